This is an optimization exercise on Yosys and OpenROAD, whose aim is small area, not a production implementation. RTL that was checked went through simulation tests only; none was proved equivalent to the original. Order is by start time. A run may have started before the one above it ended, and the first run may already hold edits. Some runs may be left out. An edit can pass the tests and still lose a function that they never use. No functional check of the RTL was part of run 1. No activity file was given, so power comes from the tool's default toggle rates.

### design/flow/run.sh
#!/bin/bash
# synth_recipe.tcl (not shown) runs the flow's synth.tcl, then flattens the netlist and writes it again
# the make line also repeats each setting of config.mk as NAME=value (left out here)
make -C /OpenROAD-flow-scripts/flow DESIGN_CONFIG=/design/flow/config.mk WORK_HOME=/design/flow/orfs CLKGATE_MAP_FILE= SYNTH_SCRIPT=/design/flow/synth_recipe.tcl finish
### design/flow/constraint.sdc
create_clock -name core_clock -period 5.0 [get_ports {clk}]
set_input_delay 1.0000 -clock core_clock [delete_from_list [all_inputs] [get_ports {clk}]]
set_output_delay 1.0000 -clock core_clock [all_outputs]
set_load 0.01 [all_outputs]
### design/flow/design.v
module fu_cfg_sequencer #(
  parameter int CONFIG_ALL = 64,
  parameter int DEPTH      = 16,
  parameter int REP_W      = 8,
  parameter int LOOP_W     = 8,
  localparam int AW        = $clog2(DEPTH)
) (
  input  logic                  clk,
  input  logic                  rst,
  input  logic                  prog_we,
  input  logic [AW-1:0]         prog_addr,
  input  logic [CONFIG_ALL-1:0] prog_cfg,
  input  logic [REP_W-1:0]      prog_rep,
  input  logic                  start,
  input  logic [AW:0]           num_instr,
  input  logic [LOOP_W-1:0]     loop_cnt,
  input  logic                  stall,
  input  logic                  abort,
  output logic [CONFIG_ALL-1:0] config_o,
  output logic                  config_valid_o,
  output logic [AW-1:0]         pc_o,
  output logic                  busy_o,
  output logic                  done_o
);
  typedef enum logic [1:0] {
    ST_IDLE   = 2'd0,
    ST_RUN    = 2'd1,
    ST_FINISH = 2'd2
  } state_t;
  localparam logic [AW:0] MAX_INSTR = (AW+1)'(DEPTH);
  logic [CONFIG_ALL-1:0] mem_cfg [DEPTH];
  logic [REP_W-1:0]      mem_rep [DEPTH];
  state_t                state_q, state_d;
  logic [AW-1:0]         pc_q, pc_d;
  logic [AW-1:0]         last_q, last_d;
  logic [REP_W-1:0]      rep_q, rep_d;
  logic [LOOP_W-1:0]     loops_q, loops_d;
  logic [CONFIG_ALL-1:0] cfg_q, cfg_d;
  logic                  num_ok;
  logic [AW:0]           num_m1;
  logic [AW-1:0]         pc_inc;
  assign num_ok = (num_instr != '0) && (num_instr <= MAX_INSTR);
  assign num_m1 = num_instr - 1'b1;
  assign pc_inc = pc_q + 1'b1;
  always_ff @(posedge clk or posedge rst) begin
    if (rst) begin
      for (int i = 0; i < DEPTH; i++) begin
        mem_cfg[i] <= '0;
        mem_rep[i] <= '0;
      end
    end else if (prog_we && state_q == ST_IDLE) begin
      mem_cfg[prog_addr] <= prog_cfg;
      mem_rep[prog_addr] <= prog_rep;
    end
  end
  always_ff @(posedge clk or posedge rst) begin
    if (rst) begin
      state_q <= ST_IDLE;
      pc_q    <= '0;
      last_q  <= '0;
      rep_q   <= '0;
      loops_q <= '0;
      cfg_q   <= '0;
    end else begin
      state_q <= state_d;
      pc_q    <= pc_d;
      last_q  <= last_d;
      rep_q   <= rep_d;
      loops_q <= loops_d;
      cfg_q   <= cfg_d;
    end
  end
  always_comb begin
    state_d = state_q;
    pc_d    = pc_q;
    last_d  = last_q;
    rep_d   = rep_q;
    loops_d = loops_q;
    cfg_d   = cfg_q;
    case (state_q)
      ST_IDLE: begin
        if (start && !prog_we && num_ok) begin
          state_d = ST_RUN;
          last_d  = num_m1[AW-1:0];
          loops_d = loop_cnt;
          pc_d    = '0;
          rep_d   = mem_rep[0];
          cfg_d   = mem_cfg[0];
        end
      end
      ST_RUN: begin
        if (abort) begin
          state_d = ST_IDLE;
        end else if (!stall) begin
          if (rep_q != '0) begin
            rep_d = rep_q - 1'b1;
          end else if (pc_q != last_q) begin
            pc_d  = pc_inc;
            rep_d = mem_rep[pc_inc];
            cfg_d = mem_cfg[pc_inc];
          end else if (loops_q != '0) begin
            loops_d = loops_q - 1'b1;
            pc_d    = '0;
            rep_d   = mem_rep[0];
            cfg_d   = mem_cfg[0];
          end else begin
            state_d = ST_FINISH;
          end
        end
      end
      ST_FINISH: begin
        state_d = ST_IDLE;
      end
      default: begin
        state_d = ST_IDLE;
      end
    endcase
  end
  assign config_o       = cfg_q;
  assign pc_o           = pc_q;
  assign config_valid_o = (state_q == ST_RUN) && !stall;
  assign busy_o         = (state_q != ST_IDLE);
  assign done_o         = (state_q == ST_FINISH);
endmodule
### design/flow/config.mk
export PLATFORM = sky130hd
export DESIGN_NAME = fu_cfg_sequencer
export DESIGN_NICKNAME = fu_cfg_sequencer
export VERILOG_FILES = /design/flow/design.v
export SDC_FILE = /design/flow/constraint.sdc
export NUM_CORES = 4
export LEC_CHECK = 0
export CAP_MARGIN = 20
export CORE_MARGIN = 2
export CORE_UTILIZATION = 40
export SLEW_MARGIN = 20
==> metrics.md, run 1 <==
| Metric | Value |
|---|---|
| Final wirelength | `a little under 200000 um` |
| Initial antenna violation count | `5` |
| Largest net degree at the start of global routing | `between 100 and 150` |
| Minimum clock period | `between 4 and 5 ns` |
| Slew of the pin with the lowest slew margin | `~1.2 ns` |
| Overall Power | `between 20 and 30 mW` |
| H-tree Lvls | `4` |
| Number of distinct library cells after synthesis | `79` |
| TritonCTS clock tree | `built` |
| Vias in the first global route | `40000` |
| IO Pins | `166` |
| Via count | `39900` |
| EDFF count, synth | `0` |
| Routability cong. | `0.897` |
| Sequential element share of the synthesized area | `around 56%` |
| Pwr dens | `451 nW/um^2` |
| Die Y | `376 um` |
| Core Rows | `roughly 140` |
| Fraction of layout instances using a drive strength above 1 | `36.2%` |
| Setup TNS | `0 ns` |
| TritonCTS Buffers | `between 100 and 150` |
| CP Launch Type | `flip-flop` |
| Peak supply drop | `0.316 mV` |
| Skew final | `0.0293 ns` |
| Synthesized area | `55400 sq um` |
| Clock-pin slew on the worst setup and hold paths | `0.06 ns` |
| ANT nets after route | `0` |
| Gate Count Post-Synth | `4230` |
| Worst skew pair latency | `0.79 ns` |
| Placed Area | `60000 sq um` |
| Fin. max-slew vios | `0` |
| Synth area leaders | `dfrtp_1, mux2_2, a22oi_1, a222oi_1, clkbuf_1` |
| Kind of critical path | `flip-flop to flip-flop` |
| Status | `timing/DRC/antenna clean` |
| Iteration-0 DRC Markers | `4861` |
| Initial Util | `40.3%` |
| Worst hold path type | `flip-flop to flip-flop` |
| Synth warn | `3` |
| Synthesized Nets | `4334` |
| Net count, final | `about 4400` |
| Post-cts hold buffer count | `0` |
| Drt pass-1 iters | `8` |
| Post-route cell area | `around 64000 sq um` |
| Die width | `376 um` |
| Die area | `approximately 140000 sq um` |
| #FFs+latches synth | `1242` |
| Post-synth ARST share | `100%` |
| RSZ-0062 raised after global routing | `no` |
| # clock sinks | `1242` |
| Post-cts resize count | `0` |
| Final hold vios | `0` |
| Core Area | `137000 sq um` |
| GRT overflow | `0` |
| Longest Clk Path Bufs | `3` |
| Final HPWL DP | `116000 um` |
| Critical Path AT | `between 4 and 5 ns` |
| CTS Root Cell | `clkbuf_16` |
| Area share of the largest cell type after synthesis | `56.1%` |
| Max Cap Viol | `0` |
| GRT Util Overall | `27.5%` |
| Count of input and output buffers | `165` |
| Synthesized area per cell | `about 13 sq um` |
| Worst Path Required | `5.68 ns` |
| Synth Flop Type | `dfrtp_1` |
| First-pass GRT wire length | `roughly 290000 um` |
| Fin crit share | `83.5%` |
| Post-CTS setup buffers | `0` |
| Area grow syn2layout | `16.3%` |
| WL per Instance | `31.4 um` |
| Remaining DRCs | `0` |
| P_leak | `27.4 nW` |
| Setup crit end kind | `flip-flop` |
| F_max | `240 MHz` |
| Crit path max fanout | `20` |
| Setup-failing EPs final | `0` |
| Cell taking the most area after synthesis | `dfrtp_1` |
| Vias per cell | `approximately 6.4` |
| Relative slew slack | `19.3%` |
[area by class of cell]
| class | instances | area [sq um] |
|---|---|---|
| Clock buffer | 204 | 3970 |
| Antenna cell | 2 | 5.00 |
| Multi-Input combinational cell | 2594 | 23000 |
| Tap cell | 1794 | 2240 |
| Clock inverter | 37 | 415 |
| Timing Repair Buffer | 347 | 3630 |
| Fill cell | 12200 | 73000 |
| Sequential cell | 1242 | 31100 |
| Inverter | 22 | 86.3 |
[where the power goes]
group,leakage (nW),internal [mW],total (mW),switching [mW]
combinational,9.89,2.70,4.67,1.98
clock,2.14,5.68,9.94,4.26
sequential,15.4,12.7,14.4,1.71
total,27.4,21.1,29.1,7.94
[flip-flops by register name (all words and copies together), names as in the netlist]
| signal | cells |
|---|---|
| mem_cfg | 1024 |
| mem_rep | 128 |
| cfg_q | 64 |
| loops_q | 8 |
| rep_q | 8 |
| last_q | 4 |
| pc_q | 4 |
| state_q | 2 |
[metrics by stage]
step,util (%),setup WS (ns),hold slack (ns),cells
CTS,46.9,1.04,0.482,6240
finish,46.9,0.827,0.481,6242
floorplan,-,-13.16,0.451,4230
global route,46.9,0.874,0.495,6240
detailed placement,43.7,0.644,0.470,5999
global placement,43.7,0.627,0.463,5998
[critical path, cell delays in order, from the launching register on]
cell      delay, ns
dfrtp_1        0.36
buf_4          0.27
ha_2           0.66
nor2b_1        0.85
a21o_2         0.96
buf_4          0.35
a22o_1         0.15
a221oi_1       0.04
and3_1         0.25
a31oi_1        0.16
[path summary, 6_finish.rpt]
check                                            from                          to  slack [ns]  cells after the start
max reg2reg                       pc_q[0]$_DFFE_PP0P_        cfg_q[4]$_DFFE_PP0P_        0.83                      9
max in group asynchronous                         rst  mem_cfg[4][39]$_DFFE_PP0P_        3.08                      5
min                        mem_cfg[0][56]$_DFFE_PP0P_  mem_cfg[0][56]$_DFFE_PP0P_        0.48                      1
max                               pc_q[0]$_DFFE_PP0P_        cfg_q[4]$_DFFE_PP0P_        0.83                      9
min in group asynchronous                         rst  mem_cfg[2][61]$_DFFE_PP0P_        1.02                      3
min reg2reg                mem_cfg[0][56]$_DFFE_PP0P_  mem_cfg[0][56]$_DFFE_PP0P_        0.48                      1
[kinds of logic (layout without fill, tap and decap cells)]
family | Yosys count | after routing | synth area share [%]
DFF | 1242 | 1242 | 56.1
adders and majority gates | 9 | 9 | 0.203
buffers and inverters | 394 | 610 | 2.98
and+or+nand+nor | 568 | 568 | 5.13
xor gates and xnor gates | 8 | 8 | 0.126
muxes | 1164 | 1164 | 23.6
other | 0 | 2 | 0
AOI/OAI and AO/OA | 845 | 845 | 11.8
[cell usage in the layout (no fill, tap or decap), types with 17 or more instances in the layout]
master | synthesis | final
buf_4 | 4 | 133
a21oi_1 | 46 | 46
clkbuf_16 | 0 | 137
a221oi_1 | 49 | 49
a22oi_1 | 261 | 261
a211oi_1 | 22 | 21
inv_1 | 22 | 21
mux2_2 | 1151 | 1151
nand2_1 | 188 | 182
a22o_1 | 69 | 69
a2111oi_0 | 29 | 29
and3_1 | 21 | 20
o21ai_1 | 29 | 28
dfrtp_1 | 1242 | 1241
nor2_1 | 64 | 47
clkbuf_8 | 0 | 29
clkinv_2 | 0 | 17
nand3_1 | 79 | 77
nor3_1 | 55 | 50
o21ai_0 | 92 | 92
buf_12 | 0 | 49
nand4_1 | 72 | 72
a222oi_1 | 128 | 128
clkdlybuf4s50_1 | 0 | 165
clkbuf_1 | 254 | 38
[routing by layer]
| layer | track usage (%) | wire, um |
|---|---|---|
| met1 | 38.7 | 85000 |
| met2 | 42.1 | 87900 |
| met3 | 5.86 | 16300 |
| met4 | 9.63 | 6880 |
| met5 | 0 | 13 |
[synth_stat cells, types with 8 or more instances]
cell and number:
a2111oi_0 29, a211oi_1 22, a21o_1 10, a21oi_1 46, a221o_1 13, a221oi_1 49, a222oi_1 128, a22o_1 69
a22oi_1 261, a32o_1 11, a32oi_1 11, and3_1 21, buf_1 17, buf_2 91, clkbuf_1 254, dfrtp_1 1242
ha_1 9, inv_1 22, mux2_2 1151, nand2_1 188, nand3_1 79, nand4_1 72, nor2_1 64, nor2b_1 12
nor3_1 55, nor3b_1 10, nor4_1 15, o21ai_0 92, o21ai_1 29, o22ai_1 8, or3_1 13, xnor2_1 8
==> run 2: changes to the inputs <==
==> design/flow/design.v (replaced) <==
module fu_cfg_sequencer #(
  parameter int CONFIG_ALL = 64,
  parameter int DEPTH      = 16,
  parameter int REP_W      = 8,
  parameter int LOOP_W     = 8,
  localparam int AW        = $clog2(DEPTH)
) (
  input  logic                  clk,
  input  logic                  rst,
  input  logic                  prog_we,
  input  logic [AW-1:0]         prog_addr,
  input  logic [CONFIG_ALL-1:0] prog_cfg,
  input  logic [REP_W-1:0]      prog_rep,
  input  logic                  start,
  input  logic [AW:0]           num_instr,
  input  logic [LOOP_W-1:0]     loop_cnt,
  input  logic                  stall,
  input  logic                  abort,
  output logic [CONFIG_ALL-1:0] config_o,
  output logic                  config_valid_o,
  output logic [AW-1:0]         pc_o,
  output logic                  busy_o,
  output logic                  done_o
);
  localparam int W = CONFIG_ALL + REP_W;
  logic [W-1:0]     mem [DEPTH];
  logic [DEPTH-1:0] valid_q;
  logic             run_q, fin_q;
  logic [AW-1:0]    pc_q;
  logic [AW-1:0]    num_q;      
  logic [REP_W-1:0] cnt_q;      
  logic [LOOP_W-1:0] loops_q;
  logic             idle;
  logic             num_ok;
  logic             go;
  logic             adv;
  logic [AW-1:0]    pc_inc;
  logic [W-1:0]     rd;
  logic [REP_W-1:0] rep_cur;
  logic             rep_done, is_last, loop_done;
  assign idle   = !run_q && !fin_q;
  assign num_ok = (num_instr != '0) && (num_instr <= (AW+1)'(DEPTH));
  assign go     = idle && start && !prog_we && num_ok;
  assign pc_inc = pc_q + 1'b1;
  always_ff @(posedge clk) begin
    if (idle && prog_we) mem[prog_addr] <= {prog_rep, prog_cfg};
  end
  always_ff @(posedge clk or posedge rst) begin
    if (rst) valid_q <= '0;
    else if (idle && prog_we) valid_q[prog_addr] <= 1'b1;
  end
  always_comb begin
    rd = '0;
    for (int i = 0; i < DEPTH; i++)
      if (pc_q == AW'(i) && valid_q[i]) rd = rd | mem[i];
  end
  assign rep_cur   = rd[W-1:CONFIG_ALL];
  assign rep_done  = (cnt_q == rep_cur);
  assign is_last   = (pc_inc == num_q);
  assign loop_done = (loops_q == '0);
  assign adv       = run_q && !abort && !stall;
  always_ff @(posedge clk or posedge rst) begin
    if (rst) begin
      run_q <= 1'b0;
      fin_q <= 1'b0;
    end else begin
      fin_q <= adv && rep_done && is_last && loop_done;
      if (go)
        run_q <= 1'b1;
      else if (run_q && (abort || (!stall && rep_done && is_last && loop_done)))
        run_q <= 1'b0;
    end
  end
  always_ff @(posedge clk) begin
    if (go) begin
      pc_q    <= '0;
      cnt_q   <= '0;
      num_q   <= num_instr[AW-1:0];
      loops_q <= loop_cnt;
    end else if (adv) begin
      if (!rep_done) begin
        cnt_q <= cnt_q + 1'b1;
      end else begin
        cnt_q <= '0;
        if (!is_last) begin
          pc_q <= pc_inc;
        end else if (!loop_done) begin
          pc_q    <= '0;
          loops_q <= loops_q - 1'b1;
        end
      end
    end
  end
  assign config_o       = rd[CONFIG_ALL-1:0];
  assign pc_o           = pc_q;
  assign config_valid_o = run_q && !stall;
  assign busy_o         = run_q || fin_q;
  assign done_o         = fin_q;
endmodule
==> metrics.md, run 2 <==
| Metric | Value |
|---|---|
| Worst skew pair latency | `0.71 ns (was 0.79 ns)` |
| Vias per cell | `6.10 (was 6.40)` |
| Final instance count without filler cells | `3898 (was 6242)` |
| Hold Crit Depth | `1 (unchanged)` |
| CTS Root Cell | `clkbuf_16 (unchanged)` |
| IO Pins | `166 (unchanged)` |
| Longest Clk Path Bufs | `3 (unchanged)` |
| Die Y | `332 um (was 376 um)` |
| Min-delay src | `valid_q[13]$_DFFE_PP0P_ (was mem_cfg[0][56]$_DFFE_PP0P_)` |
| Most common cell after layout, fill and taps aside | `edfxtp_1 (was dfrtp_1)` |
| Crit path max fanout | `38 (was 20)` |
| Pwr dens | `435 nW/um^2 (was 451 nW/um^2)` |
| Slowest cell on the critical path | `and4b_4 (was a21o_2)` |
| TritonCTS clock tree | `built (unchanged)` |
| Largest registers | `mem x1152, valid_q x16 (was mem_cfg x1024, mem_rep x128, cfg_q x64)` |
| Final HPWL DP | `59900 um (was 116000 um)` |
| GRT Util Overall | `21.5% (was 27.5%)` |
| Synthesized area per cell | `19.8 sq um (was 13.1 sq um)` |
| Synth area leaders | `edfxtp_1, a22o_1, a221oi_1, nand4_1, dfrtp_1 (was dfrtp_1, mux2_2, a22oi_1, a222oi_1, clkbuf_1)` |
| Iteration-0 DRC Markers | `2816 (was 4861)` |
| Setup slack, reg-to-reg | `0.93 ns (was 0.83 ns)` |
| Remaining DRCs | `0 (unchanged)` |
| Max Cap Viol | `0 (unchanged)` |
| Net count, final | `2506 (was 4446)` |
| EDFF count, synth | `1164 (was 0)` |
| Status | `timing/DRC/antenna clean (unchanged)` |
| Reg2Reg Depth | `13 (was 9)` |
| Setup-failing EPs final | `0 (unchanged)` |
| Worst r2r dst | `loops_q[4]$_DFFE_PP_ (was cfg_q[4]$_DFFE_PP0P_)` |
| Die area | `110000 sq um (was 142000 sq um)` |
| Post-CTS setup buffers | `0 (unchanged)` |
| Cell taking the most area after synthesis | `edfxtp_1 (was dfrtp_1)` |
| Kind of critical path | `flip-flop to output port (was flip-flop to flip-flop)` |
| Post-cts resize count | `0 (unchanged)` |
| Core Rows | `120 (was 136)` |
| Count of input and output buffers | `165 (unchanged)` |
| Worst hold path type | `flip-flop to flip-flop (unchanged)` |
| First-pass GRT wire length | `172000 um (was 287000 um)` |
| Synthesized area | `43000 sq um (was 55400 sq um)` |
| Placed cell count | `3685 (was 5999)` |
| Crit path max-delay family | `buffers and inverters (was compound AO/OA/AOI/OAI gates)` |
| WL per Instance | `30.8 um (was 31.4 um)` |
| Synthesized Nets | `2275 (was 4334)` |
| GRT overflow | `0 (unchanged)` |
| Fraction of layout instances using a drive strength above 1 | `11.9% (was 36.2%)` |
| P_leak | `16.1 nW (was 27.4 nW)` |
| Most frequent cell after synthesis | `edfxtp_1 (was dfrtp_1)` |
| Combined buffer and inverter count along the critical path | `3 (was 2)` |
| Final wirelength | `120000 um (was 196000 um)` |
| Setup TNS | `0 ns (unchanged)` |
| Minimum clock period | `4.83 ns (was 4.17 ns)` |
| Vias in the first global route | `23700 (was 40000)` |
| Most flops, register | `mem (was mem_cfg)` |
| Peak supply drop | `0.281 mV (was 0.316 mV)` |
| Core Area | `107000 sq um (was 137000 sq um)` |
| Launch point of the worst reg-to-reg path | `pc_q[0]$_SDFFE_PP0P_ (was pc_q[0]$_DFFE_PP0P_)` |
| # clock sinks | `1194 (was 1242)` |
| Post-synth ARST share | `1.51% (was 100%)` |
| ANT nets after route | `0 (unchanged)` |
| Fin crit share | `96.6% (was 83.5%)` |
| Relative slew slack | `35.4% (was 19.3%)` |
| Synth warn | `1 (was 3)` |
| Final hold vios | `0 (unchanged)` |
| CP Launch Type | `flip-flop (unchanged)` |
| Number of distinct library cells after synthesis | `42 (was 79)` |
| Most frequent cells in the layout | `edfxtp_1, a22o_1, a221oi_1 (was dfrtp_1, mux2_2, a22oi_1)` |
| Sequential element share of the synthesized area | `82.9% (was 56.1%)` |
| H-tree Lvls | `3 (was 4)` |
| Worst Path Required | `4.00 ns (was 5.68 ns)` |
| Overall Power | `22.3 mW (was 29.1 mW)` |
| Initial antenna violation count | `19 (was 5)` |
| RSZ-0062 raised after global routing | `no (unchanged)` |
| Largest net degree at the start of global routing | `73 (was 128)` |
| Fin. max-slew vios | `0 (unchanged)` |
| Area grow syn2layout | `19.2% (was 16.3%)` |
| Synth Flop Type | `edfxtp_1 (was dfrtp_1)` |
| Largest stage delay, worst path | `0.91 ns (was 0.96 ns)` |
| F_max | `207 MHz (was 240 MHz)` |
| Clock-pin slew on the worst setup and hold paths | `0.06 ns (about the same)` |
| Critical Path AT | `3.83 ns (was 4.86 ns)` |
| Filler cell count | `8629 (was 12200)` |
| Drt pass-1 iters | `7 (was 8)` |
| Die width | `332 um (was 376 um)` |
| Gate Count Post-Synth | `2169 (was 4230)` |
| CP cell instances | `inv_1 > ha_1 > and4b_4 > buf_4 > a22o_1 > a221oi_1 > nand4_1 > clkdlybuf4s50_1 (was buf_4 > ha_2 > nor2b_1 > a21o_2 > buf_4 > a22o_1 > a221oi_1 > and3_1 > a31oi_1)` |
| #FFs+latches synth | `1194 (was 1242)` |
| Via count | `23800 (was 39900)` |
| Initial Util | `40.2% (was 40.3%)` |
| Synth top cells by count | `edfxtp_1, a22o_1, a221oi_1 (was dfrtp_1, mux2_2, a22oi_1)` |
| Max reg flops | `1152 (was 1024)` |
| Slew of the pin with the lowest slew margin | `0.970 ns (was 1.21 ns)` |
| Routability cong. | `0.795 (was 0.897)` |
| WHS Endpoint | `valid_q[13]$_DFFE_PP0P_ (was mem_cfg[0][56]$_DFFE_PP0P_)` |
| Setup crit end kind | `output port (was flip-flop)` |
| TritonCTS Buffers | `115 (was 135)` |
| Area share of the largest cell type after synthesis | `81.3% (was 56.1%)` |
| Post-cts hold buffer count | `0 (unchanged)` |
| Skew final | `0.0207 ns (was 0.0293 ns)` |
==> run 2: how the worst max path moves through the flow <==
stage / from / to / slack (ns) / depth (start not counted)
global route: pc_q[0]$_SDFFE_PP0P_ / config_o[31] / 0.001 / 8
CTS: pc_q[0]$_SDFFE_PP0P_ / config_o[57] / 0.08 / 7
finish: pc_q[0]$_SDFFE_PP0P_ / config_o[27] / 0.17 / 8
floorplan: prog_addr[3] / mem[14][0]$_DFFE_PP_ / -0.07 / 3
detailed placement: pc_q[0]$_SDFFE_PP0P_ / config_o[57] / 0.85 / 7
global placement: pc_q[0]$_SDFFE_PP0P_ / config_o[39] / 0.89 / 7
==> run 2: power breakdown <==
part           switching (mW)  internal [mW]  leakage, nW
logic                    1.06          0.786         3.36
clock network            3.69           5.53         1.96
registers              0.0702           11.2         10.8
==> run 2: worst reg2reg max path, stage by stage (launching register included) <==
cell      delay (ns)
dfxtp_1         0.46
inv_1           0.13
ha_1            0.29
and4b_4         0.47
buf_12          0.32
a22o_1          0.27
a221oi_1        0.26
nand4_1         0.27
xor2_1          0.24
nor4_4          0.29
buf_4           0.20
nand3_1         0.10
o31ai_1         0.28
buf_4           0.21
==> run 2: area by class of cell <==
type | count | area [sq um] | area share, %
Timing Repair Buffer | 249 | 2770 | 5.39
Sequential cell | 1194 | 35600 | 69.5
Antenna cell | 1 | 2.50 | 0.00488
Multi-Input combinational cell | 829 | 7040 | 13.7
Tap cell | 1403 | 1760 | 3.42
Clock inverter | 72 | 990 | 1.93
Inverter | 11 | 41.3 | 0.0805
Clock buffer | 139 | 3030 | 5.91
==> run 2: per-stage QoR <==
step | area (sq um) | hold WS, ns | util (%) | setup slack, ns
after floorplan | 43000 | 0.419 | - | -0.0728
after global placement | 47200 | 0.463 | 44.2 | 0.893
after detailed placement | 47200 | 0.462 | 44.2 | 0.846
after CTS | 51200 | 0.481 | 47.9 | 0.0834
after global routing | 51300 | 0.492 | 48.0 | 0.00136
final | 51300 | 0.481 | 48.0 | 0.171
==> run 2: layer usage <==
metal | vias up | global-route usage [%] | wire [um]
li1 | 9866 | - | -
met1 | 12500 | 30.0 | 50100
met2 | 1154 | 34.2 | 56500
met3 | 189 | 4.83 | 10900
met4 | 34 | 5.54 | 2250
met5 | - | 0 | 213
==> run 2: cell families after synthesis <==
logic type	share of synthesized area, %
and+or+nand+nor	2.51
adders and majority gates	0.320
DFF	82.9
buffers and inverters	1.33
AOI/OAI and AO/OA	12.4
xor gates and xnor gates	0.631
==> run 3: changes to the inputs <==
==> design/flow/flow/run.sh (new file) <==
#!/bin/bash
# Layout flow: the standard flow (standard synthesis, floorplan, power grid,
# placement, CTS, routing) with one change: the buffers that the standard flow
# puts on every input and output port are the small sky130_fd_sc_hd__buf_1
# instead of the default clkdlybuf4s50_1 that buffer_ports picks.
# The whole make run's output goes to flow_make.log in this folder.
set -uo pipefail
bash standard.sh "BUFFER_PORTS_ARGS=-buffer_cell sky130_fd_sc_hd__buf_1" finish > flow_make.log 2>&1
rc=$?
tail -n 40 flow_make.log
exit $rc
==> design/flow/standard.sh (new file) <==
#!/bin/bash
# synth_recipe.tcl (not shown) runs the flow's synth.tcl, then flattens the netlist and writes it again
# the make line also repeats each setting of config.mk as NAME=value (left out here)
make -C /OpenROAD-flow-scripts/flow DESIGN_CONFIG=/design/flow/config.mk WORK_HOME=/design/flow/orfs CLKGATE_MAP_FILE= SYNTH_SCRIPT=/design/flow/synth_recipe.tcl "${@:-finish}"
--- a/design/flow/config.mk
+++ b/design/flow/config.mk
@@ -10,2 +10,4 @@
 export CORE_UTILIZATION = 40
+export CTS_CLUSTER_DIAMETER = 100
+export CTS_CLUSTER_SIZE = 25
 export SLEW_MARGIN = 20
removed: design/flow/run.sh
==> metrics.md, run 3 <==
| Metric | Value |
|---|---|
| P_int | `13.6 mW (was 17.5 mW)` |
| Slew of the pin with the lowest slew margin | `1.02 ns (was 0.970 ns)` |
| F_max | `214 MHz (was 207 MHz)` |
| Clock-pin slew on the worst setup and hold paths | `0.10 ns (was 0.06 ns)` |
| # clock sinks | `1194 (unchanged)` |
| #FFs+latches synth | `1194 (unchanged)` |
| Longest Clk Path Bufs | `3 (unchanged)` |
| Die Y | `332 um (unchanged)` |
| Fin. max-slew vios | `0 (unchanged)` |
| First-pass GRT wire length | `165000 um (was 172000 um)` |
| WL per Instance | `31.1 um (was 30.8 um)` |
| Gate Count Post-Synth | `2169 (unchanged)` |
| CTS Root Cell | `clkbuf_16 (unchanged)` |
| Most frequent cell after synthesis | `edfxtp_1 (unchanged)` |
| Most flops, register | `mem (unchanged)` |
| Synth area leaders | `edfxtp_1, a22o_1, a221oi_1, nand4_1, dfrtp_1 (unchanged)` |
| Fraction of layout instances using a drive strength above 1 | `7.35% (was 11.9%)` |
| Iteration-0 DRC Markers | `3072 (was 2816)` |
| Post-cts resize count | `0 (unchanged)` |
| Sw power | `4.01 mW (was 4.83 mW)` |
| Largest registers | `mem x1152, valid_q x16 (unchanged)` |
| Remaining DRCs | `0 (unchanged)` |
| Most common cell after layout, fill and taps aside | `edfxtp_1 (unchanged)` |
| H-tree Lvls | `2 (was 3)` |
| Mux contribution to synthesized area | `0% (unchanged)` |
| RSZ-0062 raised after global routing | `no (unchanged)` |
| Synth warn | `1 (unchanged)` |
| Minimum clock period | `4.68 ns (was 4.83 ns)` |
| Comb pwr share | `8.7% (was 8.3%)` |
| Core Rows | `120 (unchanged)` |
| Status | `timing/DRC/antenna clean (unchanged)` |
| Synthesized Nets | `2275 (unchanged)` |
| Clock power frac | `27.6% (was 41.4%)` |
| TritonCTS clock tree | `built (unchanged)` |
| Skew final | `0.0206 ns (was 0.0207 ns)` |
| CP Launch Type | `flip-flop (unchanged)` |
| Max Cap Viol | `0 (unchanged)` |
| Count of input and output buffers | `165 (unchanged)` |
| Overall Power | `17.6 mW (was 22.3 mW)` |
| Post-synthesis xor/xnor area fraction | `0.631% (unchanged)` |
| Die area | `110000 sq um (unchanged)` |
| Via count | `23200 (was 23800)` |
| ANT nets after route | `0 (unchanged)` |
| Initial Util | `40.2% (unchanged)` |
| Worst Path Required | `4.00 ns (about the same)` |
| Sequential element share of the synthesized area | `82.9% (unchanged)` |
| Reg power frac | `63.8% (was 50.3%)` |
| Drt pass-1 iters | `7 (unchanged)` |
| Cell taking the most area after synthesis | `edfxtp_1 (unchanged)` |
| Area share of the largest cell type after synthesis | `81.3% (unchanged)` |
| Synthesized-area fraction occupied by adder cells | `0.320% (unchanged)` |
| EDFF count, synth | `1164 (unchanged)` |
| Peak supply drop | `0.261 mV (was 0.281 mV)` |
| P_leak | `14.3 nW (was 16.1 nW)` |
| Final hold vios | `0 (unchanged)` |
| Synthesized area | `43000 sq um (unchanged)` |
| Max reg flops | `1152 (unchanged)` |
| Worst hold path type | `input pin to asynchronous set/reset pin (was flip-flop to flip-flop)` |
| Main combinational cell family by area after synthesis | `compound AO/OA/AOI/OAI gates (unchanged)` |
| Compound-Gate Fraction of Synth Area | `12.4% (unchanged)` |
| Crit path max fanout | `34 (was 38)` |
| Final WS setup | `0.319 ns (was 0.171 ns)` |
| Die width | `332 um (unchanged)` |
| Setup crit end kind | `output port (unchanged)` |
| Synthesized area per cell | `19.8 sq um (unchanged)` |
| Vias in the first global route | `22500 (was 23700)` |
| IO Pins | `166 (unchanged)` |
| Area occupied by multi-input gates | `7040 sq um (unchanged)` |
| Placement Setup Slack | `0.999 ns (was 0.846 ns)` |
| Final wirelength | `116000 um (was 120000 um)` |
| Core Area | `107000 sq um (unchanged)` |
| Sw Ratio | `22.8% (was 21.7%)` |
| Setup-failing EPs final | `0 (unchanged)` |
| Storage cell area | `35600 sq um (unchanged)` |
| Filler cell count | `9110 (was 8629)` |
| Kind of critical path | `flip-flop to output port (unchanged)` |
| Vias per cell | `6.20 (was 6.10)` |
| Net count, final | `2433 (was 2506)` |
| GRT overflow | `0 (unchanged)` |
| Fin crit share | `93.6% (was 96.6%)` |
| GRT Util Overall | `20.7% (was 21.5%)` |
| Largest net degree at the start of global routing | `73 (unchanged)` |
| Routability cong. | `0.788 (was 0.795)` |
| Pwr dens | `371 nW/um^2 (was 435 nW/um^2)` |
| Most frequent cells in the layout | `edfxtp_1, a22o_1, a221oi_1 (unchanged)` |
| Area grow syn2layout | `10.1% (was 19.2%)` |
| Synth top cells by count | `edfxtp_1, a22o_1, a221oi_1 (unchanged)` |
| Placed Area | `45900 sq um (was 47200 sq um)` |
| Post-route cell area | `47400 sq um (was 51300 sq um)` |
| Worst skew pair latency | `0.68 ns (was 0.71 ns)` |
| Critical Path AT | `3.68 ns (was 3.83 ns)` |
| Synth Flop Type | `edfxtp_1 (unchanged)` |
| Post-CTS setup buffers | `0 (unchanged)` |
| Final HPWL DP | `59000 um (was 59900 um)` |
| Number of distinct library cells after synthesis | `42 (unchanged)` |
| Relative slew slack | `31.7% (was 35.4%)` |
| Post-synth ARST share | `1.51% (unchanged)` |
| TritonCTS Buffers | `53 (was 115)` |
| Simple-Gate Fraction of Synth Area | `2.51% (unchanged)` |
| Initial antenna violation count | `21 (was 19)` |
| Post-cts hold buffer count | `0 (unchanged)` |
run 3: cell counts after synthesis:
No cell type changed its count.
run 3: area by class of cell:
type                            instances  area share, %
Sequential cell                      1194           75.2
Multi-Input combinational cell        829           14.9
Tap cell                             1403           3.71
Timing Repair Buffer                  238           3.10
Clock buffer                           63           2.90
Clock inverter                          4         0.0977
Inverter                               11         0.0872
Antenna cell                            2         0.0106
run 3: final timing paths:
| kind | startpoint | endpoint | slack (ns) | cells after the start |
|---|---|---|---|---|
| setup / recovery | pc_q[2]$_SDFFE_PP0P_ | config_o[8] | 0.32 | 6 |
| hold / removal | rst | run_q$_DFFE_PP0P_ | 0.46 | 2 |
| setup reg to reg | pc_q[2]$_SDFFE_PP0P_ | loops_q[6]$_DFFE_PP_ | 1.00 | 9 |
| hold reg to reg | valid_q[13]$_DFFE_PP0P_ | valid_q[13]$_DFFE_PP0P_ | 0.48 | 1 |
| max in group asynchronous | rst | valid_q[7]$_DFFE_PP0P_ | 4.05 | 2 |
| min in group core_clock | valid_q[13]$_DFFE_PP0P_ | valid_q[13]$_DFFE_PP0P_ | 0.48 | 1 |
run 3: per-layer routing:
layer	share of wire [%]	global-route usage, %
met5	0.18	0
met3	8.5	3.47
met1	42	29.4
met2	48	33.6
met4	1.9	4.44
run 3: through the flow:
stage          util [%]  setup TNS (ns)  hold slack [ns]  cells
2_1_floorplan         -          -40.87            0.419   2169
3_3_place_gp       43.0               0            0.445   3675
3_5_place_dp       43.0               0            0.450   3675
4_1_cts            44.3               0            0.460   3742
5_1_grt            44.3               0            0.495   3743
6_report           44.3               0            0.457   3744
run 3: cell families after synthesis:
| logic type | count (synthesis) |
|---|---|
| xor gates and xnor gates | 31 |
| AOI/OAI and AO/OA | 611 |
| and+or+nand+nor | 176 |
| DFF | 1194 |
| adders and majority gates | 11 |
| buffers and inverters | 146 |
run 3: worst max-delay path, cell delays in order (launching register included):
cell      delay [ns]
dfxtp_1         1.00
and4b_4         0.46
buf_4           0.38
a22o_1          0.32
a221oi_1        0.23
nand4_1         0.31
buf_1           0.23
run 3: power by group through the flow:
stage / Sequential, mW / Clock, mW / Combinational [mW]
floorplan: 11.4 / 0 / 0.746
detailed placement: 11.4 / 0 / 1.54
CTS: 11.2 / 4.92 / 1.55
finish: 11.2 / 4.84 / 1.52
global placement: 11.4 / 0 / 1.52
global route: 11.2 / 5.21 / 1.64
==> run 4: changes to the inputs <==
--- a/design/flow/design.v
+++ b/design/flow/design.v
@@ -51,6 +51,17 @@
   end
-  always_comb begin
-    rd = '0;
-    for (int i = 0; i < DEPTH; i++)
-      if (pc_q == AW'(i) && valid_q[i]) rd = rd | mem[i];
+  logic [DEPTH-1:0] sel;
+  always_comb
+    for (int i = 0; i < DEPTH; i++) sel[i] = (pc_q == AW'(i)) && valid_q[i];
+  for (genvar b = 0; b < W; b++) begin : g_rd
+    logic [5:0] grp_n;
+    for (genvar g = 0; g < 5; g++) begin : g_grp
+      fu_cfg_sequencer_ao222n u_ao (
+        .s0(sel[3*g]),   .d0(mem[3*g][b]),
+        .s1(sel[3*g+1]), .d1(mem[3*g+1][b]),
+        .s2(sel[3*g+2]), .d2(mem[3*g+2][b]),
+        .y_n(grp_n[g])
+      );
+    end
+    assign grp_n[5] = !(sel[15] && mem[15][b]);
+    assign rd[b] = !(&grp_n);
   end
@@ -99 +110,7 @@
 endmodule
+module fu_cfg_sequencer_ao222n (
+  input  logic s0, d0, s1, d1, s2, d2,
+  output logic y_n
+);
+  assign y_n = !((s0 && d0) || (s1 && d1) || (s2 && d2));
+endmodule
--- a/design/flow/config.mk
+++ b/design/flow/config.mk
@@ -13 +13,2 @@
 export SLEW_MARGIN = 20
+export SYNTH_HIERARCHICAL = 1
==> metrics.md, run 4 <==
| Metric | Value |
|---|---|
| Via count | `22100 (was 23200)` |
| Most frequent cell after synthesis | `edfxtp_1 (unchanged)` |
| Status | `timing/DRC/antenna clean (unchanged)` |
| Comb pwr share | `8.1% (was 8.7%)` |
| Final HPWL DP | `55500 um (was 59000 um)` |
| Crit path to | `config_o[50] (was config_o[8])` |
| Minimum clock period | `4.59 ns (was 4.68 ns)` |
| Synth Flop Type | `edfxtp_1 (unchanged)` |
| First-pass GRT wire length | `150000 um (was 165000 um)` |
| CP Launch Type | `flip-flop (unchanged)` |
| Relative slew slack | `26.5% (was 31.7%)` |
| Die width | `327 um (was 332 um)` |
| Cell taking the most area after synthesis | `edfxtp_1 (unchanged)` |
| Routability cong. | `0.775 (was 0.788)` |
| Sw Ratio | `22.3% (was 22.8%)` |
| EDFF count, synth | `1164 (unchanged)` |
| Initial antenna violation count | `4 (was 21)` |
| Placed cell count | `3556 (was 3675)` |
| Worst r2r dst | `loops_q[0]$_DFFE_PP_ (was loops_q[6]$_DFFE_PP_)` |
| Reg power frac | `64.1% (was 63.8%)` |
| Peak supply drop | `0.261 mV (about the same)` |
| Net count, final | `2338 (was 2433)` |
| Post-route cell area | `46300 sq um (was 47400 sq um)` |
| Fin. max-slew vios | `0 (unchanged)` |
| Synth warn | `7 (was 1)` |
| Skew final | `0.0144 ns (was 0.0206 ns)` |
| Fin crit share | `91.9% (was 93.6%)` |
| WL per Instance | `28.4 um (was 31.1 um)` |
| Most frequent cells in the layout | `edfxtp_1, a222oi_1, buf_1 (was edfxtp_1, a22o_1, a221oi_1)` |
| Initial Util | `40.3% (was 40.2%)` |
| Post-cts hold buffer count | `0 (unchanged)` |
| H-tree Lvls | `2 (unchanged)` |
| Setup TNS | `0 ns (unchanged)` |
| Sw power | `3.91 mW (was 4.01 mW)` |
| Most common cell after layout, fill and taps aside | `edfxtp_1 (unchanged)` |
| Count of input and output buffers | `165 (unchanged)` |
| Max Cap Viol | `0 (unchanged)` |
| Number of distinct library cells after synthesis | `44 (was 42)` |
| Clock power frac | `27.8% (was 27.6%)` |
| Area occupied by multi-input gates | `6280 sq um (was 7040 sq um)` |
| Filler cell count | `8743 (was 9110)` |
| P_int | `13.6 mW (about the same)` |
| Sequential element share of the synthesized area | `85.2% (was 82.9%)` |
| Crit path max fanout | `54 (was 34)` |
| GRT overflow | `0 (unchanged)` |
| Critical Path AT | `3.59 ns (was 3.68 ns)` |
| Area share of the largest cell type after synthesis | `83.6% (was 81.3%)` |
| Kind of critical path | `flip-flop to output port (unchanged)` |
| Storage cell area | `35600 sq um (unchanged)` |
| TritonCTS Buffers | `54 (was 53)` |
| Placed Area | `44900 sq um (was 45900 sq um)` |
| Post-cts resize count | `0 (unchanged)` |
| Final instance count without filler cells | `3619 (was 3744)` |
| #FFs+latches synth | `1194 (unchanged)` |
| Synth area leaders | `edfxtp_1, a222oi_1, and3_1, dfrtp_1, nand4_1 (was edfxtp_1, a22o_1, a221oi_1, nand4_1, dfrtp_1)` |
| Area grow syn2layout | `10.8% (was 10.1%)` |
| Gate Count Post-Synth | `1975 (was 2169)` |
| Synth top cells by count | `edfxtp_1, a222oi_1, nand2_1 (was edfxtp_1, a22o_1, a221oi_1)` |
| Synthesized area per cell | `21.2 sq um (was 19.8 sq um)` |
| Fraction of layout instances using a drive strength above 1 | `7.10% (was 7.35%)` |
| Overall Power | `17.5 mW (was 17.6 mW)` |
| Die Y | `327 um (was 332 um)` |
| Setup slack, reg-to-reg | `0.98 ns (was 1.00 ns)` |
| Worst skew pair latency | `0.65 ns (was 0.68 ns)` |
| Longest Clk Path Bufs | `3 (unchanged)` |
| Final hold vios | `0 (unchanged)` |
| Drt pass-1 iters | `8 (was 7)` |
| RSZ-0062 raised after global routing | `no (unchanged)` |
| Core Area | `104000 sq um (was 107000 sq um)` |
| P_leak | `13.7 nW (was 14.3 nW)` |
| CTS Root Cell | `clkbuf_16 (unchanged)` |
| Largest registers | `mem x1152, valid_q x16 (unchanged)` |
| TritonCTS clock tree | `built (unchanged)` |
| GRT Util Overall | `18.8% (was 20.7%)` |
| Slew of the pin with the lowest slew margin | `1.10 ns (was 1.02 ns)` |
| # clock sinks | `1194 (unchanged)` |
| Critical path origin | `pc_q[3]$_SDFFE_PP0P_ (was pc_q[2]$_SDFFE_PP0P_)` |
| Die area | `107000 sq um (was 110000 sq um)` |
| F_max | `218 MHz (was 214 MHz)` |
| Iteration-0 DRC Markers | `3533 (was 3072)` |
| Post-synth ARST share | `1.51% (unchanged)` |
| Core Rows | `118 (was 120)` |
| IO Pins | `166 (unchanged)` |
| Hold slack | `0.425 ns (was 0.457 ns)` |
| Post-CTS setup buffers | `0 (unchanged)` |
| Worst hold path type | `input pin to asynchronous set/reset pin (unchanged)` |
| ANT nets after route | `0 (unchanged)` |
| Launch point of the worst reg-to-reg path | `pc_q[0]$_SDFFE_PP0P_ (was pc_q[2]$_SDFFE_PP0P_)` |
| Synthesized area | `41800 sq um (was 43000 sq um)` |
| Worst Path Required | `4.00 ns (about the same)` |
| Vias in the first global route | `22300 (was 22500)` |
| Setup crit end kind | `output port (unchanged)` |
| Pwr dens | `377 nW/um^2 (was 371 nW/um^2)` |
| Max reg flops | `1152 (unchanged)` |
| Remaining DRCs | `0 (unchanged)` |
| Synthesized Nets | `2081 (was 2275)` |
| Most flops, register | `mem (unchanged)` |
| Vias per cell | `6.12 (was 6.20)` |
| Final wirelength | `103000 um (was 116000 um)` |
| Reg2Reg Depth | `11 (was 9)` |
| Clock-pin slew on the worst setup and hold paths | `0.09 ns (was 0.10 ns)` |
| Largest net degree at the start of global routing | `74 (was 73)` |
| Setup-failing EPs final | `0 (unchanged)` |
## run 4: worst max-delay path, cell delays in order, from the launching register on
cell and delay [ns]:
dfxtp_1 0.50, nor2b_1 0.35, and3_4 0.88, buf_4 0.43, a222oi_1 0.14, and3_1 0.26, nand4_1 0.15, buf_1 0.19
## run 4: power by group through the flow
stage / clock [mW] / combinational (mW) / sequential, mW
5_1_grt: 5.31 / 1.54 / 11.2
6_report: 4.87 / 1.42 / 11.2
4_1_cts: 4.98 / 1.44 / 11.2
3_3_place_gp: 0 / 1.41 / 11.4
2_1_floorplan: 0 / 0.710 / 11.4
3_5_place_dp: 0 / 1.44 / 11.4
## run 4: cells by family (layout without fill, tap and decap cells)
logic type                 count (synthesis)  in the layout  synth area share, %
xor gates and xnor gates                  29             29                0.640
buffers and inverters                     23            286                0.242
other                                      0              1                    0
AOI/OAI and AO/OA                        402            402                 9.41
muxes                                      1              1               0.0239
DFF                                     1194           1194                 85.2
adders and majority gates                 11             11                0.329
and+or+nand+nor                          315            315                 4.11
## run 4: metal layers
layer | share of wire [%] | vias to the layer above | global-route usage, %
li1 | - | 9422 | -
met1 | 40 | 11600 | 25.3
met2 | 50 | 1006 | 32.7
met3 | 8.9 | 87 | 3.31
met4 | 1.2 | 6 | 3.13
met5 | 0.036 | - | 0
## run 4: through the flow
step,util (%),worst slack (ns)
final,44.7,0.407
after global routing,44.7,0.282
after CTS,44.7,0.412
after detailed placement,43.3,1.03
after global placement,43.3,1.15
after floorplan,-,-0.0718
## run 4: cell type report
class / instances / area share (%)
timing repair buffer: 214 / 2.56
multi-input combinational: 758 / 13.5
sequential: 1194 / 76.9
clock inverter: 5 / 0.0837
tap: 1380 / 3.73
antenna: 1 / 0.00540
inverter: 10 / 0.0810
clock buffer: 57 / 3.08
## run 4: worst min path at each step
stage                                  from                       to
CTS                                     rst          fin_q$_DFF_PP0_
detailed placement  valid_q[12]$_DFFE_PP0P_  valid_q[12]$_DFFE_PP0P_
finish                                  rst   valid_q[0]$_DFFE_PP0P_
floorplan            valid_q[1]$_DFFE_PP0P_   valid_q[1]$_DFFE_PP0P_
global placement    valid_q[12]$_DFFE_PP0P_  valid_q[12]$_DFFE_PP0P_
global route                            rst        run_q$_DFFE_PP0P_
## run 4: modules after synthesis, one instance, submodules excluded
module                   cells  area, sq um  flip-flops and latches  copies in the design
fu_cfg_sequencer          1615        38200                    1194                     1
fu_cfg_sequencer_ao222n      1         10.0                       0                   360
==> run 5: changes to the inputs <==
--- a/design/flow/config.mk
+++ b/design/flow/config.mk
@@ -9,5 +9,6 @@
 export CORE_MARGIN = 2
-export CORE_UTILIZATION = 40
-export CTS_CLUSTER_DIAMETER = 100
-export CTS_CLUSTER_SIZE = 25
+export CORE_UTILIZATION = 70
+export CTS_CLUSTER_DIAMETER = 80
+export CTS_CLUSTER_SIZE = 30
+export PLACE_DENSITY = 0.85
 export SLEW_MARGIN = 20
==> metrics.md, run 5 <==
| Metric | Value |
|---|---|
| Vias per cell | `7.82 (was 6.12)` |
| CTS Root Cell | `clkbuf_16 (unchanged)` |
| GRT overflow | `0 (unchanged)` |
| Die width | `248 um (was 327 um)` |
| GRT Util Overall | `31.7% (was 18.8%)` |
| Status | `timing/DRC/antenna clean (unchanged)` |
| IO Pins | `166 (unchanged)` |
| Grt met1 use | `42.8% (was 25.3%)` |
| Clock-pin slew on the worst setup and hold paths | `0.11 ns (was 0.09 ns)` |
| EDFF count, synth | `1164 (unchanged)` |
| Most common cell after layout, fill and taps aside | `edfxtp_1 (unchanged)` |
| Area grow syn2layout | `8.22% (was 10.8%)` |
| Longest Clk Path Bufs | `3 (unchanged)` |
| Final hold vios | `0 (unchanged)` |
| Fin crit share | `93.1% (was 91.9%)` |
| CP Launch Type | `flip-flop (unchanged)` |
| Skew final | `0.0178 ns (was 0.0144 ns)` |
| Slew of the pin with the lowest slew margin | `1.23 ns (was 1.10 ns)` |
| Post-route cell area | `45300 sq um (was 46300 sq um)` |
| Most frequent cells in the layout | `edfxtp_1, a222oi_1, buf_1 (unchanged)` |
| CP cell instances | `nor2b_1 > and3_4 > buf_4 > a222oi_1 > and3_1 > nand4_1 > buf_1 (unchanged)` |
| Die Y | `248 um (was 327 um)` |
| Cell taking the most area after synthesis | `edfxtp_1 (unchanged)` |
| Synth top cells by count | `edfxtp_1, a222oi_1, nand2_1 (unchanged)` |
| Most frequent cell after synthesis | `edfxtp_1 (unchanged)` |
| Initial antenna violation count | `4 (unchanged)` |
| Setup-failing EPs final | `0 (unchanged)` |
| Worst hold path type | `input pin to asynchronous set/reset pin (unchanged)` |
| Met2 usage | `50.5% (was 32.7%)` |
| Die area | `61700 sq um (was 107000 sq um)` |
| Simple-Gate Fraction of Synth Area | `4.11% (unchanged)` |
| Synthesized area | `41800 sq um (unchanged)` |
| Placed Area | `44000 sq um (was 44900 sq um)` |
| Synth area leaders | `edfxtp_1, a222oi_1, and3_1, dfrtp_1, nand4_1 (unchanged)` |
| Routability cong. | `0.797 (was 0.775)` |
| Iteration-0 DRC Markers | `5337 (was 3533)` |
| Post-cts resize count | `0 (unchanged)` |
| Post-cts hold buffer count | `0 (unchanged)` |
| Slowest cell on the critical path | `and3_4 (unchanged)` |
| First-pass GRT wire length | `146000 um (was 150000 um)` |
| Synth warn | `7 (unchanged)` |
| Combined buffer and inverter count along the critical path | `2 (unchanged)` |
| # clock sinks | `1194 (unchanged)` |
| Mux contribution to synthesized area | `0.0239% (unchanged)` |
| P_leak | `13.5 nW (was 13.7 nW)` |
| Worst Path Required | `4.00 ns (about the same)` |
| Worst skew pair latency | `0.64 ns (was 0.65 ns)` |
| Post-CTS setup buffers | `0 (unchanged)` |
| Max reg flops | `1152 (unchanged)` |
| Hold slack | `0.436 ns (was 0.425 ns)` |
| #FFs+latches synth | `1194 (unchanged)` |
| Post-synth ARST share | `1.51% (unchanged)` |
| Synthesized area per cell | `21.2 sq um (unchanged)` |
| Remaining DRCs | `0 (unchanged)` |
| Pwr dens | `377 nW/um^2 (about the same)` |
| Critical path origin | `pc_q[3]$_SDFFE_PP0P_ (unchanged)` |
| Gr busiest metal | `met2 (unchanged)` |
| Critical Path AT | `3.65 ns (was 3.59 ns)` |
| Drt pass-1 iters | `9 (was 8)` |
| Synthesized-area fraction occupied by adder cells | `0.329% (unchanged)` |
| Fraction of layout instances using a drive strength above 1 | `6.29% (was 7.10%)` |
| Sequential element share of the synthesized area | `85.2% (unchanged)` |
| Most flops, register | `mem (unchanged)` |
| Max Cap Viol | `0 (unchanged)` |
| GR Util met3 | `7.65% (was 3.31%)` |
| Main combinational cell family by area after synthesis | `compound AO/OA/AOI/OAI gates (unchanged)` |
| TritonCTS clock tree | `built (unchanged)` |
| Largest registers | `mem x1152, valid_q x16 (unchanged)` |
| Vias in the first global route | `23600 (was 22300)` |
| Crit path max-delay family | `simple AND/OR/NAND/NOR gates (unchanged)` |
| Core Rows | `89 (was 118)` |
| Peak supply drop | `0.331 mV (was 0.261 mV)` |
| Crit path max fanout | `58 (was 54)` |
| Fin. max-slew vios | `0 (unchanged)` |
| WL per Instance | `33.3 um (was 28.4 um)` |
| Initial Util | `70.8% (was 40.3%)` |
| Relative slew slack | `17.8% (was 26.5%)` |
| Largest stage delay, worst path | `0.89 ns (was 0.88 ns)` |
| Final HPWL DP | `49700 um (was 55500 um)` |
| Kind of critical path | `flip-flop to output port (unchanged)` |
| Minimum clock period | `4.65 ns (was 4.59 ns)` |
| Number of distinct library cells after synthesis | `44 (unchanged)` |
| Net count, final | `2321 (was 2338)` |
| Launch point of the worst reg-to-reg path | `pc_q[3]$_SDFFE_PP0P_ (was pc_q[0]$_SDFFE_PP0P_)` |
| F_max | `215 MHz (was 218 MHz)` |
| RSZ-0062 raised after global routing | `no (unchanged)` |
| Post-synthesis xor/xnor area fraction | `0.640% (unchanged)` |
| Final wirelength | `99800 um (was 103000 um)` |
| Core Area | `59000 sq um (was 104000 sq um)` |
| Finished Core Util | `76.7% (was 44.7%)` |
| H-tree Lvls | `2 (unchanged)` |
| Count of input and output buffers | `165 (unchanged)` |
| Overall Power | `17.1 mW (was 17.5 mW)` |
| Synth Flop Type | `edfxtp_1 (unchanged)` |
| Compound-Gate Fraction of Synth Area | `9.41% (unchanged)` |
| Area share of the largest cell type after synthesis | `83.6% (unchanged)` |
| Gate Count Post-Synth | `1975 (unchanged)` |
| ANT nets after route | `0 (unchanged)` |
| Synthesized Nets | `2081 (unchanged)` |
| TritonCTS Buffers | `46 (was 54)` |
| Via count | `23500 (was 22100)` |
| Setup crit end kind | `output port (unchanged)` |
| Largest net degree at the start of global routing | `73 (was 74)` |
-- run 5: cell count changes in the layout (fill, tap and decap cells not counted), sizes merged --
cell,change
buf,-9
diode,+2
clkinv,+1
clkbuf,-6
inv,-1
clkinvlp,+1
-- run 5: layout make-up --
cell class | instances | area, sq um
clock inverters | 6 | 62.6
fillers | 2979 | 13800
repair buffers | 205 | 1080
flip-flops and latches | 1194 | 35600
multi-input cells | 758 | 6280
well taps | 773 | 967
diodes | 3 | 7.51
clock buffers | 51 | 1170
inverters | 10 | 37.5
-- run 5: metal layers --
layer	wire, um	vias to the layer above
met5	27	-
met4	3740	4
met3	14900	268
met2	48400	2264
met1	32700	11500
li1	-	9382
-- run 5: kinds of logic (layout without fill, tap and decap cells) --
family / after synthesis / count (layout)
buf+inv: 23 / 272
compound gates: 402 / 402
fa+ha+maj: 11 / 11
other cells: 0 / 3
mux: 1 / 1
simple gates: 315 / 315
xor+xnor: 29 / 29
flops: 1194 / 1194
-- run 5: power by group --
| part | total (mW) | switching, mW | leakage, nW | internal, mW |
|---|---|---|---|---|
| registers | 11.2 | 0.0764 | 10.8 | 11.1 |
| logic | 1.40 | 0.991 | 2.14 | 0.404 |
| clock network | 4.45 | 2.74 | 0.599 | 1.71 |
-- run 5: final timing paths --
| path | slack, ns | end | cells after the start |
|---|---|---|---|
| max in group asynchronous | 4.14 | valid_q[12]$_DFFE_PP0P_ | 2 |
| max reg2reg | 0.95 | loops_q[0]$_DFFE_PP_ | 10 |
| min reg2reg | 0.47 | valid_q[11]$_DFFE_PP0P_ | 1 |
| min in group core_clock | 0.47 | valid_q[11]$_DFFE_PP0P_ | 1 |
| max | 0.35 | config_o[62] | 7 |
| min | 0.44 | run_q$_DFFE_PP0P_ | 2 |
-- run 5: Yosys stat by module (local to each module, per instance) --
module                   flip-flops and latches  area [sq um]  cells inside
fu_cfg_sequencer                           1194         38200          1615
fu_cfg_sequencer_ao222n                       0          10.0             1
-- run 5: metrics by stage --
stage	setup TNS [ns]	cells	worst slack (ns)
after floorplan	-42.13	1975	-0.0718
after global placement	0	2938	1.15
after detailed placement	0	2938	1.04
after CTS	0	2995	0.450
after global routing	0	2999	0.252
final	0	3000	0.347
==> run 6: changes to the inputs <==
--- a/design/flow/design.v
+++ b/design/flow/design.v
@@ -44,4 +44,20 @@
   assign pc_inc = pc_q + 1'b1;
+  logic [W-1:0]     wdata;
+  logic [DEPTH-1:0] we, we_n;
+  logic [W-1:0]     mem_d [DEPTH];
+  assign wdata = {prog_rep, prog_cfg};
+  always_comb
+    for (int i = 0; i < DEPTH; i++) begin
+      we[i]   = idle && prog_we && (prog_addr == AW'(i));
+      we_n[i] = !we[i];
+    end
+  for (genvar i = 0; i < DEPTH; i++) begin : g_ent
+    for (genvar b = 0; b < W; b++) begin : g_bit
+      fu_cfg_sequencer_hold u_hold (
+        .we(we[i]), .we_n(we_n[i]), .d(wdata[b]), .q(mem[i][b]), .y(mem_d[i][b])
+      );
+    end
+  end
   always_ff @(posedge clk) begin
-    if (idle && prog_we) mem[prog_addr] <= {prog_rep, prog_cfg};
+    for (int i = 0; i < DEPTH; i++) mem[i] <= mem_d[i];
   end
@@ -49,3 +65,3 @@
     if (rst) valid_q <= '0;
-    else if (idle && prog_we) valid_q[prog_addr] <= 1'b1;
+    else valid_q <= valid_q | we;
   end
@@ -116 +132,7 @@
 endmodule
+module fu_cfg_sequencer_hold (
+  input  logic we, we_n, d, q,
+  output logic y
+);
+  assign y = (we && d) || (we_n && q);
+endmodule
==> metrics.md, run 6 <==
| Metric | Value |
|---|---|
| CTS Root Cell | `clkbuf_16 (unchanged)` |
| Number of distinct library cells after synthesis | `45 (was 44)` |
| Most flops, register | `mem (unchanged)` |
| Clock-pin slew on the worst setup and hold paths | `0.12 ns (was 0.11 ns)` |
| Die Y | `244 um (was 248 um)` |
| Area occupied by multi-input gates | `16200 sq um (was 6280 sq um)` |
| #FFs+latches synth | `1194 (unchanged)` |
| Synthesized Nets | `3225 (was 2081)` |
| Max Cap Viol | `0 (unchanged)` |
| Synthesized area per cell | `12.9 sq um (was 21.2 sq um)` |
| Routability cong. | `0.838 (was 0.797)` |
| Remaining DRCs | `0 (unchanged)` |
| Die width | `244 um (was 248 um)` |
| Overall Power | `21.5 mW (was 17.1 mW)` |
| Drt pass-1 iters | `10 (was 9)` |
| Iteration-0 DRC Markers | `7015 (was 5337)` |
| Setup slack, reg-to-reg | `0.78 ns (was 0.95 ns)` |
| Status | `timing/DRC/antenna clean (unchanged)` |
| Crit path to | `config_o[35] (was config_o[62])` |
| Minimum clock period | `4.68 ns (was 4.65 ns)` |
| Finished Core Util | `77.8% (was 76.7%)` |
| Storage cell area | `24100 sq um (was 35600 sq um)` |
| Worst skew pair latency | `0.66 ns (was 0.64 ns)` |
| Kind of critical path | `flip-flop to output port (unchanged)` |
| Net count, final | `3492 (was 2321)` |
| TritonCTS Buffers | `46 (unchanged)` |
| Synth Flop Type | `dfxtp_1 (was edfxtp_1)` |
| Reg power frac | `61.2% (was 65.7%)` |
| Most common cell after layout, fill and taps aside | `dfxtp_1 (was edfxtp_1)` |
| Area grow syn2layout | `9.31% (was 8.22%)` |
| Worst r2r dst | `loops_q[7]$_DFFE_PP_ (was loops_q[0]$_DFFE_PP_)` |
| Setup crit end kind | `output port (unchanged)` |
| Worst Path Required | `4.00 ns (about the same)` |
| Clock power frac | `21.8% (was 26.1%)` |
| Setup-failing EPs final | `0 (unchanged)` |
| Filler cell count | `3584 (was 2979)` |
| Post-cts resize count | `0 (unchanged)` |
| Pwr dens | `488 nW/um^2 (was 377 nW/um^2)` |
| Count of input and output buffers | `165 (unchanged)` |
| Vias per cell | `8.27 (was 7.82)` |
| P_leak | `18.3 nW (was 13.5 nW)` |
| Final hold vios | `0 (unchanged)` |
| Largest registers | `mem x1152, valid_q x16 (unchanged)` |
| Peak supply drop | `0.414 mV (was 0.331 mV)` |
| Synth area leaders | `dfxtp_1, a22o_1, a222oi_1, and3_1, dfrtp_1 (was edfxtp_1, a222oi_1, and3_1, dfrtp_1, nand4_1)` |
| H-tree Lvls | `2 (unchanged)` |
| Critical path origin | `pc_q[0]$_SDFFE_PP0P_ (was pc_q[3]$_SDFFE_PP0P_)` |
| Slew of the pin with the lowest slew margin | `1.29 ns (was 1.23 ns)` |
| Comb pwr share | `17.1% (was 8.2%)` |
| Worst hold path type | `input pin to asynchronous set/reset pin (unchanged)` |
| Max reg flops | `1152 (unchanged)` |
| CP Launch Type | `flip-flop (unchanged)` |
| Synth top cells by count | `dfxtp_1, a22o_1, a222oi_1 (was edfxtp_1, a222oi_1, nand2_1)` |
| WL per Instance | `31.6 um (was 33.3 um)` |
| Fin. max-slew vios | `0 (unchanged)` |
| Gate Count Post-Synth | `3124 (was 1975)` |
| Final wirelength | `131000 um (was 99800 um)` |
| RSZ-0062 raised after global routing | `no (unchanged)` |
| Relative slew slack | `14.0% (was 17.8%)` |
| Crit path max fanout | `45 (was 58)` |
| IO Pins | `166 (unchanged)` |
| ANT nets after route | `0 (unchanged)` |
| Launch point of the worst reg-to-reg path | `pc_q[3]$_SDFFE_PP0P_ (unchanged)` |
| Reg2Reg Depth | `10 (unchanged)` |
| Vias in the first global route | `34600 (was 23600)` |
| Core Area | `56600 sq um (was 59000 sq um)` |
| P_int | `15.5 mW (was 13.2 mW)` |
| Skew final | `0.0345 ns (was 0.0178 ns)` |
| Longest Clk Path Bufs | `3 (unchanged)` |
| Die area | `59500 sq um (was 61700 sq um)` |
| Final HPWL DP | `69800 um (was 49700 um)` |
| Via count | `34400 (was 23500)` |
| Fraction of layout instances using a drive strength above 1 | `5.39% (was 6.29%)` |
| GRT Util Overall | `42.4% (was 31.7%)` |
| Post-synth ARST share | `1.51% (unchanged)` |
| Core Rows | `87 (was 89)` |
| Largest net degree at the start of global routing | `74 (was 73)` |
| Sequential element share of the synthesized area | `59.9% (was 85.2%)` |
| F_max | `214 MHz (was 215 MHz)` |
| Post-CTS setup buffers | `0 (unchanged)` |
| Critical Path AT | `3.68 ns (was 3.65 ns)` |
| Sw power | `5.98 mW (was 3.81 mW)` |
| Initial Util | `71.1% (was 70.8%)` |
| Most frequent cells in the layout | `dfxtp_1, a22o_1, a222oi_1 (was edfxtp_1, a222oi_1, buf_1)` |
| Synthesized area | `40300 sq um (was 41800 sq um)` |
| Synth warn | `10 (was 7)` |
| Fin crit share | `93.6% (was 93.1%)` |
| Sw Ratio | `27.8% (was 22.3%)` |
| First-pass GRT wire length | `201000 um (was 146000 um)` |
| Cell taking the most area after synthesis | `dfxtp_1 (was edfxtp_1)` |
| TritonCTS clock tree | `built (unchanged)` |
| EDFF count, synth | `12 (was 1164)` |
| GRT overflow | `0 (unchanged)` |
| Area share of the largest cell type after synthesis | `57.9% (was 83.6%)` |
| # clock sinks | `1194 (unchanged)` |
| Hold slack | `0.407 ns (was 0.436 ns)` |
| Setup TNS | `0 ns (unchanged)` |
| Most frequent cell after synthesis | `dfxtp_1 (was edfxtp_1)` |
| Post-cts hold buffer count | `0 (unchanged)` |
| Initial antenna violation count | `2 (was 4)` |
==> run 6: changes by cell type after synthesis, sizes merged, moves of 5 or more <==
cell and delta:
and3 -6, edfxtp -1152, nor2 -15, or2 +8
nor2b +5, a21o -7, dfxtp +1152, inv +14
a31o -9, a22o +1152, nand2 +7, clkbuf -5
nand2b +6, ha -5
==> run 6: modules after synthesis, one instance, submodules excluded <==
module,cell area (sq um),flip-flops and latches,times used
fu_cfg_sequencer,26600,1194,1
fu_cfg_sequencer_ao222n,10.0,0,360
fu_cfg_sequencer_hold,8.76,0,1152
==> run 6: worst min path at each step <==
stage / from / endpoint / cells past startpoint
2_1_floorplan: valid_q[0]$_DFF_PP0_ / valid_q[0]$_DFF_PP0_ / 1
3_3_place_gp: mem[12][42]$_DFF_P_ / mem[12][42]$_DFF_P_ / 1
3_5_place_dp: mem[6][69]$_DFF_P_ / mem[6][69]$_DFF_P_ / 1
4_1_cts: rst / valid_q[3]$_DFF_PP0_ / 2
5_1_grt: rst / valid_q[3]$_DFF_PP0_ / 2
6_report: rst / valid_q[3]$_DFF_PP0_ / 2
==> run 6: metal layers <==
metal	GRT usage [%]	part of all wire, %	up-vias
met3	8.64	14	537
met4	20.9	4.8	0
met2	66.5	45	2964
met5	0	0	-
li1	-	-	14000
met1	56.3	36	16800
==> run 6: metrics by stage <==
step | cells | area, sq um | setup WS (ns)
floorplan | 3124 | 40300 | 0.298
global placement | 4095 | 42600 | 1.10
detailed placement | 4095 | 42600 | 1.02
CTS | 4150 | 43900 | 0.513
global route | 4155 | 44000 | 0.284
finish | 4156 | 44000 | 0.322
==> run 6: power groups by stage <==
stage                     clock (mW)  combinational, mW  sequential [mW]
after detailed placement           0               3.57             13.2
after global placement             0               3.37             13.1
after floorplan                    0               2.54             12.9
final                           4.68               3.67             13.1
after global routing            4.97               3.91             13.3
after CTS                       4.64               3.60             13.1
==> run 6: cell families after synthesis <==
group | Yosys count | share of synthesized area [%]
compound gates | 1537 | 34.5
flops | 1194 | 59.9
simple gates | 323 | 4.46
buf+inv | 36 | 0.354
xor+xnor | 27 | 0.621
fa+ha+maj | 6 | 0.186
mux | 1 | 0.0249
==> run 6: critical path, stage by stage, from the launching register on <==
cell and delay [ns]:
dfxtp_1 0.39, inv_1 0.12, ha_1 0.24, and4b_4 0.89, buf_4 0.53, a222oi_1 0.20, and3_1 0.27, nand4_1 0.14
buf_1 0.17
==> run 6: final cells by class <==
class / instances / share of cell area [%]
antenna: 2 / 0.0114
inverter: 24 / 0.236
sequential: 1194 / 54.8
tap: 756 / 2.15
multi-input combinational: 1894 / 36.9
clock buffer: 52 / 2.83
timing repair buffer: 231 / 3.03
clock inverter: 3 / 0.0938
==> run 7: changes to the inputs <==
--- a/design/flow/config.mk
+++ b/design/flow/config.mk
@@ -10,4 +10,4 @@
 export CORE_UTILIZATION = 70
-export CTS_CLUSTER_DIAMETER = 80
-export CTS_CLUSTER_SIZE = 30
+export CTS_CLUSTER_DIAMETER = 100
+export CTS_CLUSTER_SIZE = 26
 export PLACE_DENSITY = 0.85
==> metrics.md, run 7 <==
| Metric | Value |
|---|---|
| Status | `timing/DRC/antenna clean (unchanged)` |
| Post-CTS setup buffers | `0 (unchanged)` |
| Vias in the first global route | `34700 (was 34600)` |
| Setup TNS | `0 ns (unchanged)` |
| Launch point of the worst reg-to-reg path | `pc_q[3]$_SDFFE_PP0P_ (unchanged)` |
| Max reg flops | `1152 (unchanged)` |
| Most common cell after layout, fill and taps aside | `dfxtp_1 (unchanged)` |
| Sw power | `6.01 mW (was 5.98 mW)` |
| Most flops, register | `mem (unchanged)` |
| Worst Path Required | `4.00 ns (about the same)` |
| Die area | `59500 sq um (unchanged)` |
| Critical Path AT | `3.66 ns (was 3.68 ns)` |
| Filler cell count | `3593 (was 3584)` |
| #FFs+latches synth | `1194 (unchanged)` |
| WL per Instance | `31.8 um (was 31.6 um)` |
| Worst hold path type | `input pin to asynchronous set/reset pin (unchanged)` |
| P_leak | `18.3 nW (about the same)` |
| Post-synth ARST share | `1.51% (unchanged)` |
| Setup slack, reg-to-reg | `0.79 ns (was 0.78 ns)` |
| Vias per cell | `8.31 (was 8.27)` |
| Number of distinct library cells after synthesis | `45 (unchanged)` |
| Cell taking the most area after synthesis | `dfxtp_1 (unchanged)` |
| Longest Clk Path Bufs | `3 (unchanged)` |
| P_int | `15.6 mW (was 15.5 mW)` |
| H-tree Lvls | `2 (unchanged)` |
| Clock-pin slew on the worst setup and hold paths | `0.10 ns (was 0.12 ns)` |
| Count of input and output buffers | `165 (unchanged)` |
| Skew final | `0.00884 ns (was 0.0345 ns)` |
| GRT overflow | `0 (unchanged)` |
| Sw Ratio | `27.9% (was 27.8%)` |
| Die Y | `244 um (unchanged)` |
| Slew of the pin with the lowest slew margin | `1.28 ns (was 1.29 ns)` |
| Routability cong. | `0.838 (unchanged)` |
| Fin crit share | `93.2% (was 93.6%)` |
| Reg power frac | `61.0% (was 61.2%)` |
| TritonCTS clock tree | `built (unchanged)` |
| Finished Core Util | `77.7% (was 77.8%)` |
| Most frequent cell after synthesis | `dfxtp_1 (unchanged)` |
| Gate Count Post-Synth | `3124 (unchanged)` |
| Synth top cells by count | `dfxtp_1, a22o_1, a222oi_1 (unchanged)` |
| # clock sinks | `1194 (unchanged)` |
| Synth warn | `10 (unchanged)` |
| Die width | `244 um (unchanged)` |
| Comb pwr share | `17.0% (was 17.1%)` |
| Net count, final | `3494 (was 3492)` |
| Drt pass-1 iters | `11 (was 10)` |
| IO Pins | `166 (unchanged)` |
| Most frequent cells in the layout | `dfxtp_1, a22o_1, a222oi_1 (unchanged)` |
| Initial Util | `71.1% (unchanged)` |
| GRT Util Overall | `42.7% (was 42.4%)` |
| Core Area | `56600 sq um (unchanged)` |
| Via count | `34500 (was 34400)` |
| Final instance count without filler cells | `4154 (was 4156)` |
| Worst r2r dst | `loops_q[2]$_DFFE_PP_ (was loops_q[7]$_DFFE_PP_)` |
| TritonCTS Buffers | `51 (was 46)` |
| Largest registers | `mem x1152, valid_q x16 (unchanged)` |
| Worst skew pair latency | `0.65 ns (was 0.66 ns)` |
| Largest net degree at the start of global routing | `74 (unchanged)` |
| Minimum clock period | `4.66 ns (was 4.68 ns)` |
| Synthesized area per cell | `12.9 sq um (unchanged)` |
| Clock power frac | `21.9% (was 21.8%)` |
| Initial antenna violation count | `2 (unchanged)` |
| Sequential element share of the synthesized area | `59.9% (unchanged)` |
| ANT nets after route | `0 (unchanged)` |
| Final HPWL DP | `69800 um (unchanged)` |
| Synthesized area | `40300 sq um (unchanged)` |
| CP Launch Type | `flip-flop (unchanged)` |
| Core Rows | `87 (unchanged)` |
| Crit path max fanout | `45 (unchanged)` |
| Post-cts hold buffer count | `0 (unchanged)` |
| RSZ-0062 raised after global routing | `no (unchanged)` |
| Final wirelength | `132000 um (was 131000 um)` |
| Setup-failing EPs final | `0 (unchanged)` |
| Max Cap Viol | `0 (unchanged)` |
| Iteration-0 DRC Markers | `6571 (was 7015)` |
| F_max | `215 MHz (was 214 MHz)` |
| Kind of critical path | `flip-flop to output port (unchanged)` |
| Pwr dens | `491 nW/um^2 (was 488 nW/um^2)` |
| Post-cts resize count | `0 (unchanged)` |
| EDFF count, synth | `12 (unchanged)` |
| Final hold vios | `0 (unchanged)` |
| Synthesized Nets | `3225 (unchanged)` |
| Fin. max-slew vios | `0 (unchanged)` |
| Synth area leaders | `dfxtp_1, a22o_1, a222oi_1, and3_1, dfrtp_1 (unchanged)` |
| Reg2Reg Depth | `10 (unchanged)` |
| Area share of the largest cell type after synthesis | `57.9% (unchanged)` |
| Remaining DRCs | `0 (unchanged)` |
| CTS Root Cell | `clkbuf_16 (unchanged)` |
| Synth Flop Type | `dfxtp_1 (unchanged)` |
| Area grow syn2layout | `9.20% (was 9.31%)` |
| Peak supply drop | `0.346 mV (was 0.414 mV)` |
| Setup crit end kind | `output port (unchanged)` |
| Placed cell count | `4095 (unchanged)` |
| Relative slew slack | `14.4% (was 14.0%)` |
| Fraction of layout instances using a drive strength above 1 | `5.30% (was 5.39%)` |
| First-pass GRT wire length | `202000 um (was 201000 um)` |
-- run 7: cell counts after synthesis --
No cell type changed its count.
-- run 7: worst max path at each step --
stage	startpoint	endpoint	slack, ns	cells past startpoint
4_1_cts	pc_q[0]$_SDFFE_PP0P_	config_o[35]	0.47	8
3_5_place_dp	pc_q[3]$_SDFFE_PP0P_	loops_q[2]$_DFFE_PP_	1.02	10
5_1_grt	pc_q[0]$_SDFFE_PP0P_	config_o[35]	0.31	8
6_report	pc_q[0]$_SDFFE_PP0P_	config_o[35]	0.34	8
2_1_floorplan	pc_q[0]$_SDFFE_PP0P_	loops_q[0]$_DFFE_PP_	0.30	10
3_3_place_gp	pc_q[3]$_SDFFE_PP0P_	loops_q[0]$_DFFE_PP_	1.10	10
-- run 7: modules after synthesis (local to each module, per instance) --
module	area (sq um)	cells inside	flip-flops and latches	times used
fu_cfg_sequencer_hold	8.76	1	0	1152
fu_cfg_sequencer_ao222n	10.0	1	0	360
fu_cfg_sequencer	26600	1612	1194	1
-- run 7: routing by layer --
metal / GRT usage, % / wire length, um / vias to the layer above
met5: 0 / 0 / -
met4: 20.1 / 5730 / 0
met3: 9.34 / 18300 / 490
met2: 67.1 / 59800 / 3055
met1: 56.4 / 48400 / 16900
li1: - / - / 14000
-- run 7: cell type report --
type	count	area [sq um]	area share, %
diodes	3	7.51	0.0171
clock buffers	54	1300	2.95
clock inverters	1	8.76	0.0199
inverters	24	104	0.236
multi-input cells	1894	16200	36.9
flip-flops and latches	1194	24100	54.8
well taps	756	946	2.15
repair buffers	228	1270	2.88
-- run 7: cells by family (layout without fill, tap and decap cells) --
group,count (synthesis),in the layout,synth area share [%]
compound gates,1537,1537,34.5
flops,1194,1194,59.9
simple gates,323,323,4.46
buf+inv,36,307,0.354
xor+xnor,27,27,0.621
fa+ha+maj,6,6,0.186
mux,1,1,0.0249
other cells,0,3,0
-- run 7: metrics by stage --
step	instance area [sq um]	hold WS (ns)	setup WS, ns	total power [mW]
floorplan	40300	0.426	0.298	15.4
global placement	42600	0.450	1.10	16.5
detailed placement	42600	0.451	1.02	16.8
CTS	43900	0.448	0.473	21.4
global route	44000	0.482	0.315	22.3
finish	44000	0.423	0.342	21.6
-- run 7: worst max-delay path, stage by stage, from the launching register on --
cell and delay, ns:
dfxtp_1 0.40, inv_1 0.14, ha_1 0.25, and4b_4 0.88, buf_4 0.53, a222oi_1 0.18
and3_1 0.26, nand4_1 0.15, buf_1 0.18
-- run 7: power groups by stage --
stage	Sequential (mW)	Combinational [mW]	Clock, mW
floorplan	12.9	2.54	0
global placement	13.1	3.37	0
CTS	13.1	3.61	4.69
global route	13.3	3.92	5.02
detailed placement	13.2	3.57	0
finish	13.2	3.68	4.73

==> afterwards: timing with drivers on the ports <==
The results above use ideal ports. As a check the final layouts listed here were re-extracted and re-timed, cells and wires unchanged.
Step 1 assumes that a clkbuf_16 drives the clock port and a buf_2 every other input.
Step 2, shift: input delay + t, output delay - t, t = (earliest + latest rising clock arrival at the registers) / 2. This alone moves slack from input paths to output paths.
a / b / c = ideal ports / drivers / drivers and shift; a / b = the first two.
| run | t, ns | slack for setup (ns) | clock arrival spread, ns | worst slew at a driven data input, ns | pins driven straight from the clock port |
|---|---|---|---|---|---|
| run 1 | 0.851 | 0.827 / 0.827 / 0.569 | 0.030 / 0.030 | 0.16 | 1 |
| run 2 | 0.764 | 0.171 / 0.101 / 0.865 | 0.023 / 0.023 | 0.17 | 1 |
| run 3 | 0.726 | 0.319 / 0.251 / 0.977 | 0.040 / 0.040 | 0.16 | 1 |
| run 4 | 0.718 | 0.407 / 0.334 / 0.977 | 0.023 / 0.024 | 0.17 | 1 |
| run 5 | 0.689 | 0.347 / 0.287 / 0.949 | 0.023 / 0.023 | 0.14 | 1 |
| run 6 | 0.710 | 0.322 / 0.258 / 0.784 | 0.035 / 0.035 | 0.08 | 1 |
| run 7 | 0.714 | 0.342 / 0.274 / 0.790 | 0.012 / 0.011 | 0.08 | 1 |
After both steps setup and hold are still met in every run listed. The setup slack of run 1, which loses most, moves by 0.000 ns with the drivers and by -0.258 ns with both steps.
